This design comes from an exercise in tuning for small area on the open sky130 flow, not from production work.
Function was checked by simulation only, so behaviour that the tests miss may differ from the original.
Order is by start time. A run may have started before the one above it ended, and the first run may already hold edits.
Some runs may be left out. An edit can pass the tests and still lose a function that they never use.
Power figures rest on the tool's default switching activity, not on a simulated workload.

## design.v

```verilog
module mc_fifo #(
    parameter int NUM_CHANNELS      = 4,
    parameter int BUFFER_SIZE       = 16,
    parameter int DATA_WIDTH        = 32,
    parameter int ALMOST_FULL_LEVEL = 14,
    localparam int LEVEL_WIDTH      = $clog2(BUFFER_SIZE + 1)
) (
    input  logic                                clock,
    input  logic                                rst_n,
    input  logic [NUM_CHANNELS*DATA_WIDTH-1:0]  data_in,
    input  logic [NUM_CHANNELS-1:0]             data_in_valid,
    output logic [NUM_CHANNELS-1:0]             data_in_full,
    output logic [NUM_CHANNELS-1:0]             data_in_almost_full,
    output logic [NUM_CHANNELS*DATA_WIDTH-1:0]  data_out,
    output logic [NUM_CHANNELS-1:0]             data_out_valid,
    input  logic [NUM_CHANNELS-1:0]             data_out_ack,
    input  logic [NUM_CHANNELS-1:0]             flush,
    output logic [NUM_CHANNELS*LEVEL_WIDTH-1:0] level,
    output logic [NUM_CHANNELS-1:0]             overflow
);
    localparam int PTR_WIDTH = $clog2(BUFFER_SIZE);
    localparam logic [PTR_WIDTH-1:0]   PTR_LAST = PTR_WIDTH'(BUFFER_SIZE - 1);
    localparam logic [LEVEL_WIDTH-1:0] LVL_FULL = LEVEL_WIDTH'(BUFFER_SIZE);
    localparam logic [LEVEL_WIDTH-1:0] LVL_AF   = LEVEL_WIDTH'(ALMOST_FULL_LEVEL);
    localparam logic [LEVEL_WIDTH-1:0] LVL_ONE  = LEVEL_WIDTH'(1);
    function automatic logic [PTR_WIDTH-1:0] ptr_inc(input logic [PTR_WIDTH-1:0] p);
        if (p == PTR_LAST)
            ptr_inc = {PTR_WIDTH{1'b0}};
        else
            ptr_inc = p + PTR_WIDTH'(1);
    endfunction
    for (genvar c = 0; c < NUM_CHANNELS; c++) begin : g_ch
        logic [DATA_WIDTH-1:0]  mem [BUFFER_SIZE];
        logic [PTR_WIDTH-1:0]   wr_ptr;
        logic [PTR_WIDTH-1:0]   rd_ptr;
        logic [LEVEL_WIDTH-1:0] lvl_q;
        logic [LEVEL_WIDTH-1:0] lvl_d;
        logic                   full_q;
        logic                   afull_q;
        logic                   valid_q;
        logic                   ovf_q;
        logic                   push;
        logic                   pop;
        logic                   wr_while_full;
        assign push          = data_in_valid[c] & ~full_q & ~flush[c];
        assign pop           = valid_q & data_out_ack[c] & ~flush[c];
        assign wr_while_full = data_in_valid[c] & full_q & ~flush[c];
        always_comb begin
            lvl_d = lvl_q;
            if (flush[c])
                lvl_d = '0;
            else if (push && !pop)
                lvl_d = lvl_q + LVL_ONE;
            else if (pop && !push)
                lvl_d = lvl_q - LVL_ONE;
        end
        always_ff @(posedge clock or negedge rst_n) begin
            if (!rst_n) begin
                lvl_q   <= '0;
                wr_ptr  <= '0;
                rd_ptr  <= '0;
                full_q  <= 1'b0;
                afull_q <= 1'b0;
                valid_q <= 1'b0;
                ovf_q   <= 1'b0;
            end else begin
                lvl_q   <= lvl_d;
                full_q  <= (lvl_d == LVL_FULL);
                afull_q <= (lvl_d >= LVL_AF);
                valid_q <= (lvl_d != '0);
                if (flush[c]) begin
                    wr_ptr <= '0;
                    rd_ptr <= '0;
                    ovf_q  <= 1'b0;
                end else begin
                    if (push)
                        wr_ptr <= ptr_inc(wr_ptr);
                    if (pop)
                        rd_ptr <= ptr_inc(rd_ptr);
                    if (wr_while_full)
                        ovf_q <= 1'b1;
                end
            end
        end
        always_ff @(posedge clock) begin
            if (push)
                mem[wr_ptr] <= data_in[c*DATA_WIDTH +: DATA_WIDTH];
        end
        assign data_out[c*DATA_WIDTH +: DATA_WIDTH]  = valid_q ? mem[rd_ptr] : '0;
        assign level[c*LEVEL_WIDTH +: LEVEL_WIDTH]   = lvl_q;
        assign data_in_full[c]                       = full_q;
        assign data_in_almost_full[c]                = afull_q;
        assign data_out_valid[c]                     = valid_q;
        assign overflow[c]                           = ovf_q;
    end
endmodule
```

## run.sh

```bash
#!/bin/bash
# synth_recipe.tcl (not shown) runs the flow's synth.tcl, then flattens the netlist and writes it again
# the make line also repeats each setting of config.mk as NAME=value (left out here)
make -C /OpenROAD-flow-scripts/flow DESIGN_CONFIG=/design/flow/config.mk WORK_HOME=/design/flow/orfs CLKGATE_MAP_FILE= SYNTH_SCRIPT=/design/flow/synth_recipe.tcl finish
```

## config.mk

```make
export PLATFORM = sky130hd
export DESIGN_NAME = mc_fifo
export DESIGN_NICKNAME = mc_fifo
export VERILOG_FILES = /design/flow/design.v
export SDC_FILE = /design/flow/constraint.sdc
export NUM_CORES = 4
export LEC_CHECK = 0
export CAP_MARGIN = 20
export CORE_MARGIN = 2
export CORE_UTILIZATION = 40
export SLEW_MARGIN = 20
```

## constraint.sdc

```tcl
create_clock -name core_clock -period 6.0 [get_ports {clock}]
set_input_delay 1.2000 -clock core_clock [delete_from_list [all_inputs] [get_ports {clock}]]
set_output_delay 1.2000 -clock core_clock [all_outputs]
set_load 0.01 [all_outputs]
```

==> summary.md, run 1 <==
| Metric | Value |
|---|---|
| Ys flop type | `edfxtp_1` |
| Via count | `around 38000` |
| Routed WL | `190000 microns` |
| GPL Wtd Cong | `about 0.75` |
| Pin count of the biggest net entering global routing | `88` |
| WP data required | `approximately 4800 ps` |
| Worst-path fanout max | `44` |
| DR WL/cell | `27.8 microns` |
| Max-slew violation count | `0` |
| Post-CTS resize count | `0` |
| Register area share after synthesis | `0.771` |
| Critical path cell sequence | `buf_12, mux4_2, mux4_2, and2_1, clkdlybuf4s50_1` |
| Setup Buffers After CTS | `0` |
| Measured slew at the worst slew-check pin | `~1100 ps` |
| Max Cap Violations | `0` |
| Power Dens Cells | `about 360 mW/mm^2` |
| DRT antenna net count | `0` |
| Buffers & Inverters on Critical Path | `2` |
| Status | `timing/DRC/antenna clean` |
| Clock Latency Late Sink | `approximately 860 ps` |
| Slowest cell on crit path | `dfrtp_4` |
| Final period utilization | `0.868` |
| Cell family with most CP delay | `multiplexers` |
| Sw frac | `0.237` |
| Overflow after GRT | `0` |
| Max Freq | `192 MHz` |
| Synthesized instance count | `~3500` |
| Initial Util | `0.402` |
| Most frequent CP cell | `mux4_2` |
| Core ar. | `between 0.2 and 0.25 sq mm` |
| Die area | `approximately 0.21 sq mm` |
| Flop pwr share | `0.489` |
| Max IR drop VDD | `approximately 280 uV` |
| Mapped cell area | `0.0820 sq mm` |
| EDFF count, synth | `2048` |
| Avg Inst Size Synth | `between 20 and 25 sq um` |
| Asr flop ratio synth | `0.0321` |
| Hold-fix buffers, CTS | `0` |
| Clk slew on worst S/H paths | `approximately 60 ps` |
| Share of cells above drive strength 1 | `0.279` |
| Total Neg Setup Slack | `0 ps` |
| Final nets | `approximately 4000` |
| Final period demand of the worst path | `5210 ps` |
| Leak | `just under 30 nW` |
| R2r startpoint | `g_ch[3].full_q$_DFF_PN0_` |
| RSZ-0062 raised after global routing | `no` |
| Slew Limit Headroom | `0.292` |
| H-tree levels | `4` |
| Simple-gate share of the synthesized area | `0.0251` |
| Total GRT Usage | `0.182` |
| Iter 0 DRT Violations | `3634` |
| HPWL reported at the end of detailed placement | `about 100000 microns` |
| Via/cell ratio | `5.51` |
| Worst R2R Path Depth | `5` |
| Final hold violations | `0` |
| Synth warnings | `1` |
| CP endpoint kind | `primary output` |
| Clk buf depth | `3` |
| Die width | `about 460 microns` |
| Clock power frac | `0.381` |
| Worst flop-to-flop path endpoint | `g_ch[3].mem[7][6]$_DFFE_PP_` |
| Post-route DRC | `0` |
| Num rows | `around 170` |
| Crit path DAT | `about 4000 ps` |
| Syn nets | `between 3000 and 4000` |
| Startpoint Class | `register` |
| Vias in the first global route | `39600` |
| Overall power | `about 34 mW` |
| Critical Setup Path Class | `reg2out` |
| Xor-xnor portion of the synthesized cell area | `0.00160` |
| Drt first pass iters | `5` |
| Final Setup Violations | `0` |
| Netlist cell types | `45` |
| P&R area growth vs syn | `16.7%` |
| CTS Root Buffer Type | `clkbuf_16` |
| Comb power frac | `0.130` |
| Die H | `between 400 and 500 microns` |
| Mux cell area share after synthesis | `0.177` |
| Buffers on Ports | `between 300 and 400` |
| CTS Buf Count | `~220` |
| CTS tree | `built` |
| Flops & latches, synth | `around 2100` |
| Adder-Cell Fraction of Synth Area | `0.00427` |
| Fin Clk Skew | `roughly 43 ps` |
| Class of the worst hold path | `in2async` |
| Net load switching power | `between 8 and 9 mW` |
| Compound-gate portion of the synthesized area | `0.00678` |
| CP peak stage delay | `~890 ps` |
| Number of top-level pins | `306` |
| Cells after DPL | `about 6400` |
| Int Pwr | `about 26 mW` |
| Flop2flop setup slack | `2720 ps` |
| Clk sink count | `around 2100` |
| Wire length of the first global-routing pass | `around 280000 microns` |
| Antenna violations before repair | `25` |
| Main combinational cell family by area after synthesis | `multiplexers` |
| Layout Cells excl Fill | `just under 7000` |
## through the flow
stage | util | worst slack, ps | cell area (sq um) | hold WS [ps]
global placement | 0.434 | 1300 | 88700 | 481
floorplan | - | 901 | 82000 | 464
detailed placement | 0.434 | 1270 | 88700 | 491
finish | 0.468 | 795 | 95600 | 291
global route | 0.468 | 551 | 95600 | 259
CTS | 0.468 | 641 | 95600 | 233
## logic make-up after synthesis
group	count (synthesis)
AOI/OAI and AO/OA	88
muxes	647
and+or+nand+nor	384
buffers and inverters	228
adders and majority gates	28
DFF	2116
xor gates and xnor gates	15
## layer usage
metal / global-route usage / up-vias / part of all wire
met3: 0.0333 / 278 / 0.056
met2: 0.300 / 1096 / 0.50
li1: - / 15800 / -
met1: 0.246 / 20500 / 0.42
met4: 0.0584 / 16 / 0.026
met5: 0 / - / 0.00052
## placed cells by master, fill, tap and decap left out, types with 6 or more instances in the layout
cell,netlist,routed
a21oi_1,37,37
a311oi_1,11,11
and2_1,157,133
and2_2,0,20
and3_2,0,6
buf_12,0,15
buf_4,20,104
bufinv_16,0,16
clkbuf_1,100,56
clkbuf_16,0,216
clkdlybuf4s50_1,0,304
clkinv_1,0,41
clkinv_2,0,38
dfrtp_1,68,50
dfrtp_2,0,9
dfrtp_4,0,9
diode_2,0,13
edfxtp_1,2048,2048
ha_1,28,28
inv_1,25,25
inv_6,0,8
mux4_2,640,640
nand2_1,61,61
nand2b_1,10,10
nand3_1,13,13
nor2_1,73,49
nor2_4,0,24
nor2b_1,12,11
nor3_1,18,10
nor3_2,0,8
nor4_1,7,6
nor4b_1,6,6
o21ai_0,17,17
or3_1,8,8
xnor2_1,7,7
xor2_1,8,8
## final cells by class
class / count / area, sq um
diodes: 13 / 32.5
clock buffers: 277 / 5680
clock inverters: 124 / 1240
fillers: 16800 / 109000
inverters: 25 / 93.8
multi-input cells: 1162 / 17900
flip-flops and latches: 2116 / 63200
well taps: 2688 / 3360
repair buffers: 423 / 4120
## power by group through the flow
stage                     Clock (mW)  Sequential, mW  Combinational, mW
after floorplan                    0            16.8               2.98
after global placement             0            17.1               4.53
after detailed placement           0            17.1               4.56
after CTS                       13.4            16.8               4.57
after global routing            14.0            16.9               4.78
final                           13.1            16.8               4.47
## sequential cells by signal, indices dropped and copies added, names as in the netlist
| signal | flops |
|---|---|
| g_ch.afull_q | 4 |
| g_ch.wr_ptr | 16 |
| g_ch.rd_ptr | 16 |
| g_ch.mem | 2048 |
| g_ch.valid_q | 4 |
| g_ch.full_q | 4 |
| g_ch.ovf_q | 4 |
| g_ch.lvl_q | 20 |
## how the worst max path moves through the flow
stage	slack [ps]	startpoint	cells past startpoint	end
finish	790	g_ch[1].rd_ptr[0]$_DFFE_PN0P_	5	data_out[55]
global route	550	g_ch[1].rd_ptr[0]$_DFFE_PN0P_	5	data_out[55]
CTS	640	g_ch[1].rd_ptr[0]$_DFFE_PN0P_	5	data_out[57]
detailed placement	1270	data_in_valid[3]	6	g_ch[3].mem[7][4]$_DFFE_PP_
global placement	1300	data_in_valid[3]	6	g_ch[3].mem[0][4]$_DFFE_PP_
floorplan	900	data_in_valid[0]	3	g_ch[0].mem[7][0]$_DFFE_PP_
## synthesized netlist by cell type (2+ instances only)
master     instances  share of area
a211o_1            2        0.00021
ha_1              28         0.0043
buf_4             20         0.0018
buf_6             33         0.0045
clkbuf_1         100         0.0046
a221oi_1           2        0.00021
a31o_2             2        0.00021
mux2_2             5        0.00069
nor2b_1           12        0.00092
a311oi_1          11         0.0012
nor4_1             7        0.00053
inv_1             25         0.0011
a22oi_1            2        0.00018
and3_1            11        0.00084
nor3_1            18         0.0011
nor2_1            73         0.0033
edfxtp_1        2048           0.75
xor2_1             8        0.00085
a211oi_1           4        0.00037
and4_1             2        0.00021
nand2_1           61         0.0028
o21ai_0           17         0.0010
nand2b_1          10        0.00076
or4_1              5        0.00046
mux4_2           640           0.18
buf_1             29         0.0013
nand3_1           13        0.00079
xnor2_1            7        0.00075
mux2i_1            2        0.00024
or3_1              8        0.00061
a21oi_1           37         0.0023
dfrtp_1           68          0.021
a31oi_1            2        0.00015
and2_1           157          0.012
nor4b_1            6        0.00064
buf_2             21         0.0013
o2111ai_1          2        0.00021
==> inputs of run 2 (changes only) <==
==> design.v (replaced) <==
module mc_fifo #(
    parameter int NUM_CHANNELS      = 4,
    parameter int BUFFER_SIZE       = 16,
    parameter int DATA_WIDTH        = 32,
    parameter int ALMOST_FULL_LEVEL = 14,
    localparam int LEVEL_WIDTH      = $clog2(BUFFER_SIZE + 1)
) (
    input  logic                                clock,
    input  logic                                rst_n,
    input  logic [NUM_CHANNELS*DATA_WIDTH-1:0]  data_in,
    input  logic [NUM_CHANNELS-1:0]             data_in_valid,
    output logic [NUM_CHANNELS-1:0]             data_in_full,
    output logic [NUM_CHANNELS-1:0]             data_in_almost_full,
    output logic [NUM_CHANNELS*DATA_WIDTH-1:0]  data_out,
    output logic [NUM_CHANNELS-1:0]             data_out_valid,
    input  logic [NUM_CHANNELS-1:0]             data_out_ack,
    input  logic [NUM_CHANNELS-1:0]             flush,
    output logic [NUM_CHANNELS*LEVEL_WIDTH-1:0] level,
    output logic [NUM_CHANNELS-1:0]             overflow
);
    localparam logic [LEVEL_WIDTH-1:0] LVL_FULL = LEVEL_WIDTH'(BUFFER_SIZE);
    localparam logic [LEVEL_WIDTH-1:0] LVL_AF   = LEVEL_WIDTH'(ALMOST_FULL_LEVEL);
    localparam logic [LEVEL_WIDTH-1:0] LVL_ONE  = LEVEL_WIDTH'(1);
    for (genvar c = 0; c < NUM_CHANNELS; c++) begin : g_ch
        logic [DATA_WIDTH-1:0]  mem [BUFFER_SIZE];
        logic [LEVEL_WIDTH-1:0] lvl_q;
        logic [LEVEL_WIDTH-1:0] lvl_d;
        logic                   ovf_q;
        logic                   full;
        logic                   valid;
        logic                   push;
        logic                   pop;
        logic [BUFFER_SIZE-1:0] sel;
        logic [DATA_WIDTH-1:0]  head;
        assign full  = (lvl_q == LVL_FULL);
        assign valid = (lvl_q != '0);
        assign push = data_in_valid[c] & ~full & ~flush[c];
        assign pop  = valid & data_out_ack[c] & ~flush[c];
        always_comb begin
            lvl_d = lvl_q;
            if (flush[c])
                lvl_d = '0;
            else if (push && !pop)
                lvl_d = lvl_q + LVL_ONE;
            else if (pop && !push)
                lvl_d = lvl_q - LVL_ONE;
        end
        always_ff @(posedge clock or negedge rst_n) begin
            if (!rst_n) begin
                lvl_q <= '0;
                ovf_q <= 1'b0;
            end else begin
                lvl_q <= lvl_d;
                if (flush[c])
                    ovf_q <= 1'b0;
                else if (data_in_valid[c] && full)
                    ovf_q <= 1'b1;
            end
        end
        always_ff @(posedge clock) begin
            if (push) begin
                mem[0] <= data_in[c*DATA_WIDTH +: DATA_WIDTH];
                for (int i = 1; i < BUFFER_SIZE; i++)
                    mem[i] <= mem[i-1];
            end
        end
        mc_fifo_dec #(
            .BUFFER_SIZE(BUFFER_SIZE),
            .LEVEL_WIDTH(LEVEL_WIDTH)
        ) u_dec (
            .lvl(lvl_q),
            .sel(sel)
        );
        always_comb begin
            head = '0;
            for (int i = 0; i < BUFFER_SIZE; i++)
                head = head | ({DATA_WIDTH{sel[i]}} & mem[i]);
        end
        assign data_out[c*DATA_WIDTH +: DATA_WIDTH] = head;
        assign level[c*LEVEL_WIDTH +: LEVEL_WIDTH]  = lvl_q;
        assign data_in_full[c]                      = full;
        assign data_in_almost_full[c]               = (lvl_q >= LVL_AF);
        assign data_out_valid[c]                    = valid;
        assign overflow[c]                          = ovf_q;
    end
endmodule
module mc_fifo_dec #(
    parameter int BUFFER_SIZE = 16,
    parameter int LEVEL_WIDTH = 5
) (
    input  logic [LEVEL_WIDTH-1:0] lvl,
    output logic [BUFFER_SIZE-1:0] sel
);
    always_comb
        for (int i = 0; i < BUFFER_SIZE; i++)
            sel[i] = (lvl == LEVEL_WIDTH'(i + 1));
endmodule
--- a/config.mk
+++ b/config.mk
@@ -10,2 +10,4 @@
 export CORE_UTILIZATION = 40
 export SLEW_MARGIN = 20
+export SYNTH_HIERARCHICAL = 1
+export SYNTH_MINIMUM_KEEP_SIZE = 0
==> run 2 against run 1 <==
Fmax fell by 2.6%. Clock power barely moved. Non-clock buffer count is 22 lower. Setup slack got worse by 140 ps. Still clean. Area after synthesis fell by 8.7%. Critical path depth grew 2. Via count rose by 7.8%. Flip-flop and latch count decreased by 44. Register-to-register slack lost 290 ps. Sequential power rose by 8%. Wire length shrank 1.4%.
==> summary.md, run 2 <==
| Metric | Value |
|---|---|
| Status | `timing/DRC/antenna clean` |
| Antenna violations before repair | `16` |
| Hold path depth | `0` |
| Avg Inst Size Synth | `about 20 sq um` |
| Startpoint Class | `register` |
| Post-route worst setup slack | `658 ps` |
| Clk buf depth | `3` |
| Mapped cell area | `0.0748 sq mm` |
| Clk slew on worst S/H paths | `about 60 ps` |
| Die width | `between 400 and 500 microns` |
| Top reg by flops | `g_ch.mem` |
| Die H | `roughly 440 microns` |
| Core ar. | `0.186 sq mm` |
| Crit path DAT | `between 4000 and 5000 ps` |
| Synth cell count leaders | `edfxtp_1 (2048), a221oi_1 (515), a22o_1 (512)` |
| Pin count of the biggest net entering global routing | `between 150 and 200` |
| Flop2flop setup slack | `2430 ps` |
| Hold path endpoint | `g_ch[1].mem[14][9]$_DFFE_PP_` |
| CTS tree | `built` |
| Final Setup Violations | `0` |
| Flops & latches, synth | `a little over 2000` |
| Max Freq | `about 190 MHz` |
| Biggest registers after layout | `g_ch.mem: 2048 flops, g_ch.lvl_q: 20 flops, g_ch.ovf_q: 4 flops` |
| Hold Crit Start | `g_ch[1].mem[13][9]$_DFFE_PP_` |
| Most common cell after layout, fill and taps aside | `edfxtp_1` |
| Max IR drop VDD | `between 300 and 400 uV` |
| Total GRT Usage | `0.190` |
| Number of top-level pins | `approximately 300` |
| Leak | `about 28 nW` |
| Iter 0 DRT Violations | `around 4700` |
| Worst R2R Path Depth | `5` |
| GPL Wtd Cong | `0.794` |
| Class of the worst hold path | `reg2reg` |
| WP data required | `around 4800 ps` |
| RSZ-0062 raised after global routing | `no` |
| Final nets | `roughly 4300` |
| Measured slew at the worst slew-check pin | `between 1000 and 1500 ps` |
| Layout Cells excl Fill | `just under 7000` |
| Via count | `between 40000 and 50000` |
| Post-route DRC | `0` |
| Area share of the largest cell type after synthesis | `0.822` |
| DR WL/cell | `roughly 28 microns` |
| Power Dens Cells | `around 440 mW/mm^2` |
| Most frequent cells in the layout | `edfxtp_1 (2048), a221oi_1 (515), a22o_1 (512), clkdlybuf4s50_1 (304), clkbuf_16 (209)` |
| Syn nets | `around 4000` |
| Drt first pass iters | `8` |
| Critical Setup Path Class | `reg2out` |
| FILL cells | `between 15000 and 20000` |
| Max FFs per register | `roughly 2000` |
| Register area share after synthesis | `0.830` |
| Hold-fix buffers, CTS | `0` |
| CTS Buf Count | `between 200 and 250` |
| HPWL reported at the end of detailed placement | `just over 100000 microns` |
| Synth area leaders | `edfxtp_1 (82%), a221oi_1 (6.0%), a22o_1 (6.0%)` |
| Fin Clk Skew | `~37 ps` |
| Routed WL | `between 150000 and 200000 microns` |
| Clk sink count | `a little over 2000` |
| H-tree levels | `4` |
| Total Neg Setup Slack | `0 ps` |
| Post-Place Setup Slack | `about 1500 ps` |
| Worst flop-to-flop path endpoint | `g_ch[3].mem[3][21]$_DFFE_PP_` |
| Wire length of the first global-routing pass | `~270000 microns` |
| Die area | `roughly 0.19 sq mm` |
| P&R area growth vs syn | `17.6%` |
| Final period demand of the worst path | `5340 ps` |
| Synth warnings | `12` |
| Synthesized instance count | `between 3000 and 4000` |
| Final hold violations | `0` |
| CTS Root Buffer Type | `clkbuf_16` |
| Max-slew violation count | `0` |
| Overall power | `39.1 mW` |
| Max Cap Violations | `0` |
| Post-CTS resize count | `0` |
| Setup Buffers After CTS | `0` |
| Buffers on Ports | `between 300 and 400` |
| Asr flop ratio synth | `0.0116` |
| Netlist cell types | `52` |
| Clock Latency Late Sink | `roughly 840 ps` |
| Slew Limit Headroom | `0.187` |
| DP Area | `~0.081 sq mm` |
| Share of cells above drive strength 1 | `0.116` |
| R2r startpoint | `g_ch[3].lvl_q[1]$_DFFE_PN0P_` |
| Vias in the first global route | `between 40000 and 50000` |
| Cells after DPL | `between 6000 and 7000` |
| Initial Util | `0.403` |
| Worst-path fanout max | `24` |
| CP endpoint kind | `primary output` |
| Via/cell ratio | `around 6.0` |
| Ys flop type | `edfxtp_1` |
| Num rows | `approximately 160` |
| Overflow after GRT | `0` |
| EDFF count, synth | `~2000` |
| DRT antenna net count | `0` |
| Finished Cell Area | `around 0.088 sq mm` |
| Top-count cell post-synth | `edfxtp_1` |
| Post-synth top area cell | `edfxtp_1` |
| Final period utilization | `0.890` |
[run 2: where the power goes]
| group | switching, mW | leakage (nW) | total, mW | internal, mW |
|---|---|---|---|---|
| Sequential | 0.823 | 19.5 | 18.2 | 17.3 |
| Combinational | 4.66 | 5.30 | 8.10 | 3.44 |
| Clock | 5.63 | 3.26 | 12.9 | 7.26 |
| Total | 11.1 | 28.1 | 39.1 | 28.0 |
[run 2: layout make-up]
type                            instances  area [sq um]  area share
Timing Repair Buffer                  401          3960      0.0450
Multi-Input combinational cell       1437         12100       0.137
Clock buffer                          248          5400      0.0613
Antenna cell                            8          20.0    0.000227
Tap cell                             2480          3100      0.0353
Clock inverter                        128          1330      0.0151
Inverter                                5          18.8    0.000213
Sequential cell                      2072         62100       0.706
[run 2: worst max-delay path by stage]
stage | from | to | slack [ps] | cells past startpoint
floorplan | flush[0] | g_ch[0].lvl_q[4]$_DFFE_PN0P_ | -10530 | 8
global placement | g_ch[2].lvl_q[2]$_DFFE_PN0P_ | data_out[79] | 1590 | 7
detailed placement | g_ch[1].lvl_q[2]$_DFFE_PN0P_ | data_out[32] | 1520 | 7
CTS | g_ch[1].lvl_q[2]$_DFFE_PN0P_ | data_out[49] | 590 | 7
global route | g_ch[0].lvl_q[2]$_DFFE_PN0P_ | data_out[30] | 490 | 7
finish | g_ch[1].lvl_q[2]$_DFFE_PN0P_ | data_out[32] | 660 | 7
[run 2: worst max-delay path, cell delays in order (launching register included)]
cell	delay [ps]
dfrtp_1	700
nand2b_1	380
nor3_4	580
buf_4	520
a22o_1	220
a221oi_1	50
nand4_1	260
clkdlybuf4s50_1	590
[run 2: per-stage QoR]
step | hold WS (ps) | util
after floorplan | 426 | -
after global placement | 427 | 0.438
after detailed placement | 434 | 0.438
after CTS | 421 | 0.474
after global routing | 440 | 0.474
final | 423 | 0.474
[run 2: metal layers]
| layer | global-route usage | wire length [microns] | vias to the layer above |
|---|---|---|---|
| li1 | - | - | 17100 |
| met1 | 0.266 | 78500 | 21300 |
| met2 | 0.298 | 89300 | 1780 |
| met3 | 0.0378 | 14100 | 307 |
| met4 | 0.0676 | 5390 | 0 |
| met5 | 0 | 0 | - |
[run 2: logic make-up after synthesis]
group / count (synthesis) / synth area share
multiplexers: 19 / 0.00274
adder cells (fa/ha/maj): 16 / 0.00308
XOR/XNOR: 4 / 0.000468
AO/OA/AOI/OAI: 1065 / 0.124
AND/OR/NAND/NOR: 333 / 0.0273
flip-flops: 2072 / 0.830
buffers and inverters: 226 / 0.0130
==> inputs of run 3 (changes only) <==
--- a/design.v
+++ b/design.v
@@ -72,8 +72,14 @@
             .sel(sel)
         );
-        always_comb begin
-            head = '0;
-            for (int i = 0; i < BUFFER_SIZE; i++)
-                head = head | ({DATA_WIDTH{sel[i]}} & mem[i]);
+        for (genvar b = 0; b < DATA_WIDTH; b++) begin : g_bit
+            logic [BUFFER_SIZE-1:0] col;
+            for (genvar i = 0; i < BUFFER_SIZE; i++) begin : g_row
+                assign col[i] = mem[i][b];
+            end
+            mc_fifo_ohmux #(.N(BUFFER_SIZE)) u_mux (
+                .sel(sel),
+                .d  (col),
+                .y  (head[b])
+            );
         end
         assign data_out[c*DATA_WIDTH +: DATA_WIDTH] = head;
@@ -96,2 +102,72 @@
             sel[i] = (lvl == LEVEL_WIDTH'(i + 1));
 endmodule
+module mc_fifo_ohmux #(
+    parameter int N = 16
+) (
+    input  logic [N-1:0] sel,
+    input  logic [N-1:0] d,
+    output logic         y
+);
+    localparam int NF = N / 3;           
+    localparam int NR = N - 3 * NF;      
+    localparam int NG = NF + (NR != 0);  
+    logic [NG-1:0] n;
+    for (genvar g = 0; g < NF; g++) begin : g_grp
+        mc_fifo_aoi222 u_aoi (
+            .a0(sel[3*g]),   .b0(d[3*g]),
+            .a1(sel[3*g+1]), .b1(d[3*g+1]),
+            .a2(sel[3*g+2]), .b2(d[3*g+2]),
+            .y (n[g])
+        );
+    end
+    if (NR == 1) begin : g_r1
+        mc_fifo_nand2 u_nand (.a(sel[N-1]), .b(d[N-1]), .y(n[NG-1]));
+    end else if (NR == 2) begin : g_r2
+        mc_fifo_aoi22 u_aoi (
+            .a0(sel[N-2]), .b0(d[N-2]),
+            .a1(sel[N-1]), .b1(d[N-1]),
+            .y (n[NG-1])
+        );
+    end
+    if (NG > 4) begin : g_wide
+        logic rest;
+        mc_fifo_and #(.W(NG - 3)) u_and (.a(n[NG-1:3]), .y(rest));
+        mc_fifo_nand #(.W(4)) u_nand (.a({rest, n[2:0]}), .y(y));
+    end else begin : g_narrow
+        mc_fifo_nand #(.W(NG)) u_nand (.a(n), .y(y));
+    end
+endmodule
+module mc_fifo_aoi222 (
+    input  logic a0, b0, a1, b1, a2, b2,
+    output logic y
+);
+    assign y = ~((a0 & b0) | (a1 & b1) | (a2 & b2));
+endmodule
+module mc_fifo_aoi22 (
+    input  logic a0, b0, a1, b1,
+    output logic y
+);
+    assign y = ~((a0 & b0) | (a1 & b1));
+endmodule
+module mc_fifo_nand2 (
+    input  logic a, b,
+    output logic y
+);
+    assign y = ~(a & b);
+endmodule
+module mc_fifo_and #(
+    parameter int W = 2
+) (
+    input  logic [W-1:0] a,
+    output logic         y
+);
+    assign y = &a;
+endmodule
+module mc_fifo_nand #(
+    parameter int W = 2
+) (
+    input  logic [W-1:0] a,
+    output logic         y
+);
+    assign y = ~&a;
+endmodule
==> run 3 against run 2 <==
Still clean. Final area decreased by 1.7%. Power decreased by 1.7%. Die area decreased by 2.6%. Worst hold slack improved by 7.5 ps. First-iteration DRC count increased by 42%. Setup slack improved by 41 ps. Final cell count decreased by 3.6%. Via count decreased by 3.2%. Fmax increased by 0.78%. Clock-buffer cell count decreased by 3. Largest cell class unchanged. Highest routed layer is now met5.
==> summary.md, run 3 <==
| Metric | Value |
|---|---|
| Num rows | `between 150 and 200` |
| Post-Place Setup Slack | `1590 ps` |
| Final nets | `~4100` |
| CTS Root Buffer Type | `clkbuf_16` |
| EDFF count, synth | `~2000` |
| Netlist cell types | `49` |
| Routed WL | `167000 microns` |
| GPL Wtd Cong | `~0.77` |
| Via count | `a little under 40000` |
| Max-slew violation count | `0` |
| Biggest registers after layout | `g_ch.mem: 2048 flops, g_ch.lvl_q: 20 flops, g_ch.ovf_q: 4 flops` |
| CTS tree | `built` |
| Antenna violations before repair | `8` |
| Drt first pass iters | `8` |
| Buffers on Ports | `305` |
| Measured slew at the worst slew-check pin | `1160 ps` |
| Slew Limit Headroom | `0.230` |
| Number of top-level pins | `about 310` |
| Die width | `between 400 and 500 microns` |
| Top-count cell post-synth | `edfxtp_1` |
| Fin Clk Skew | `32.9 ps` |
| Die H | `roughly 430 microns` |
| Post-route DRC | `0` |
| Ys flop type | `edfxtp_1` |
| Post-synth top area cell | `edfxtp_1` |
| Max IR drop VDD | `roughly 280 uV` |
| Flops & latches, synth | `about 2100` |
| CP endpoint kind | `primary output` |
| Clk sink count | `~2100` |
| Top reg by flops | `g_ch.mem` |
| Power Dens Cells | `445 mW/mm^2` |
| Hold-fix buffers, CTS | `0` |
| Max FFs per register | `approximately 2000` |
| Clk buf depth | `3` |
| Iter 0 DRT Violations | `about 6600` |
| Cells after DPL | `roughly 6100` |
| P&R area growth vs syn | `18.7%` |
| DR WL/cell | `25.5 microns` |
| HPWL reported at the end of detailed placement | `~90000 microns` |
| Register area share after synthesis | `0.852` |
| CTS Buf Count | `approximately 210` |
| Via/cell ratio | `approximately 6` |
| Leak | `approximately 27 nW` |
| Most frequent cells in the layout | `edfxtp_1 (2048), a222oi_1 (640), clkdlybuf4s50_1 (304), clkbuf_16 (210), nand2_1 (147)` |
| Share of cells above drive strength 1 | `0.114` |
| Final Setup Violations | `0` |
| Finished Cell Area | `slightly below 0.09 sq mm` |
| Core ar. | `around 0.18 sq mm` |
| WP data required | `4800 ps` |
| Critical Setup Path Class | `reg2out` |
| Startpoint Class | `register` |
| Final hold violations | `0` |
| Total GRT Usage | `0.174` |
| Synthesized instance count | `3419` |
| Max Freq | `189 MHz` |
| Status | `timing/DRC/antenna clean` |
| Mapped cell area | `0.0729 sq mm` |
| Final period demand of the worst path | `approximately 5300 ps` |
| Max Cap Violations | `0` |
| Worst-path fanout max | `21` |
| Clk slew on worst S/H paths | `around 60 ps` |
| Wire length of the first global-routing pass | `around 250000 microns` |
| DP Area | `between 0.07 and 0.08 sq mm` |
| Syn nets | `~3600` |
| Synth cell count leaders | `edfxtp_1 (2048), a222oi_1 (640), and3_1 (149)` |
| Class of the worst hold path | `reg2reg` |
| Area share of the largest cell type after synthesis | `0.844` |
| Asr flop ratio synth | `0.0116` |
| Clock Latency Late Sink | `840 ps` |
| DRT antenna net count | `0` |
| Crit path DAT | `about 4100 ps` |
| Layout Cells excl Fill | `~6500` |
| Avg Inst Size Synth | `between 20 and 25 sq um` |
| Die area | `0.186 sq mm` |
| Synth warnings | `12` |
| Most common cell after layout, fill and taps aside | `edfxtp_1` |
| Synth area leaders | `edfxtp_1 (84%), a222oi_1 (8.8%), and3_1 (1.3%)` |
| Post-route worst setup slack | `about 700 ps` |
| Pin count of the biggest net entering global routing | `between 200 and 250` |
| Initial Util | `0.403` |
| Post-CTS resize count | `0` |
| H-tree levels | `4` |
| Final period utilization | `0.883` |
| Setup Buffers After CTS | `0` |
| Overflow after GRT | `0` |
| RSZ-0062 raised after global routing | `no` |
| Vias in the first global route | `38700` |
[run 3: cell types whose count changed in the layout (fill, tap and decap cells not counted), moves of 5 or more]
cell / previous run / this run
a22o_1: 512 / 0
buf_4: 81 / 68
nor2_2: 0 / 5
nand2_1: 19 / 147
nor2_4: 11 / 6
a222oi_1: 0 / 640
clkinv_1: 43 / 50
and3_1: 6 / 141
a221oi_1: 515 / 3
and3_2: 14 / 7
[run 3: metrics by stage]
step	power (mW)	utilization	hold slack, ps	TNS [ps]
final	38.5	0.478	430	0
after global routing	40.0	0.478	441	0
after global placement	25.9	0.440	427	0
after floorplan	22.0	-	425	-9622000
after detailed placement	26.0	0.440	431	0
after CTS	38.9	0.478	418	0
[run 3: modules after synthesis (local to each module, per instance), a selection]
module	copies in the design	cell area (sq um)	cells	flops+latches
mc_fifo_nand2	128	3.75	1	0
mc_fifo_aoi222	640	10.0	1	0
mc_fifo	1	63600	2279	2072
[run 3: final timing paths]
path                                               from                      endpoint  slack (ps)  depth (start not counted)
min in group asynchronous                         rst_n  g_ch[2].lvl_q[4]$_DFFE_PN0P_         440                          1
hold reg to reg            g_ch[2].mem[12][2]$_DFFE_PP_  g_ch[2].mem[13][2]$_DFFE_PP_         430                          0
setup / recovery           g_ch[3].lvl_q[2]$_DFFE_PN0P_                 data_out[125]         700                          7
setup reg to reg           g_ch[0].lvl_q[1]$_DFFE_PN0P_   g_ch[0].mem[6][8]$_DFFE_PP_        2500                          6
max in group asynchronous                         rst_n  g_ch[1].lvl_q[2]$_DFFE_PN0P_        4990                          1
hold / removal             g_ch[2].mem[12][2]$_DFFE_PP_  g_ch[2].mem[13][2]$_DFFE_PP_         430                          0
[run 3: per-layer routing]
metal | global-route usage | vias to the layer above | wire [microns]
li1 | - | 16900 | -
met1 | 0.248 | 20300 | 69900
met2 | 0.268 | 1815 | 78500
met3 | 0.0344 | 241 | 14000
met4 | 0.0598 | 2 | 4400
met5 | 0 | - | 10
[run 3: kinds of logic (layout without fill, tap and decap cells)]
kind of cell               count (synthesis)  count (layout)  synth area share
DFF                                     2072            2072             0.852
AOI/OAI and AO/OA                        681             681            0.0917
and+or+nand+nor                          589             589            0.0456
buffers and inverters                     34             774           0.00318
adders and majority gates                 20              20           0.00385
muxes                                     19              19           0.00282
xor gates and xnor gates                   4               4          0.000481
other                                      0               5                 0
[run 3: area by class of cell]
cell class | count | area, sq um
fillers | 14900 | 94500
flip-flops and latches | 2072 | 62100
multi-input cells | 1313 | 10800
clock buffers | 245 | 5390
repair buffers | 387 | 3830
well taps | 2370 | 2970
clock inverters | 137 | 1350
inverters | 5 | 18.8
diodes | 5 | 12.5
[run 3: report_power, final]
group | leakage (nW) | internal (mW) | switching [mW]
Sequential | 19.5 | 17.3 | 0.791
Clock | 3.27 | 7.27 | 5.56
Combinational | 4.27 | 3.24 | 4.27
[run 3: critical path, cell delays in order, from the launching register on]
cell and delay, ps:
dfrtp_1 710, nand2b_1 380, nor2_4 710, buf_4 340
a222oi_1 90, and3_1 200, nand4_1 180, clkdlybuf4s50_1 610
==> inputs of run 4 (changes only) <==
==> flow/run.sh (new file) <==
#!/bin/bash
# Layout flow: the standard ORFS flow with three changes that only affect
# buffering:
#  - port buffers use the smallest buffer cell (every port still gets one);
#  - CTS uses small clock buffers with larger sink clusters, and inserts no
#    dummy loads.
# The full output of the flow goes to flow_standard.log in this folder; ORFS
# keeps each step's own log under orfs/logs.
set -euo pipefail
export BUFFER_PORTS_ARGS="-buffer_cell sky130_fd_sc_hd__buf_1"
export CTS_ARGS="-sink_clustering_enable -repair_clock_nets -dont_use_dummy_load -buf_list {sky130_fd_sc_hd__clkbuf_4 sky130_fd_sc_hd__clkbuf_8} -sink_clustering_size 20 -sink_clustering_max_diameter 60"
bash standard.sh finish > flow_standard.log 2>&1
==> standard.sh (new file) <==
#!/bin/bash
# synth_recipe.tcl (not shown) runs the flow's synth.tcl, then flattens the netlist and writes it again
# the make line also repeats each setting of config.mk as NAME=value (left out here)
make -C /OpenROAD-flow-scripts/flow DESIGN_CONFIG=/design/flow/config.mk WORK_HOME=/design/flow/orfs CLKGATE_MAP_FILE= SYNTH_SCRIPT=/design/flow/synth_recipe.tcl "${@:-finish}"
removed: run.sh
==> run 4 against run 3 <==
Worst hold slack worse by 55 ps. Final cell count down 3.5%. Clock power down 49%. Sequential power about the same. Fmax up 5.5%. Area after synthesis unchanged. Largest power group unchanged. Critical path type unchanged. First-iteration DRC count up 3.3%. Utilization down 3.6 points. Setup slack better by 280 ps.
==> summary.md, run 4 <==
| Metric | Value |
|---|---|
| Status | `timing/DRC/antenna clean` |
| Max Freq | `about 200 MHz` |
| P&R area growth vs syn | `9.73%` |
| Die width | `431 microns` |
| Synth warnings | `12` |
| Total GRT Usage | `0.170` |
| CP peak stage delay | `780 ps` |
| Met3 Use GR | `0.0317` |
| Netlist cell types | `between 40 and 50` |
| Max FFs per register | `~2000` |
| Startpoint Class | `register` |
| FILL cells | `between 15000 and 20000` |
| H-tree levels | `4` |
| Flops & latches, synth | `about 2100` |
| Antenna violations before repair | `7` |
| CTS Root Buffer Type | `clkbuf_8` |
| Max-slew violation count | `0` |
| Final Setup Violations | `0` |
| Final period utilization | `0.837` |
| Post-Place Setup Slack | `1820 ps` |
| Top Usage Layer GRT | `met2` |
| Worst-path fanout max | `20` |
| HPWL reported at the end of detailed placement | `between 80000 and 90000 microns` |
| Routed WL | `between 150000 and 200000 microns` |
| Num rows | `156` |
| Ys flop type | `edfxtp_1` |
| Measured slew at the worst slew-check pin | `1200 ps` |
| GPL Wtd Cong | `0.779` |
| Clock Latency Late Sink | `roughly 950 ps` |
| Pin count of the biggest net entering global routing | `~220` |
| Setup Buffers After CTS | `0` |
| Hold WS | `about 370 ps` |
| Clk buf depth | `3` |
| Overflow after GRT | `0` |
| Buffers on Ports | `305` |
| Leak | `roughly 24 nW` |
| Max IR drop VDD | `about 210 uV` |
| Post-route worst setup slack | `between 900 and 1000 ps` |
| Class of the worst hold path | `in2async` |
| Syn nets | `3581` |
| Critical Path Source | `g_ch[1].lvl_q[1]$_DFFE_PN0P_` |
| Clk sink count | `just over 2000` |
| Wire length of the first global-routing pass | `~240000 microns` |
| WP data required | `about 4800 ps` |
| Die H | `431 microns` |
| Number of top-level pins | `roughly 300` |
| Iter 0 DRT Violations | `between 6000 and 7000` |
| Synth cell count leaders | `edfxtp_1 (2048), a222oi_1 (640), and3_1 (149)` |
| Slowest cell on crit path | `dfrtp_1` |
| Via/cell ratio | `approximately 6.1` |
| Fin Clk Skew | `between 100 and 150 ps` |
| Asr flop ratio synth | `0.0116` |
| Critical Setup Path Class | `reg2out` |
| CTS tree | `built` |
| Cells after DPL | `around 6000` |
| Slew Limit Headroom | `0.203` |
| DRT antenna net count | `0` |
| Synth area leaders | `edfxtp_1 (84%), a222oi_1 (8.8%), and3_1 (1.3%)` |
| Post-route DRC | `0` |
| CP endpoint kind | `primary output` |
| Max Cap Violations | `0` |
| Drt first pass iters | `9` |
| Most common cell after layout, fill and taps aside | `edfxtp_1` |
| Final period demand of the worst path | `5020 ps` |
| Top-count cell post-synth | `edfxtp_1` |
| Avg Inst Size Synth | `about 21 sq um` |
| Synthesized instance count | `between 3000 and 4000` |
| Final nets | `~4000` |
| Hold-fix buffers, CTS | `0` |
| Total Neg Setup Slack | `0 ps` |
| DR WL/cell | `about 26 microns` |
| Area share of the largest cell type after synthesis | `0.844` |
| GR Layer Usage met2 | `0.257` |
| Via count | `approximately 38000` |
| Critical path cell sequence | `or3b_4, nor3_4, buf_4, a222oi_1, nand4_1, buf_1` |
| Most frequent cells in the layout | `edfxtp_1 (2048), a222oi_1 (640), buf_1 (304), clkbuf_8 (154), nand2_1 (147)` |
| Cell family with most CP delay | `simple AND/OR/NAND/NOR gates` |
| R2r startpoint | `g_ch[3].lvl_q[0]$_DFFE_PN0P_` |
| Mapped cell area | `between 0.07 and 0.08 sq mm` |
| Layout Cells excl Fill | `roughly 6300` |
| Share of cells above drive strength 1 | `0.0823` |
| Post-CTS resize count | `0` |
| Clk slew on worst S/H paths | `between 100 and 150 ps` |
| Post-synth top area cell | `edfxtp_1` |
| Final hold violations | `0` |
| Die area | `approximately 0.19 sq mm` |
| RSZ-0062 raised after global routing | `no` |
| Core ar. | `between 0.15 and 0.2 sq mm` |
| Vias in the first global route | `roughly 37000` |
| EDFF count, synth | `~2000` |
| Buffers & Inverters on Critical Path | `2` |
| Initial Util | `0.403` |
| Top reg by flops | `g_ch.mem` |
| Met1 usage | `0.244` |
| Biggest registers after layout | `g_ch.mem: 2048 flops, g_ch.lvl_q: 20 flops, g_ch.ovf_q: 4 flops` |
| Power Dens Cells | `between 300 and 400 mW/mm^2` |
| CTS Buf Count | `154` |
| Register area share after synthesis | `0.852` |
| Crit path DAT | `approximately 3800 ps` |
==> run 4: cell counts after synthesis <==
No cell type changed its count.
==> run 4: cell families after synthesis <==
logic type,share of synthesized area
compound gates,0.0917
xor+xnor,0.000481
fa+ha+maj,0.00385
buf+inv,0.00318
flops,0.852
mux,0.00282
simple gates,0.0456
==> run 4: layout make-up <==
type / instances / area, sq um / share of cell area
repair buffers: 382 / 1920 / 0.0241
diodes: 8 / 20.0 / 0.000250
inverters: 5 / 18.8 / 0.000235
clock buffers: 154 / 2120 / 0.0265
flip-flops and latches: 2072 / 62100 / 0.777
multi-input cells: 1313 / 10800 / 0.135
well taps: 2370 / 2970 / 0.0371
==> run 4: final timing paths <==
path	to	slack, ps	cells past startpoint
min	g_ch[2].lvl_q[4]$_DFFE_PN0P_	370	1
min in group core_clock	g_ch[1].mem[2][1]$_DFFE_PP_	380	0
max reg2reg	g_ch[3].mem[5][29]$_DFFE_PP_	2450	6
max in group asynchronous	g_ch[0].lvl_q[2]$_DFFE_PN0P_	4930	1
max	data_out[59]	980	6
min reg2reg	g_ch[1].mem[2][1]$_DFFE_PP_	380	0
==> run 4: modules after synthesis, one instance, submodules excluded, excerpt <==
module	cells	flip-flops and latches	times used
mc_fifo	2279	2072	1
mc_fifo_aoi222	1	0	640
mc_fifo_nand2	1	0	128
==> run 4: power by group <==
| part | internal, mW | switching [mW] | total (mW) |
|---|---|---|---|
| sequential | 17.3 | 0.776 | 18.1 |
| combinational | 2.00 | 4.26 | 6.26 |
| clock | 2.30 | 4.24 | 6.54 |
==> run 4: per-layer routing <==
metal  vias to the layer above  part of all wire
met1                     20000              0.42
met4                         0             0.035
met3                       237             0.079
met5                         -                 0
li1                      16600                 -
met2                      1647              0.46
==> run 4: through the flow <==
step | utilization | power, mW | instance area [sq um]
after floorplan | - | 22.0 | 72900
after global placement | 0.429 | 24.6 | 77700
after detailed placement | 0.430 | 24.7 | 77700
after CTS | 0.441 | 31.3 | 79800
after global routing | 0.442 | 32.2 | 79900
final | 0.442 | 30.9 | 79900
==> inputs of run 5 (changes only) <==
--- a/flow/run.sh
+++ b/flow/run.sh
@@ -9,4 +9,4 @@
 set -euo pipefail
 export BUFFER_PORTS_ARGS="-buffer_cell sky130_fd_sc_hd__buf_1"
-export CTS_ARGS="-sink_clustering_enable -repair_clock_nets -dont_use_dummy_load -buf_list {sky130_fd_sc_hd__clkbuf_4 sky130_fd_sc_hd__clkbuf_8} -sink_clustering_size 20 -sink_clustering_max_diameter 60"
+export CTS_ARGS="-sink_clustering_enable -repair_clock_nets -dont_use_dummy_load -buf_list {sky130_fd_sc_hd__clkbuf_8} -sink_clustering_size 20 -sink_clustering_max_diameter 60"
 bash standard.sh finish > flow_standard.log 2>&1
--- a/config.mk
+++ b/config.mk
@@ -8,5 +8,5 @@
 export CAP_MARGIN = 20
 export CORE_MARGIN = 2
-export CORE_UTILIZATION = 40
+export CORE_UTILIZATION = 65
 export SLEW_MARGIN = 20
 export SYNTH_HIERARCHICAL = 1
==> run 5 against run 4 <==
Sequential share of layout area is 1.3 points higher. Final cell count is 14% lower. Critical path depth is 1 higher. Sequential power hardly changed. Worst hold slack better by 41 ps. Global-route usage is 11 points higher. Largest cell class unchanged.
==> summary.md, run 5 <==
| Metric | Value |
|---|---|
| Status | `timing/DRC/antenna clean` |
| Iter 0 DRT Violations | `7673` |
| Antenna violations before repair | `8` |
| Via count | `a little under 40000` |
| Max FFs per register | `between 2000 and 2500` |
| Max Freq | `between 150 and 200 MHz` |
| Clk buf depth | `3` |
| Most common cell after layout, fill and taps aside | `edfxtp_1` |
| Syn nets | `3581` |
| Drt first pass iters | `9` |
| Register area share after synthesis | `0.852` |
| FILL cells | `around 6800` |
| Flop pwr share | `0.594` |
| Clk sink count | `between 2000 and 2500` |
| Flop2flop setup slack | `2240 ps` |
| Netlist cell types | `between 40 and 50` |
| DR WL/cell | `between 20 and 30 microns` |
| Die width | `339 microns` |
| Asr flop ratio synth | `0.0116` |
| Most frequent cells in the layout | `edfxtp_1 (2048), a222oi_1 (640), buf_1 (304), nand2_1 (147), clkbuf_8 (139)` |
| Leak | `24.0 nW` |
| DRT antenna net count | `0` |
| Buffers on Ports | `305` |
| Post-Place Setup Slack | `1730 ps` |
| Finished Cell Area | `a little under 0.08 sq mm` |
| Post-route worst setup slack | `850 ps` |
| Synth warnings | `12` |
| Clk slew on worst S/H paths | `110 ps` |
| DP Area | `0.0766 sq mm` |
| Slew Limit Headroom | `0.177` |
| Worst-path fanout max | `16` |
| CTS tree | `built` |
| CTS Root Buffer Type | `clkbuf_8` |
| Overflow after GRT | `0` |
| Number of top-level pins | `about 310` |
| P&R area growth vs syn | `7.96%` |
| Critical Setup Path Class | `reg2out` |
| Hold path depth | `0` |
| RSZ-0062 raised after global routing | `no` |
| Int Pwr | `about 21 mW` |
| Worst R2R Path Depth | `6` |
| Core ar. | `about 0.11 sq mm` |
| Top-count cell post-synth | `edfxtp_1` |
| Overall power | `30.5 mW` |
| Synthesized instance count | `between 3000 and 4000` |
| Hold-fix buffers, CTS | `0` |
| Post-route DRC | `0` |
| Synth cell count leaders | `edfxtp_1 (2048), a222oi_1 (640), and3_1 (149)` |
| Top reg by flops | `g_ch.mem` |
| Vias in the first global route | `slightly below 40000` |
| Startpoint Class | `register` |
| Biggest registers after layout | `g_ch.mem: 2048 flops, g_ch.lvl_q: 20 flops, g_ch.ovf_q: 4 flops` |
| H-tree levels | `4` |
| Initial Util | `0.657` |
| Die H | `339 microns` |
| Crit path DAT | `just under 4000 ps` |
| CTS Buf Count | `139` |
| Post-synth top area cell | `edfxtp_1` |
| Final period utilization | `0.858` |
| Via/cell ratio | `7.24` |
| Max-slew violation count | `0` |
| Share of cells above drive strength 1 | `0.0808` |
| Max Cap Violations | `0` |
| HPWL reported at the end of detailed placement | `about 90000 microns` |
| Final period demand of the worst path | `between 5000 and 6000 ps` |
| Measured slew at the worst slew-check pin | `roughly 1200 ps` |
| Power Dens Cells | `387 mW/mm^2` |
| Setup Buffers After CTS | `0` |
| Final hold violations | `0` |
| CP endpoint kind | `primary output` |
| WP data required | `about 4800 ps` |
| Die area | `between 0.1 and 0.15 sq mm` |
| GPL Wtd Cong | `approximately 0.8` |
| Mapped cell area | `0.0729 sq mm` |
| Routed WL | `161000 microns` |
| Net load switching power | `9.06 mW` |
| Layout Cells excl Fill | `5402` |
| Final nets | `slightly above 4000` |
| Sw frac | `0.297` |
| Synth area leaders | `edfxtp_1 (84%), a222oi_1 (8.8%), and3_1 (1.3%)` |
| Ys flop type | `edfxtp_1` |
| Avg Inst Size Synth | `21.3 sq um` |
| Wire length of the first global-routing pass | `roughly 240000 microns` |
| Flops & latches, synth | `2072` |
| Comb power frac | `0.207` |
| Final Setup Violations | `0` |
| Post-CTS resize count | `0` |
| Max IR drop VDD | `approximately 350 uV` |
| Pin count of the biggest net entering global routing | `230` |
| Area share of the largest cell type after synthesis | `0.844` |
| Class of the worst hold path | `reg2reg` |
| Clock Latency Late Sink | `roughly 860 ps` |
| Num rows | `about 120` |
| Core Util, Final | `0.709` |
| Total GRT Usage | `0.277` |
| EDFF count, synth | `a little over 2000` |
| Fin Clk Skew | `approximately 72 ps` |
| Clock power frac | `0.199` |
| Cells after DPL | `about 5300` |
run 5: final timing paths:
path / endpoint / startpoint
worst max-delay path: data_out[73] / g_ch[2].lvl_q[2]$_DFFE_PN0P_
worst min-delay path: g_ch[3].mem[13][3]$_DFFE_PP_ / g_ch[3].mem[12][3]$_DFFE_PP_
worst max register to register: g_ch[1].mem[9][24]$_DFFE_PP_ / g_ch[1].lvl_q[0]$_DFFE_PN0P_
worst min register to register: g_ch[3].mem[13][3]$_DFFE_PP_ / g_ch[3].mem[12][3]$_DFFE_PP_
max in group asynchronous: g_ch[1].lvl_q[4]$_DFFE_PN0P_ / rst_n
min in group asynchronous: g_ch[3].ovf_q$_DFFE_PN0P_ / rst_n
run 5: worst max-delay path: stages (launching register included):
cell      delay (ps)
dfrtp_1          700
nand2b_1         350
nor3_2           890
buf_4            460
a222oi_1         140
and3_1           220
nand4_1          170
buf_1            180
run 5: cell type report:
| cell class | instances | area (sq um) | share of cell area |
|---|---|---|---|
| sequential | 2072 | 62100 | 0.790 |
| multi-input combinational | 1313 | 10800 | 0.137 |
| timing repair buffer | 381 | 1940 | 0.0247 |
| clock buffer | 139 | 1910 | 0.0243 |
| tap | 1488 | 1860 | 0.0237 |
| inverter | 5 | 18.8 | 0.000239 |
| antenna | 4 | 10.0 | 0.000127 |
run 5: cell families after synthesis:
family,count (synthesis),share of synthesized area
DFF,2072,0.852
buffers and inverters,34,0.00318
xor gates and xnor gates,4,0.000481
AOI/OAI and AO/OA,681,0.0917
muxes,19,0.00282
and+or+nand+nor,589,0.0456
adders and majority gates,20,0.00385
run 5: power groups by stage:
stage                     Sequential [mW]  Combinational (mW)  Clock (mW)
final                                18.1                6.31        6.07
after global routing                 18.2                6.71        6.71
after CTS                            18.1                6.27        6.25
after detailed placement             18.4                6.25           0
after global placement               18.3                6.11           0
after floorplan                      18.4                3.57           0
run 5: modules after synthesis (local to each module, per instance), excerpt:
module	times used	flops+latches	area (sq um)	cells inside
mc_fifo_nand2	128	0	3.75	1
mc_fifo_aoi222	640	0	10.0	1
mc_fifo	1	2072	63600	2279
run 5: layer usage:
layer,part of all wire,GRT usage,up-vias,routed length (microns)
li1,-,-,16500,-
met1,0.39,0.405,20000,63400
met2,0.47,0.426,2312,75200
met3,0.11,0.0662,258,18200
met4,0.025,0.0811,6,4050
met5,0.00027,0,-,43
run 5: per-stage QoR:
step           setup TNS, ps  hold WS (ps)
2_1_floorplan       -9622000           425
3_3_place_gp               0           429
3_5_place_dp               0           431
4_1_cts                    0           401
5_1_grt                    0           431
6_report                   0           415
==> inputs of run 6 (changes only) <==
--- a/flow/run.sh
+++ b/flow/run.sh
@@ -9,4 +9,4 @@
 set -euo pipefail
 export BUFFER_PORTS_ARGS="-buffer_cell sky130_fd_sc_hd__buf_1"
-export CTS_ARGS="-sink_clustering_enable -repair_clock_nets -dont_use_dummy_load -buf_list {sky130_fd_sc_hd__clkbuf_8} -sink_clustering_size 20 -sink_clustering_max_diameter 60"
+export CTS_ARGS="-sink_clustering_enable -repair_clock_nets -dont_use_dummy_load -buf_list {sky130_fd_sc_hd__clkbuf_8} -sink_clustering_size 18 -sink_clustering_max_diameter 60"
 bash standard.sh finish > flow_standard.log 2>&1
--- a/config.mk
+++ b/config.mk
@@ -8,5 +8,5 @@
 export CAP_MARGIN = 20
 export CORE_MARGIN = 2
-export CORE_UTILIZATION = 65
+export CORE_UTILIZATION = 80
 export SLEW_MARGIN = 20
 export SYNTH_HIERARCHICAL = 1
==> run 6 against run 5 <==
Die area decreased by 19%. Utilization up 16 points. Area after synthesis stayed put. Global-route usage rose by 6.4 points. Clock-buffer cell count is 2 lower. Setup slack got worse by 72 ps. Non-clock buffer count shrank 17. Via count is 3.2% higher. Final cell count decreased by 6.1%. Critical path depth is 1 lower.
==> summary.md, run 6 <==
| Metric | Value |
|---|---|
| Final period utilization | `0.870` |
| Finished Cell Area | `around 0.078 sq mm` |
| Flop2flop setup slack | `approximately 2100 ps` |
| Leak | `around 24 nW` |
| Int Pwr | `roughly 21 mW` |
| Crit path DAT | `4020 ps` |
| Final period demand of the worst path | `~5200 ps` |
| Final nets | `a little over 4000` |
| Post-route worst setup slack | `777 ps` |
| Slowest cell on crit path | `dfrtp_1` |
| Max Cap Violations | `0` |
| Syn nets | `3581` |
| Flop pwr share | `0.596` |
| Biggest registers after layout | `g_ch.mem: 2048 flops, g_ch.lvl_q: 20 flops, g_ch.ovf_q: 4 flops` |
| Worst R2R Path Depth | `9` |
| Clk sink count | `between 2000 and 2500` |
| Max FFs per register | `between 2000 and 2500` |
| Worst flop-to-flop path endpoint | `g_ch[1].lvl_q[4]$_DFFE_PN0P_` |
| Die H | `between 300 and 400 microns` |
| Antenna violations before repair | `6` |
| Hold-fix buffers, CTS | `0` |
| Power Dens Cells | `roughly 390 mW/mm^2` |
| Clock power frac | `0.198` |
| Via/cell ratio | `~8.0` |
| Worst-path fanout max | `19` |
| Die area | `0.0935 sq mm` |
| EDFF count, synth | `2048` |
| Fin Clk Skew | `approximately 43 ps` |
| Die width | `306 microns` |
| Hold Crit Start | `g_ch[3].mem[5][20]$_DFFE_PP_` |
| Mapped cell area | `roughly 0.073 sq mm` |
| Most frequent cells in the layout | `edfxtp_1 (2048), a222oi_1 (640), buf_1 (304), nand2_1 (147), clkbuf_8 (137)` |
| CP peak stage delay | `780 ps` |
| Register area share after synthesis | `0.852` |
| DR WL/cell | `31.8 microns` |
| Class of the worst hold path | `reg2reg` |
| Critical path cell sequence | `or3b_4, nor3_4, buf_4, a222oi_1, nand4_1, buf_1` |
| Most common cell after layout, fill and taps aside | `edfxtp_1` |
| Max-slew violation count | `0` |
| Drt first pass iters | `12` |
| H-tree levels | `4` |
| Num rows | `between 100 and 150` |
| Comb power frac | `0.206` |
| Sw frac | `0.298` |
| Clk buf depth | `3` |
| Share of cells above drive strength 1 | `0.0781` |
| Top reg by flops | `g_ch.mem` |
| CP endpoint kind | `primary output` |
| Pin count of the biggest net entering global routing | `just over 200` |
| Synth area leaders | `edfxtp_1 (84%), a222oi_1 (8.8%), and3_1 (1.3%)` |
| Buffers on Ports | `305` |
| Status | `timing/DRC/antenna clean` |
| Setup Buffers After CTS | `0` |
| Initial Util | `0.808` |
| Top-count cell post-synth | `edfxtp_1` |
| Hold path depth | `0` |
| Hold path endpoint | `g_ch[3].mem[6][20]$_DFFE_PP_` |
| Slew Limit Headroom | `0.192` |
| CTS tree | `built` |
| Final hold violations | `0` |
| CTS Root Buffer Type | `clkbuf_8` |
| Ys flop type | `edfxtp_1` |
| DRT antenna net count | `0` |
| Synth warnings | `12` |
| Post-CTS resize count | `0` |
| Post-synth top area cell | `edfxtp_1` |
| Vias in the first global route | `around 40000` |
| DP Area | `about 0.076 sq mm` |
| Max Freq | `about 190 MHz` |
| P&R area growth vs syn | `7.15%` |
| Measured slew at the worst slew-check pin | `between 1000 and 1500 ps` |
| RSZ-0062 raised after global routing | `no` |
| Max IR drop VDD | `362 uV` |
| Core ar. | `around 0.09 sq mm` |
| Clock Latency Late Sink | `approximately 900 ps` |
| HPWL reported at the end of detailed placement | `approximately 90000 microns` |
| Critical Setup Path Class | `reg2out` |
| Post-route DRC | `0` |
| Net load switching power | `9.05 mW` |
| Area share of the largest cell type after synthesis | `0.844` |
| Routed WL | `~160000 microns` |
| Clk slew on worst S/H paths | `approximately 100 ps` |
| Synth cell count leaders | `edfxtp_1 (2048), a222oi_1 (640), and3_1 (149)` |
| WP data required | `roughly 4800 ps` |
| Total GRT Usage | `0.341` |
| Iter 0 DRT Violations | `between 9000 and 10000` |
| R2r startpoint | `g_ch[1].lvl_q[0]$_DFFE_PN0P_` |
| Flops & latches, synth | `~2100` |
| Via count | `~40000` |
| Synthesized instance count | `approximately 3400` |
| Post-Place Setup Slack | `approximately 1700 ps` |
| Wire length of the first global-routing pass | `approximately 240000 microns` |
| CTS Buf Count | `between 100 and 150` |
| Avg Inst Size Synth | `approximately 21 sq um` |
| Final Setup Violations | `0` |
| Startpoint Class | `register` |
| Netlist cell types | `49` |
| Overflow after GRT | `0` |
| Number of top-level pins | `between 300 and 400` |
| GPL Wtd Cong | `0.845` |
| Asr flop ratio synth | `0.0116` |
-- run 6: how the worst max path moves through the flow --
stage,startpoint,to,slack [ps],depth (start not counted)
floorplan,flush[0],g_ch[0].lvl_q[4]$_DFFE_PN0P_,-10840,8
global placement,g_ch[2].lvl_q[1]$_DFFE_PN0P_,data_out[83],1950,6
detailed placement,data_in_valid[1],g_ch[1].lvl_q[4]$_DFFE_PN0P_,1740,9
CTS,g_ch[2].lvl_q[1]$_DFFE_PN0P_,data_out[90],840,6
global route,g_ch[3].lvl_q[1]$_DFFE_PN0P_,data_out[125],720,6
finish,g_ch[2].lvl_q[1]$_DFFE_PN0P_,data_out[90],780,6
-- run 6: kinds of logic after synthesis --
kind of cell | after synthesis | synth area share
flip-flops | 2072 | 0.852
AO/OA/AOI/OAI | 681 | 0.0917
AND/OR/NAND/NOR | 589 | 0.0456
buffers and inverters | 34 | 0.00318
adder cells (fa/ha/maj) | 20 | 0.00385
multiplexers | 19 | 0.00282
XOR/XNOR | 4 | 0.000481
-- run 6: area by class of cell --
class / count / area (sq um)
repair buffers: 364 / 1760
fillers: 3591 / 12100
clock buffers: 137 / 1890
multi-input cells: 1313 / 10800
inverters: 5 / 18.8
well taps: 1176 / 1470
diodes: 4 / 10.0
flip-flops and latches: 2072 / 62100
-- run 6: power by group through the flow --
stage          combinational (mW)  clock (mW)  sequential (mW)
2_1_floorplan                3.57           0             18.4
3_3_place_gp                 5.86           0             18.3
3_5_place_dp                 6.08           0             18.4
4_1_cts                      6.11        6.08             18.1
5_1_grt                      6.52        6.51             18.2
6_report                     6.25        6.03             18.1
-- run 6: metal layers --
metal  track usage  up-vias  wire length [microns]
met4         0.142        8                   6220
met3        0.0862      452                  22600
met1         0.475    20000                  55200
met2         0.530     3469                  77300
met5             0        -                     51
li1              -    16500                      -
-- run 6: critical path: cells and delay by family, from the launching register on --
family                 cells  cell delay, ps
flip-flops                 1             780
AND/OR/NAND/NOR            3            1570
buffers and inverters      2             630
AO/OA/AOI/OAI              1             160
-- run 6: through the flow --
step                       TNS, ps  hold slack, ps   util  std cells  power (mW)
final                            0             417  0.866       5071        30.4
after global routing             0             415  0.866       5069        31.3
after CTS                        0             404  0.865       5065        30.3
after detailed placement         0             431  0.844       4928        24.5
after global placement           0             428  0.844       4928        24.1
after floorplan           -9622000             425      -       3419        22.0
-- run 6: Yosys stat by module, one instance, submodules excluded, excerpt --
module / cells / times used / flip-flops and latches
mc_fifo_nand2: 1 / 128 / 0
mc_fifo_aoi222: 1 / 640 / 0
mc_fifo: 2279 / 1 / 2072
==> inputs of run 7 (changes only) <==
--- a/design.v
+++ b/design.v
@@ -21,5 +21,5 @@
     localparam logic [LEVEL_WIDTH-1:0] LVL_FULL = LEVEL_WIDTH'(BUFFER_SIZE);
     localparam logic [LEVEL_WIDTH-1:0] LVL_AF   = LEVEL_WIDTH'(ALMOST_FULL_LEVEL);
-    localparam logic [LEVEL_WIDTH-1:0] LVL_ONE  = LEVEL_WIDTH'(1);
+    localparam bit                     LVL_POW2 = (BUFFER_SIZE == (1 << (LEVEL_WIDTH - 1)));
     for (genvar c = 0; c < NUM_CHANNELS; c++) begin : g_ch
         logic [DATA_WIDTH-1:0]  mem [BUFFER_SIZE];
@@ -33,16 +33,21 @@
         logic [BUFFER_SIZE-1:0] sel;
         logic [DATA_WIDTH-1:0]  head;
-        assign full  = (lvl_q == LVL_FULL);
+        if (LVL_POW2) begin : g_full_top
+            assign full = lvl_q[LEVEL_WIDTH-1];
+        end else begin : g_full_cmp
+            assign full = (lvl_q == LVL_FULL);
+        end
         assign valid = (lvl_q != '0);
         assign push = data_in_valid[c] & ~full & ~flush[c];
         assign pop  = valid & data_out_ack[c] & ~flush[c];
+        logic up;
+        logic dn;
+        assign up = push & ~pop;
+        assign dn = pop & ~push;
         always_comb begin
-            lvl_d = lvl_q;
             if (flush[c])
                 lvl_d = '0;
-            else if (push && !pop)
-                lvl_d = lvl_q + LVL_ONE;
-            else if (pop && !push)
-                lvl_d = lvl_q - LVL_ONE;
+            else
+                lvl_d = lvl_q + {{(LEVEL_WIDTH-1){dn}}, up | dn};
         end
         always_ff @(posedge clock or negedge rst_n) begin
@@ -98,7 +103,29 @@
     output logic [BUFFER_SIZE-1:0] sel
 );
-    always_comb
-        for (int i = 0; i < BUFFER_SIZE; i++)
-            sel[i] = (lvl == LEVEL_WIDTH'(i + 1));
+    localparam bit POW2 = (BUFFER_SIZE == (1 << (LEVEL_WIDTH - 1)));
+    if (POW2 && LEVEL_WIDTH == 5) begin : g_16
+        logic [3:0] lo_n;
+        logic [3:0] hi_n;
+        mc_fifo_predec_n u_lo (.a(lvl[1:0]), .y_n(lo_n));
+        mc_fifo_predec_n u_hi (.a(lvl[3:2]), .y_n(hi_n));
+        for (genvar i = 0; i < BUFFER_SIZE - 1; i++) begin : g_row
+            mc_fifo_nor2 u_nor (
+                .a(lo_n[(i + 1) % 4]),
+                .b(hi_n[(i + 1) / 4]),
+                .y(sel[i])
+            );
+        end
+        assign sel[BUFFER_SIZE-1] = lvl[LEVEL_WIDTH-1];
+    end else if (POW2) begin : g_pow2
+        always_comb begin
+            for (int i = 0; i < BUFFER_SIZE - 1; i++)
+                sel[i] = (lvl[LEVEL_WIDTH-2:0] == (LEVEL_WIDTH-1)'(i + 1));
+            sel[BUFFER_SIZE-1] = lvl[LEVEL_WIDTH-1];
+        end
+    end else begin : g_any
+        always_comb
+            for (int i = 0; i < BUFFER_SIZE; i++)
+                sel[i] = (lvl == LEVEL_WIDTH'(i + 1));
+    end
 endmodule
 module mc_fifo_ohmux #(
@@ -172,2 +199,24 @@
     assign y = ~&a;
 endmodule
+module mc_fifo_predec_n (
+    input  logic [1:0] a,
+    output logic [3:0] y_n
+);
+    for (genvar k = 0; k < 4; k++) begin : g_k
+        mc_fifo_neq2 #(.K(k)) u_neq (.a(a), .y(y_n[k]));
+    end
+endmodule
+module mc_fifo_neq2 #(
+    parameter int K = 0
+) (
+    input  logic [1:0] a,
+    output logic       y
+);
+    assign y = (a != 2'(K));
+endmodule
+module mc_fifo_nor2 (
+    input  logic a, b,
+    output logic y
+);
+    assign y = ~(a | b);
+endmodule
==> run 7 against run 6 <==
Final cell count fell by 0.99%. Critical path depth is the same. Non-clock buffer count is 9 higher. Highest routed layer unchanged. Worst hold slack gained 2.0 ps. Fmax is 4.6% higher. Critical path type unchanged. Clock power increased by 0.8%. Largest cell class unchanged. Final area shrank 0.11%. Still clean on timing, DRC and antenna. Synthesized cell count fell by 1.8%.
==> summary.md, run 7 <==
| Metric | Value |
|---|---|
| Cells after DPL | `slightly below 5000` |
| Total GRT Usage | `0.343` |
| Post-route worst setup slack | `a little over 1000 ps` |
| Clk slew on worst S/H paths | `110 ps` |
| Worst R2R Path Depth | `7` |
| H-tree levels | `4` |
| Post-synth top area cell | `edfxtp_1` |
| CTS tree | `built` |
| Max-slew violation count | `0` |
| Buffers on Ports | `slightly above 300` |
| Area share of the largest cell type after synthesis | `0.852` |
| Crit path DAT | `roughly 3800 ps` |
| Avg Inst Size Synth | `21.5 sq um` |
| Number of top-level pins | `around 310` |
| Top-count cell post-synth | `edfxtp_1` |
| P&R area growth vs syn | `8.04%` |
| Slew Limit Headroom | `0.178` |
| Clk buf depth | `3` |
| Via count | `approximately 40000` |
| Flop2flop setup slack | `1980 ps` |
| Initial Util | `0.804` |
| Synth area leaders | `edfxtp_1 (85%), a222oi_1 (8.9%), and3_1 (1.1%)` |
| Iter 0 DRT Violations | `9298` |
| GPL Wtd Cong | `0.830` |
| Power Dens Cells | `about 400 mW/mm^2` |
| Synth cell count leaders | `edfxtp_1 (2048), a222oi_1 (640), nand2_1 (144)` |
| Antenna violations before repair | `6` |
| Netlist cell types | `24` |
| Hold-fix buffers, CTS | `0` |
| RSZ-0062 raised after global routing | `no` |
| Final nets | `4010` |
| Num rows | `110` |
| DR WL/cell | `roughly 32 microns` |
| EDFF count, synth | `roughly 2000` |
| Overflow after GRT | `0` |
| Pin count of the biggest net entering global routing | `between 200 and 250` |
| Synth warnings | `11` |
| Clock Latency Late Sink | `slightly below 900 ps` |
| Setup Buffers After CTS | `0` |
| Final period utilization | `0.832` |
| Vias in the first global route | `roughly 39000` |
| DP Area | `between 0.07 and 0.08 sq mm` |
| Hold WS | `roughly 420 ps` |
| Via/cell ratio | `7.97` |
| Mapped cell area | `between 0.07 and 0.08 sq mm` |
| Final period demand of the worst path | `4990 ps` |
| Routed WL | `between 150000 and 200000 microns` |
| Most frequent cells in the layout | `edfxtp_1 (2048), a222oi_1 (640), buf_1 (304), nand2_1 (144), clkbuf_8 (137)` |
| Hold path depth | `0` |
| Fin Clk Skew | `54.4 ps` |
| CTS Root Buffer Type | `clkbuf_8` |
| Status | `timing/DRC/antenna clean` |
| Leak | `roughly 24 nW` |
| Worst-path fanout max | `32` |
| Max FFs per register | `about 2000` |
| Die width | `just over 300 microns` |
| Critical Setup Path Class | `reg2out` |
| HPWL reported at the end of detailed placement | `approximately 91000 microns` |
| Flops & latches, synth | `~2100` |
| Finished Cell Area | `0.0780 sq mm` |
| Startpoint Class | `register` |
| Die H | `between 300 and 400 microns` |
| Final Setup Violations | `0` |
| Ys flop type | `edfxtp_1` |
| Class of the worst hold path | `reg2reg` |
| Biggest registers after layout | `g_ch.mem: 2048 flops, g_ch.lvl_q: 20 flops, g_ch.ovf_q: 4 flops` |
| Clk sink count | `roughly 2100` |
| Syn nets | `3522` |
| Synthesized instance count | `3356` |
| Post-Place Setup Slack | `1340 ps` |
| Share of cells above drive strength 1 | `0.0734` |
| Die area | `around 0.09 sq mm` |
| Post-route DRC | `0` |
| Register area share after synthesis | `0.860` |
| Post-CTS resize count | `0` |
| Layout Cells excl Fill | `5021` |
| Final hold violations | `0` |
| Max Cap Violations | `0` |
| Core ar. | `0.0897 sq mm` |
| Most common cell after layout, fill and taps aside | `edfxtp_1` |
| Drt first pass iters | `10` |
| Asr flop ratio synth | `0.0116` |
| Max Freq | `200 MHz` |
| DRT antenna net count | `0` |
| Top reg by flops | `g_ch.mem` |
| Measured slew at the worst slew-check pin | `around 1200 ps` |
| CP endpoint kind | `primary output` |
| Wire length of the first global-routing pass | `237000 microns` |
| Max IR drop VDD | `between 400 and 500 uV` |
| WP data required | `4800 ps` |
| CTS Buf Count | `around 140` |
| Core Util, Final | `0.869` |
run 7: cell types whose count changed after synthesis, moves of 10 or more:
cell / delta
nor2_1: +54
and3_1: -21
nor3_1: -18
nor4_1: -16
inv_1: +15
nand3_1: -10
run 7: layout make-up:
class	instances	area [sq um]
clock buffers	137	1890
well taps	1176	1470
diodes	3	7.51
multi-input cells	1240	10200
flip-flops and latches	2072	62100
inverters	20	90.1
fillers	3516	11800
repair buffers	373	2210
run 7: per-layer routing:
metal / GRT usage / vias to the layer above / part of all wire
met5: 0 / - / 0.00034
met4: 0.133 / 8 / 0.031
met3: 0.0829 / 406 / 0.14
met2: 0.534 / 3489 / 0.48
met1: 0.488 / 20000 / 0.34
li1: - / 16100 / -
run 7: path summary, 6_finish.rpt:
check	start	endpoint
worst max-delay path	g_ch[0].lvl_q[3]$_DFF_PN0_	data_out[12]
worst max register to register	g_ch[3].lvl_q[4]$_DFF_PN0_	g_ch[3].mem[15][17]$_DFFE_PP_
min in group asynchronous	rst_n	g_ch[3].lvl_q[2]$_DFF_PN0_
worst min-delay path	g_ch[2].mem[11][22]$_DFFE_PP_	g_ch[2].mem[12][22]$_DFFE_PP_
max in group asynchronous	rst_n	g_ch[2].lvl_q[3]$_DFF_PN0_
worst min register to register	g_ch[2].mem[11][22]$_DFFE_PP_	g_ch[2].mem[12][22]$_DFFE_PP_
run 7: logic make-up after synthesis:
| kind of cell | share of synthesized area |
|---|---|
| fa+ha+maj | 0.00458 |
| buf+inv | 0.00340 |
| mux | 0.000624 |
| simple gates | 0.0385 |
| xor+xnor | 0.000971 |
| flops | 0.860 |
| compound gates | 0.0916 |
run 7: report_power, final:
| group | switching [mW] | internal [mW] | total [mW] |
|---|---|---|---|
| logic | 4.60 | 1.92 | 6.52 |
| clock network | 4.02 | 2.06 | 6.08 |
| registers | 0.838 | 17.7 | 18.5 |
| total | 9.46 | 21.7 | 31.1 |
run 7: per-stage QoR:
| stage | power, mW | TNS [ps] |
|---|---|---|
| after floorplan | 22.3 | -7203010 |
| after global routing | 32.0 | 0 |
| final | 31.1 | 0 |
| after global placement | 24.6 | 0 |
| after CTS | 30.9 | 0 |
| after detailed placement | 25.0 | 0 |
run 7: worst max-delay path: stages, from the launching register on:
cell	delay, ps
dfrtp_1	630
nand2_1	360
nor2_4	960
a222oi_1	300
and3_1	220
nand4_1	220
buf_1	210
run 7: per-module statistics from Yosys (local to each module, per instance), a selection:
| module | flip-flops and latches | area, sq um | cells inside |
|---|---|---|---|
| mc_fifo_nand2 | 0 | 3.75 | 1 |
| mc_fifo | 2072 | 63300 | 2236 |
| mc_fifo_nor2 | 0 | 3.75 | 1 |
| mc_fifo_aoi222 | 0 | 10.0 | 1 |
==> inputs of run 8 (changes only) <==
--- a/design.v
+++ b/design.v
@@ -41,13 +41,21 @@
         assign push = data_in_valid[c] & ~full & ~flush[c];
         assign pop  = valid & data_out_ack[c] & ~flush[c];
-        logic up;
-        logic dn;
+        logic                   up;
+        logic                   dn;
+        logic [LEVEL_WIDTH-1:0] cu;
+        logic [LEVEL_WIDTH-1:0] cd;
         assign up = push & ~pop;
         assign dn = pop & ~push;
         always_comb begin
+            cu[0] = up;
+            cd[0] = dn;
+            for (int i = 1; i < LEVEL_WIDTH; i++) begin
+                cu[i] = cu[i-1] & lvl_q[i-1];
+                cd[i] = cd[i-1] & ~lvl_q[i-1];
+            end
             if (flush[c])
                 lvl_d = '0;
             else
-                lvl_d = lvl_q + {{(LEVEL_WIDTH-1){dn}}, up | dn};
+                lvl_d = lvl_q ^ (cu | cd);
         end
         always_ff @(posedge clock or negedge rst_n) begin
==> run 8 against run 7 <==
Sequential share of layout area up 0.32 points. Die area is essentially flat. Largest cell class unchanged. Final cell count is 0.44% lower. Critical path type unchanged. Fmax shrank 0.24%. Flip-flop and latch count did not move.
==> summary.md, run 8 <==
| Metric | Value |
|---|---|
| Final period demand of the worst path | `between 5000 and 6000 ps` |
| Buffers & Inverters on Critical Path | `2` |
| Mapped cell area | `~0.072 sq mm` |
| Drt first pass iters | `10` |
| Synth warnings | `11` |
| Most common cell after layout, fill and taps aside | `edfxtp_1` |
| Die width | `between 300 and 400 microns` |
| Clk buf depth | `3` |
| Clk sink count | `~2100` |
| Net load switching power | `~7 mW` |
| Final period utilization | `0.834` |
| H-tree levels | `4` |
| Overall power | `roughly 27 mW` |
| Worst-path fanout max | `18` |
| Setup Buffers After CTS | `0` |
| Post-route DRC | `0` |
| Ys flop type | `edfxtp_1` |
| Startpoint Class | `register` |
| DR WL/cell | `31.8 microns` |
| Asr flop ratio synth | `0.0116` |
| Overflow after GRT | `0` |
| End of the critical path | `data_out[120]` |
| Via count | `39500` |
| Measured slew at the worst slew-check pin | `about 1200 ps` |
| Power Dens Cells | `around 350 mW/mm^2` |
| Clk slew on worst S/H paths | `about 100 ps` |
| Comb power frac | `0.127` |
| WP data required | `around 4800 ps` |
| Num rows | `between 100 and 150` |
| Flop2flop setup slack | `about 2400 ps` |
| Top-count cell post-synth | `edfxtp_1` |
| Syn nets | `3494` |
| Int Pwr | `roughly 20 mW` |
| Synth area leaders | `edfxtp_1 (85%), a222oi_1 (8.9%), and3_1 (1.1%)` |
| Antenna violations before repair | `7` |
| Crit path DAT | `approximately 3800 ps` |
| Core Util, Final | `0.866` |
| Wire length of the first global-routing pass | `between 200000 and 250000 microns` |
| Final nets | `3973` |
| Most frequent cells in the layout | `edfxtp_1 (2048), a222oi_1 (640), buf_1 (304), nand2_1 (140), clkbuf_8 (136)` |
| RSZ-0062 raised after global routing | `no` |
| Number of top-level pins | `just over 300` |
| Post-CTS resize count | `0` |
| CP peak stage delay | `about 840 ps` |
| Post-synth top area cell | `edfxtp_1` |
| Avg Inst Size Synth | `approximately 22 sq um` |
| P&R area growth vs syn | `7.61%` |
| Flops & latches, synth | `approximately 2100` |
| Sw frac | `0.258` |
| Crit path depth | `6` |
| Leak | `around 24 nW` |
| Critical path cell sequence | `nand2b_1, nor2_2, buf_4, a222oi_1, nand4_1, buf_1` |
| Vias in the first global route | `39000` |
| Die H | `just over 300 microns` |
| Initial Util | `0.804` |
| EDFF count, synth | `between 2000 and 2500` |
| Top reg by flops | `g_ch.mem` |
| CP endpoint kind | `primary output` |
| DRT antenna net count | `0` |
| R2r startpoint | `g_ch[1].lvl_q[4]$_DFF_PN0_` |
| Pin count of the biggest net entering global routing | `between 200 and 250` |
| Class of the worst hold path | `reg2reg` |
| Slew Limit Headroom | `0.200` |
| Area of the multi-input gates | `0.0102 sq mm` |
| Die area | `a little over 0.09 sq mm` |
| HPWL reported at the end of detailed placement | `91500 microns` |
| Synth cell count leaders | `edfxtp_1 (2048), a222oi_1 (640), nand2_1 (140)` |
| CTS tree | `built` |
| Via/cell ratio | `between 7 and 8` |
| Final Setup Violations | `0` |
| Clock Latency Late Sink | `~860 ps` |
| Cell family with most CP delay | `simple AND/OR/NAND/NOR gates` |
| Final hold violations | `0` |
| Seq. cell area | `about 0.062 sq mm` |
| Synthesized instance count | `roughly 3300` |
| Total GRT Usage | `0.338` |
| Max Freq | `between 150 and 200 MHz` |
| Share of cells above drive strength 1 | `0.0764` |
| Core ar. | `roughly 0.09 sq mm` |
| Biggest registers after layout | `g_ch.mem: 2048 flops, g_ch.lvl_q: 20 flops, g_ch.ovf_q: 4 flops` |
| FILL cells | `3600` |
| Worst flop-to-flop path endpoint | `g_ch[1].mem[14][5]$_DFFE_PN_` |
| Max IR drop VDD | `322 uV` |
| Max Cap Violations | `0` |
| Slowest cell on crit path | `nor2_2` |
| Area share of the largest cell type after synthesis | `0.852` |
| Critical Path Source | `g_ch[3].lvl_q[0]$_DFF_PN0_` |
| Critical Setup Path Class | `reg2out` |
| Hold-fix buffers, CTS | `0` |
| Register area share after synthesis | `0.860` |
| CTS Buf Count | `136` |
| Routed WL | `between 150000 and 200000 microns` |
| Max FFs per register | `2048` |
| Buffers on Ports | `roughly 310` |
| Fin Clk Skew | `~47 ps` |
| GPL Wtd Cong | `roughly 0.82` |
| Max-slew violation count | `0` |
| CTS Root Buffer Type | `clkbuf_8` |
| Status | `timing/DRC/antenna clean` |
| Worst R2R Path Depth | `5` |
| Iter 0 DRT Violations | `roughly 9000` |
| Clock power frac | `0.222` |
| Hold WS | `between 400 and 500 ps` |
| Flop pwr share | `0.651` |
| Netlist cell types | `32` |
==> run 8: changes by cell type in the layout (fill, tap and decap cells not counted), sizes merged, moves of 8 or more <==
cell    previous run  this run
a21oi             12         4
ha                20         8
inv               16         4
nand2b            24        16
nor2              88        80
nor3               0        16
nor3b              0         8
==> run 8: how the worst min path moves through the flow <==
stage	start	end	depth (start not counted)
after floorplan	g_ch[0].mem[9][0]$_DFFE_PN_	g_ch[0].mem[10][0]$_DFFE_PN_	0
after global placement	g_ch[2].mem[3][22]$_DFFE_PN_	g_ch[2].mem[4][22]$_DFFE_PN_	0
after detailed placement	g_ch[0].mem[13][6]$_DFFE_PN_	g_ch[0].mem[14][6]$_DFFE_PN_	0
after CTS	rst_n	g_ch[3].lvl_q[1]$_DFF_PN0_	1
after global routing	rst_n	g_ch[3].lvl_q[4]$_DFF_PN0_	1
final	g_ch[2].mem[9][26]$_DFFE_PN_	g_ch[2].mem[10][26]$_DFFE_PN_	0
==> run 8: layer usage <==
layer | GRT usage | vias up | routed length [microns]
li1 | - | 16100 | -
met2 | 0.531 | 3254 | 77000
met4 | 0.129 | 12 | 5480
met1 | 0.484 | 19700 | 55900
met3 | 0.0733 | 406 | 20800
met5 | 0 | - | 75
==> run 8: cell families (layout without fill, tap and decap cells) <==
kind of cell | Yosys count | in the layout | synth area share
fa+ha+maj | 8 | 8 | 0.00139
buf+inv | 32 | 509 | 0.00312
simple gates | 552 | 552 | 0.0416
xor+xnor | 12 | 12 | 0.00146
flops | 2072 | 2072 | 0.860
compound gates | 660 | 660 | 0.0907
other cells | 0 | 2 | 0
mux | 8 | 8 | 0.00139
==> run 8: worst reg2reg max path: stages (launching register included) <==
cell	delay (ps)
dfrtp_1	780
buf_4	440
nor2_4	140
and2_4	730
buf_12	480
buf_16	560
==> run 8: final cells by class <==
| type | instances | share of cell area |
|---|---|---|
| flip-flops and latches | 2072 | 0.800 |
| well taps | 1176 | 0.0189 |
| clock buffers | 136 | 0.0241 |
| diodes | 2 | 0.0000644 |
| multi-input cells | 1240 | 0.132 |
| inverters | 4 | 0.000193 |
| repair buffers | 369 | 0.0255 |
==> run 8: modules after synthesis (local to each module, per instance), a selection <==
module | cells | flops+latches
mc_fifo | 2224 | 2072
mc_fifo_aoi222 | 1 | 0
mc_fifo_nand2 | 1 | 0
mc_fifo_nor2 | 1 | 0
==> run 8: power groups by stage <==
stage | clock network, mW | logic, mW | registers, mW
finish | 6.04 | 3.44 | 17.7
global route | 6.52 | 3.61 | 17.8
CTS | 6.09 | 3.34 | 17.7
detailed placement | 0 | 3.33 | 18.0
global placement | 0 | 3.19 | 17.9
floorplan | 0 | 1.90 | 17.8
==> run 8: per-stage QoR <==
step	cells	instance area [sq um]	setup slack (ps)	TNS (ps)
global route	4999	77700	924	0
global placement	4843	75400	2140	0
CTS	4987	77400	1080	0
detailed placement	4851	75600	2030	0
finish	4999	77700	995	0
floorplan	3344	72300	-230	-1200
==> inputs of run 9 (changes only) <==
--- a/config.mk
+++ b/config.mk
@@ -6,8 +6,8 @@
 export NUM_CORES = 4
 export LEC_CHECK = 0
-export CAP_MARGIN = 20
+export CAP_MARGIN = 0
 export CORE_MARGIN = 2
 export CORE_UTILIZATION = 80
-export SLEW_MARGIN = 20
+export SLEW_MARGIN = 0
 export SYNTH_HIERARCHICAL = 1
 export SYNTH_MINIMUM_KEEP_SIZE = 0
==> run 9 against run 8 <==
Die area unchanged. Via count up 0.26%. Fmax down 0.40%. Final area down 0.51%. Clock-buffer cell count down 1.
==> summary.md, run 9 <==
| Metric | Value |
|---|---|
| Most common cell after layout, fill and taps aside | `edfxtp_1` |
| Pin count of the biggest net entering global routing | `about 230` |
| Die area | `0.0926 sq mm` |
| FILL cells | `between 3000 and 4000` |
| DRT antenna net count | `0` |
| Wire length of the first global-routing pass | `~240000 microns` |
| Post-CTS resize count | `0` |
| Slew Limit Headroom | `0.112` |
| WP data required | `about 4800 ps` |
| Buffers on Ports | `between 300 and 400` |
| HPWL reported at the end of detailed placement | `between 90000 and 100000 microns` |
| CTS tree | `built` |
| Initial Util | `0.804` |
| Synth cell count leaders | `edfxtp_1 (2048), a222oi_1 (640), nand2_1 (140)` |
| Synth area leaders | `edfxtp_1 (85%), a222oi_1 (8.9%), and3_1 (1.1%)` |
| Final hold violations | `0` |
| Antenna violations before repair | `6` |
| Core Util, Final | `0.861` |
| Mapped cell area | `slightly above 0.07 sq mm` |
| Post-Place Setup Slack | `around 2000 ps` |
| Final nets | `approximately 4000` |
| Max FFs per register | `2048` |
| CP endpoint kind | `primary output` |
| Netlist cell types | `32` |
| Biggest registers after layout | `g_ch.mem: 2048 flops, g_ch.lvl_q: 20 flops, g_ch.ovf_q: 4 flops` |
| Clock Latency Late Sink | `around 870 ps` |
| Setup Buffers After CTS | `0` |
| Syn nets | `roughly 3500` |
| Ys flop type | `edfxtp_1` |
| Flop pwr share | `0.652` |
| Seq. cell area | `approximately 0.062 sq mm` |
| Int Pwr | `20.1 mW` |
| Top-count cell post-synth | `edfxtp_1` |
| Max IR drop VDD | `approximately 360 uV` |
| Die width | `between 300 and 400 microns` |
| Clk buf depth | `3` |
| Most frequent cells in the layout | `edfxtp_1 (2048), a222oi_1 (640), buf_1 (304), nand2_1 (140), clkbuf_8 (135)` |
| Worst-path fanout max | `32` |
| Hold-fix buffers, CTS | `0` |
| Max Cap Violations | `0` |
| RSZ-0062 raised after global routing | `no` |
| Critical Setup Path Class | `reg2out` |
| Number of top-level pins | `about 310` |
| Share of cells above drive strength 1 | `0.0718` |
| Fin Clk Skew | `~40 ps` |
| Drt first pass iters | `13` |
| Post-route worst setup slack | `975 ps` |
| Clk slew on worst S/H paths | `between 100 and 150 ps` |
| Via/cell ratio | `about 8.0` |
| Register area share after synthesis | `0.860` |
| Die H | `between 300 and 400 microns` |
| Startpoint Class | `register` |
| Comb power frac | `0.125` |
| Overflow after GRT | `0` |
| Status | `timing/DRC/antenna clean` |
| Layout Cells excl Fill | `~5000` |
| P&R area growth vs syn | `7.06%` |
| Routed WL | `160000 microns` |
| Max Freq | `a little under 200 MHz` |
| Final Setup Violations | `0` |
| Area of the multi-input gates | `0.0102 sq mm` |
| Via count | `39600` |
| Post-route DRC | `0` |
| Asr flop ratio synth | `0.0116` |
| Sw frac | `0.259` |
| Area share of the largest cell type after synthesis | `0.852` |
| Power Dens Cells | `around 350 mW/mm^2` |
| Max-slew violation count | `0` |
| Top reg by flops | `g_ch.mem` |
| Num rows | `between 100 and 150` |
| Class of the worst hold path | `in2async` |
| DR WL/cell | `between 30 and 40 microns` |
| Synth warnings | `11` |
| Crit path DAT | `approximately 3800 ps` |
| CTS Root Buffer Type | `clkbuf_8` |
| GPL Wtd Cong | `a little over 0.8` |
| Final period utilization | `0.838` |
| Measured slew at the worst slew-check pin | `roughly 1300 ps` |
| Avg Inst Size Synth | `roughly 22 sq um` |
| Clk sink count | `between 2000 and 2500` |
| Post-synth top area cell | `edfxtp_1` |
| Core ar. | `~0.09 sq mm` |
| Final period demand of the worst path | `about 5000 ps` |
| Clock power frac | `0.223` |
| Vias in the first global route | `39200` |
| Hold WS | `about 430 ps` |
| Total GRT Usage | `0.340` |
| Synthesized instance count | `3344` |
| EDFF count, synth | `2048` |
| Overall power | `27.1 mW` |
| Net load switching power | `7.03 mW` |
| Cells after DPL | `just under 5000` |
| Iter 0 DRT Violations | `approximately 9400` |
| CTS Buf Count | `~140` |
| Flops & latches, synth | `between 2000 and 2500` |
| Leak | `around 23 nW` |
| H-tree levels | `4` |
run 9: cell types whose count changed in the layout (fill, tap and decap cells not counted), sizes merged:
cell,before,now
buf,368,350
clkbuf,137,136
diode,2,3
run 9: worst max-delay path, cell delays in order (launching register included):
cell and delay, ps:
dfrtp_1 590, nand2b_1 450, nor2_4 940, a222oi_1 270, and3_1 230, nand4_1 300
buf_1 200
run 9: worst paths after layout:
check | endpoint | slack (ps) | cells past startpoint | start
worst min-delay path | g_ch[0].lvl_q[2]$_DFF_PN0_ | 430 | 1 | rst_n
worst max-delay path | data_out[64] | 970 | 6 | g_ch[2].lvl_q[0]$_DFF_PN0_
max in group asynchronous | g_ch[2].lvl_q[0]$_DFF_PN0_ | 5020 | 1 | rst_n
min in group core_clock | g_ch[3].mem[7][22]$_DFFE_PN_ | 430 | 0 | g_ch[3].mem[6][22]$_DFFE_PN_
worst max register to register | g_ch[1].mem[0][31]$_DFFE_PN_ | 2460 | 4 | g_ch[1].lvl_q[4]$_DFF_PN0_
worst min register to register | g_ch[3].mem[7][22]$_DFFE_PN_ | 430 | 0 | g_ch[3].mem[6][22]$_DFFE_PN_
run 9: cells by family after synthesis:
logic type      after synthesis  synth area share
compound gates              660            0.0907
xor+xnor                     12           0.00146
fa+ha+maj                     8           0.00139
buf+inv                      32           0.00312
flops                      2072             0.860
mux                           8           0.00139
simple gates                552            0.0416
run 9: per-stage QoR:
stage / instance area [sq um] / setup TNS [ps]
after global routing: 77300 / 0
final: 77300 / 0
after floorplan: 72300 / -1200
after global placement: 75400 / 0
after detailed placement: 75400 / 0
after CTS: 77300 / 0
run 9: Yosys stat by module, one instance, submodules excluded, a selection:
module          cells  flops+latches
mc_fifo          2224           2072
mc_fifo_aoi222      1              0
mc_fifo_nand2       1              0
mc_fifo_nor2        1              0
run 9: area by class of cell:
type,count,share of cell area
Tap cell,1176,0.0190
Multi-Input combinational cell,1240,0.132
Sequential cell,2072,0.804
Timing Repair Buffer,351,0.0206
Clock buffer,135,0.0240
Antenna cell,3,0.0000972
Inverter,4,0.000194
run 9: power groups by stage:
| stage | Clock (mW) | Sequential, mW | Combinational, mW |
|---|---|---|---|
| CTS | 6.10 | 17.7 | 3.32 |
| finish | 6.05 | 17.7 | 3.38 |
| floorplan | 0 | 17.8 | 1.90 |
| detailed placement | 0 | 18.0 | 3.30 |
| global placement | 0 | 17.9 | 3.19 |
| global route | 6.54 | 17.8 | 3.54 |
run 9: per-layer routing:
layer | share of wire | wire length (microns) | GRT usage | up-vias
met2 | 0.48 | 76600 | 0.526 | 3473
met5 | 0.00039 | 63 | 0 | -
met1 | 0.35 | 55400 | 0.487 | 19600
li1 | - | - | - | 16100
met4 | 0.035 | 5550 | 0.133 | 10
met3 | 0.14 | 22100 | 0.0802 | 403
==> inputs of run 10 (changes only) <==
--- a/design.v
+++ b/design.v
@@ -19,7 +19,4 @@
     output logic [NUM_CHANNELS-1:0]             overflow
 );
-    localparam logic [LEVEL_WIDTH-1:0] LVL_FULL = LEVEL_WIDTH'(BUFFER_SIZE);
-    localparam logic [LEVEL_WIDTH-1:0] LVL_AF   = LEVEL_WIDTH'(ALMOST_FULL_LEVEL);
-    localparam bit                     LVL_POW2 = (BUFFER_SIZE == (1 << (LEVEL_WIDTH - 1)));
     for (genvar c = 0; c < NUM_CHANNELS; c++) begin : g_ch
         logic [DATA_WIDTH-1:0]  mem [BUFFER_SIZE];
@@ -30,33 +27,25 @@
         logic                   valid;
         logic                   push;
-        logic                   pop;
         logic [BUFFER_SIZE-1:0] sel;
         logic [DATA_WIDTH-1:0]  head;
-        if (LVL_POW2) begin : g_full_top
-            assign full = lvl_q[LEVEL_WIDTH-1];
-        end else begin : g_full_cmp
-            assign full = (lvl_q == LVL_FULL);
-        end
-        assign valid = (lvl_q != '0);
-        assign push = data_in_valid[c] & ~full & ~flush[c];
-        assign pop  = valid & data_out_ack[c] & ~flush[c];
-        logic                   up;
-        logic                   dn;
-        logic [LEVEL_WIDTH-1:0] cu;
-        logic [LEVEL_WIDTH-1:0] cd;
-        assign up = push & ~pop;
-        assign dn = pop & ~push;
-        always_comb begin
-            cu[0] = up;
-            cd[0] = dn;
-            for (int i = 1; i < LEVEL_WIDTH; i++) begin
-                cu[i] = cu[i-1] & lvl_q[i-1];
-                cd[i] = cd[i-1] & ~lvl_q[i-1];
-            end
-            if (flush[c])
-                lvl_d = '0;
-            else
-                lvl_d = lvl_q ^ (cu | cd);
-        end
+        logic                   ovf_d;
+        logic                   afull;
+        mc_fifo_ctrl #(
+            .BUFFER_SIZE      (BUFFER_SIZE),
+            .ALMOST_FULL_LEVEL(ALMOST_FULL_LEVEL),
+            .LEVEL_WIDTH      (LEVEL_WIDTH)
+        ) u_ctrl (
+            .lvl_q (lvl_q),
+            .ovf_q (ovf_q),
+            .wr    (data_in_valid[c]),
+            .ack   (data_out_ack[c]),
+            .flush (flush[c]),
+            .lvl_d (lvl_d),
+            .ovf_d (ovf_d),
+            .push  (push),
+            .full  (full),
+            .afull (afull),
+            .valid (valid)
+        );
         always_ff @(posedge clock or negedge rst_n) begin
             if (!rst_n) begin
@@ -65,8 +54,5 @@
             end else begin
                 lvl_q <= lvl_d;
-                if (flush[c])
-                    ovf_q <= 1'b0;
-                else if (data_in_valid[c] && full)
-                    ovf_q <= 1'b1;
+                ovf_q <= ovf_d;
             end
         end
@@ -99,5 +85,5 @@
         assign level[c*LEVEL_WIDTH +: LEVEL_WIDTH]  = lvl_q;
         assign data_in_full[c]                      = full;
-        assign data_in_almost_full[c]               = (lvl_q >= LVL_AF);
+        assign data_in_almost_full[c]               = afull;
         assign data_out_valid[c]                    = valid;
         assign overflow[c]                          = ovf_q;
@@ -229,2 +215,52 @@
     assign y = ~(a | b);
 endmodule
+module mc_fifo_ctrl #(
+    parameter int BUFFER_SIZE       = 16,
+    parameter int ALMOST_FULL_LEVEL = 14,
+    parameter int LEVEL_WIDTH       = 5
+) (
+    input  logic [LEVEL_WIDTH-1:0] lvl_q,
+    input  logic                   ovf_q,
+    input  logic                   wr,
+    input  logic                   ack,
+    input  logic                   flush,
+    output logic [LEVEL_WIDTH-1:0] lvl_d,
+    output logic                   ovf_d,
+    output logic                   push,
+    output logic                   full,
+    output logic                   afull,
+    output logic                   valid
+);
+    localparam logic [LEVEL_WIDTH-1:0] LVL_FULL = LEVEL_WIDTH'(BUFFER_SIZE);
+    localparam logic [LEVEL_WIDTH-1:0] LVL_AF   = LEVEL_WIDTH'(ALMOST_FULL_LEVEL);
+    localparam bit                     LVL_POW2 = (BUFFER_SIZE == (1 << (LEVEL_WIDTH - 1)));
+    logic pop;
+    if (LVL_POW2) begin : g_full_top
+        assign full = lvl_q[LEVEL_WIDTH-1];
+    end else begin : g_full_cmp
+        assign full = (lvl_q == LVL_FULL);
+    end
+    assign valid = (lvl_q != '0);
+    assign afull = (lvl_q >= LVL_AF);
+    assign push = wr & ~full & ~flush;
+    assign pop  = valid & ack & ~flush;
+    logic                   up;
+    logic                   dn;
+    logic [LEVEL_WIDTH-1:0] cu;
+    logic [LEVEL_WIDTH-1:0] cd;
+    assign up = push & ~pop;
+    assign dn = pop & ~push;
+    always_comb begin
+        cu[0] = up;
+        cd[0] = dn;
+        for (int i = 1; i < LEVEL_WIDTH; i++) begin
+            cu[i] = cu[i-1] & lvl_q[i-1];
+            cd[i] = cd[i-1] & ~lvl_q[i-1];
+        end
+        if (flush)
+            lvl_d = '0;
+        else
+            lvl_d = lvl_q ^ (cu | cd);
+    end
+    assign ovf_d = ~flush & (ovf_q | (wr & full));
+endmodule
==> run 10 against run 9 <==
Setup slack got worse by 11 ps. Clock power decreased by 1%. Non-clock buffer count increased by 2. Area after synthesis about the same. Global-route usage decreased by 0.51 points.
==> summary.md, run 10 <==
| Metric | Value |
|---|---|
| Max Cap Violations | `0` |
| Initial Util | `0.805` |
| HPWL reported at the end of detailed placement | `between 80000 and 90000 microns` |
| Most common cell after layout, fill and taps aside | `edfxtp_1` |
| Hold-fix buffers, CTS | `0` |
| Syn nets | `3498` |
| Leak | `about 23 nW` |
| Share of cells above drive strength 1 | `0.0726` |
| CP endpoint kind | `primary output` |
| Max FFs per register | `2048` |
| Fin Clk Skew | `slightly above 40 ps` |
| Clk buf depth | `3` |
| Synth warnings | `12` |
| Synth area leaders | `edfxtp_1 (85%), a222oi_1 (8.9%), and3_1 (1.1%)` |
| CTS Root Buffer Type | `clkbuf_8` |
| Routed WL | `roughly 160000 microns` |
| DRT antenna net count | `0` |
| Die H | `304 microns` |
| Top-count cell post-synth | `edfxtp_1` |
| Iter 0 DRT Violations | `~9300` |
| Worst-path fanout max | `15` |
| Sw frac | `0.257` |
| Most frequent cells in the layout | `edfxtp_1 (2048), a222oi_1 (640), buf_1 (304), nand2_1 (140), clkbuf_8 (135)` |
| Flops & latches, synth | `a little over 2000` |
| Die width | `304 microns` |
| Antenna violations before repair | `6` |
| Comb power frac | `0.125` |
| Ys flop type | `edfxtp_1` |
| GPL Wtd Cong | `roughly 0.84` |
| Final Setup Violations | `0` |
| Clk sink count | `2072` |
| Total GRT Usage | `0.335` |
| Core Util, Final | `0.862` |
| Setup Buffers After CTS | `0` |
| Netlist cell types | `32` |
| Post-CTS resize count | `0` |
| Clk slew on worst S/H paths | `around 110 ps` |
| Clock Latency Late Sink | `850 ps` |
| CTS tree | `built` |
| EDFF count, synth | `slightly above 2000` |
| Startpoint Class | `register` |
| Register area share after synthesis | `0.860` |
| Slew Limit Headroom | `0.109` |
| Overflow after GRT | `0` |
| DP Area | `roughly 0.075 sq mm` |
| Pin count of the biggest net entering global routing | `around 190` |
| Post-synth top area cell | `edfxtp_1` |
| Max Freq | `about 200 MHz` |
| Vias in the first global route | `38800` |
| Wire length of the first global-routing pass | `between 200000 and 250000 microns` |
| Net load switching power | `between 6 and 7 mW` |
| Finished Cell Area | `between 0.07 and 0.08 sq mm` |
| Measured slew at the worst slew-check pin | `roughly 1300 ps` |
| Die area | `approximately 0.093 sq mm` |
| Buffers & Inverters on Critical Path | `3` |
| Drt first pass iters | `10` |
| Post-route DRC | `0` |
| Cell family with most CP delay | `simple AND/OR/NAND/NOR gates` |
| Int Pwr | `between 20 and 25 mW` |
| Layout Cells excl Fill | `4983` |
| Clock power frac | `0.221` |
| CTS Buf Count | `approximately 140` |
| Most frequent CP cell | `buf_4` |
| Class of the worst hold path | `reg2reg` |
| Critical Setup Path Class | `reg2out` |
| Final nets | `3956` |
| Flop pwr share | `0.654` |
| Mapped cell area | `roughly 0.072 sq mm` |
| H-tree levels | `4` |
| Final period utilization | `0.839` |
| FILL cells | `between 3000 and 4000` |
| DR WL/cell | `31.6 microns` |
| Via/cell ratio | `7.92` |
| Slowest cell on crit path | `nor2_2` |
| WP data required | `4800 ps` |
| Final period demand of the worst path | `around 5000 ps` |
| Num rows | `110` |
| Biggest registers after layout | `g_ch.mem: 2048 flops, g_ch.lvl_q: 20 flops, g_ch.ovf_q: 4 flops` |
| Area share of the largest cell type after synthesis | `0.852` |
| Status | `timing/DRC/antenna clean` |
| Avg Inst Size Synth | `21.6 sq um` |
| Power Dens Cells | `approximately 350 mW/mm^2` |
| Via count | `39500` |
| Max-slew violation count | `0` |
| P&R area growth vs syn | `7.10%` |
| Final hold violations | `0` |
| Top reg by flops | `g_ch.mem` |
| Critical path cell sequence | `nand2b_1, nor2_2, buf_4, buf_4, a222oi_1, nand4_1, buf_1` |
| Max IR drop VDD | `~270 uV` |
| RSZ-0062 raised after global routing | `no` |
| Synthesized instance count | `roughly 3300` |
| Synth cell count leaders | `edfxtp_1 (2048), a222oi_1 (640), nand2_1 (140)` |
| Cells after DPL | `a little under 5000` |
| Core ar. | `between 0.08 and 0.09 sq mm` |
| Number of top-level pins | `a little over 300` |
| Overall power | `~27 mW` |
| Asr flop ratio synth | `0.0116` |
| Buffers on Ports | `between 300 and 400` |
| CP peak stage delay | `roughly 930 ps` |
| Crit path DAT | `3840 ps` |
run 10: changes by cell type in the layout (fill, tap and decap cells not counted):
cell    change
and3_2      +1
nor2_4      +5
buf_12      +2
and3_1      -1
nor2_2      -5
run 10: logic make-up (layout without fill, tap and decap cells):
kind of cell    after synthesis  count (layout)  synth area share
other cells                   0               3                 0
fa+ha+maj                     8               8           0.00139
mux                           8               8           0.00139
buf+inv                      36             492           0.00353
compound gates              660             660            0.0907
simple gates                552             552            0.0416
xor+xnor                     12              12           0.00146
flops                      2072            2072             0.860
run 10: final cells by class:
type | instances | area, sq um | share of cell area
flip-flops and latches | 2072 | 62100 | 0.803
diodes | 3 | 7.51 | 0.0000971
well taps | 1176 | 1470 | 0.0190
repair buffers | 353 | 1630 | 0.0211
clock buffers | 135 | 1860 | 0.0240
multi-input cells | 1240 | 10300 | 0.133
inverters | 4 | 15.0 | 0.000194
run 10: per-stage QoR:
stage / setup TNS (ps) / worst slack (ps) / hold slack (ps)
6_report: 0 / 964 / 418
5_1_grt: 0 / 826 / 439
4_1_cts: 0 / 955 / 403
3_5_place_dp: 0 / 1910 / 431
3_3_place_gp: 0 / 1990 / 428
2_1_floorplan: -1280 / -232 / 425
run 10: worst paths after layout:
| kind | startpoint | to | slack (ps) | cells past startpoint |
|---|---|---|---|---|
| hold reg to reg | g_ch[3].mem[2][20]$_DFFE_PP_ | g_ch[3].mem[3][20]$_DFFE_PP_ | 420 | 0 |
| setup reg to reg | g_ch[1].lvl_q[4]$_DFF_PN0_ | g_ch[1].mem[13][14]$_DFFE_PP_ | 3020 | 3 |
| max in group asynchronous | rst_n | g_ch[0].lvl_q[2]$_DFF_PN0_ | 4960 | 1 |
| hold / removal | g_ch[3].mem[2][20]$_DFFE_PP_ | g_ch[3].mem[3][20]$_DFFE_PP_ | 420 | 0 |
| setup / recovery | g_ch[1].lvl_q[0]$_DFF_PN0_ | data_out[42] | 960 | 7 |
| min in group asynchronous | rst_n | g_ch[3].lvl_q[1]$_DFF_PN0_ | 450 | 1 |
run 10: routing by layer:
metal	GRT usage	up-vias	share of wire
met2	0.527	3349	0.48
li1	-	16100	-
met3	0.0752	388	0.13
met4	0.124	8	0.034
met5	0	-	0.00035
met1	0.476	19600	0.35
run 10: worst reg2reg max path, cell delays in order, from the launching register on:
cell and delay (ps):
dfrtp_1 820, nor2_4 280, and2_4 570, buf_12 690
run 10: Yosys stat by module, one instance, submodules excluded, a selection:
module,cells,flops+latches,copies in the design
mc_fifo,2088,2072,1
mc_fifo_aoi222,1,0,640
mc_fifo_nand2,1,0,128
mc_fifo_nor2,1,0,60
run 10: power groups by stage:
| stage | Combinational, mW | Clock (mW) | Sequential [mW] |
|---|---|---|---|
| finish | 3.37 | 5.98 | 17.7 |
| global route | 3.52 | 6.47 | 17.8 |
| CTS | 3.32 | 6.06 | 17.6 |
| detailed placement | 3.31 | 0 | 18.0 |
| global placement | 3.22 | 0 | 17.9 |
| floorplan | 1.90 | 0 | 17.9 |
==> inputs of run 11 (changes only) <==
==> design.v: back to that of run 8 <==
--- a/flow/run.sh
+++ b/flow/run.sh
@@ -9,4 +9,4 @@
 set -euo pipefail
 export BUFFER_PORTS_ARGS="-buffer_cell sky130_fd_sc_hd__buf_1"
-export CTS_ARGS="-sink_clustering_enable -repair_clock_nets -dont_use_dummy_load -buf_list {sky130_fd_sc_hd__clkbuf_8} -sink_clustering_size 18 -sink_clustering_max_diameter 60"
+export CTS_ARGS="-sink_clustering_enable -repair_clock_nets -dont_use_dummy_load -buf_list {sky130_fd_sc_hd__clkbuf_4} -sink_clustering_size 10 -sink_clustering_max_diameter 40"
 bash standard.sh finish > flow_standard.log 2>&1
==> run 11 against run 10 <==
Largest cell class unchanged. Sequential power is essentially flat. Fmax shrank 4.5%. Power shrank 0.42%. Die area is essentially flat. Combinational power is essentially flat. Via count grew 1.4%. Still clean on timing, DRC and antenna. Critical path type unchanged. Synthesized cell count shrank 0.12%.
==> summary.md, run 11 <==
| Metric | Value |
|---|---|
| Status | `timing/DRC/antenna clean` |
| Power Dens Cells | `~350 mW/mm^2` |
| Class of the worst hold path | `in2async` |
| Final hold violations | `0` |
| Overflow after GRT | `0` |
| Final nets | `4049` |
| Hold-fix buffers, CTS | `0` |
| Hold WS | `around 120 ps` |
| Fin Clk Skew | `57.8 ps` |
| P&R area growth vs syn | `6.90%` |
| Final period utilization | `0.879` |
| Crit path DAT | `a little over 4000 ps` |
| Max IR drop VDD | `roughly 290 uV` |
| FILL cells | `roughly 3800` |
| Measured slew at the worst slew-check pin | `between 1000 and 1500 ps` |
| Clk sink count | `just over 2000` |
| Share of cells above drive strength 1 | `0.0944` |
| Critical Setup Path Class | `reg2out` |
| CTS tree | `built` |
| Avg Inst Size Synth | `~22 sq um` |
| EDFF count, synth | `2048` |
| Clock Latency Late Sink | `1180 ps` |
| Biggest registers after layout | `g_ch.mem: 2048 flops, g_ch.lvl_q: 20 flops, g_ch.ovf_q: 4 flops` |
| Die width | `around 300 microns` |
| Post-route DRC | `0` |
| Cell family with most CP delay | `simple AND/OR/NAND/NOR gates` |
| Area of the multi-input gates | `0.0102 sq mm` |
| GR Layer Usage met2 | `0.521` |
| DRT antenna net count | `0` |
| Register area share after synthesis | `0.860` |
| Flops & latches, synth | `2072` |
| CTS Root Buffer Type | `clkbuf_4` |
| Slowest cell on crit path | `nor2_2` |
| Seq. cell area | `roughly 0.062 sq mm` |
| Routed WL | `between 150000 and 200000 microns` |
| Total GRT Usage | `0.340` |
| Critical path cell sequence | `nand2b_1, nor2_2, buf_4, a222oi_1, nand4_1, buf_1` |
| Clk buf depth | `3` |
| Post-synth top area cell | `edfxtp_1` |
| Number of top-level pins | `roughly 310` |
| Slew Limit Headroom | `0.108` |
| Pin count of the biggest net entering global routing | `226` |
| Most common cell after layout, fill and taps aside | `edfxtp_1` |
| Worst-path fanout max | `17` |
| Netlist cell types | `32` |
| Final period demand of the worst path | `~5300 ps` |
| Top Usage Layer GRT | `met2` |
| DR WL/cell | `approximately 31 microns` |
| Initial Util | `0.804` |
| Wire length of the first global-routing pass | `237000 microns` |
| Antenna violations before repair | `6` |
| Max-slew violation count | `0` |
| Mapped cell area | `roughly 0.072 sq mm` |
| Post-CTS resize count | `0` |
| Drt first pass iters | `10` |
| Met1 usage | `0.486` |
| Synthesized instance count | `3344` |
| RSZ-0062 raised after global routing | `no` |
| Flop2flop setup slack | `between 2000 and 2500 ps` |
| Most frequent cells in the layout | `edfxtp_1 (2048), a222oi_1 (640), buf_1 (304), clkbuf_4 (230), nand2_1 (140)` |
| Syn nets | `3494` |
| CTS Buf Count | `230` |
| CP peak stage delay | `~920 ps` |
| Buffers on Ports | `just over 300` |
| Post-route worst setup slack | `~730 ps` |
| Core ar. | `about 0.09 sq mm` |
| Synth area leaders | `edfxtp_1 (85%), a222oi_1 (8.9%), and3_1 (1.1%)` |
| R2r startpoint | `g_ch[1].lvl_q[4]$_DFF_PN0_` |
| Max FFs per register | `between 2000 and 2500` |
| Synth cell count leaders | `edfxtp_1 (2048), a222oi_1 (640), nand2_1 (140)` |
| Asr flop ratio synth | `0.0116` |
| Clk slew on worst S/H paths | `between 100 and 150 ps` |
| Die H | `between 300 and 400 microns` |
| Synth warnings | `11` |
| Die area | `just over 0.09 sq mm` |
| Max Freq | `around 190 MHz` |
| Worst flop-to-flop path endpoint | `g_ch[1].mem[6][29]$_DFFE_PN_` |
| Post-Place Setup Slack | `around 2000 ps` |
| Final Setup Violations | `0` |
| WP data required | `4800 ps` |
| Num rows | `between 100 and 150` |
| GPL Wtd Cong | `0.823` |
| Area share of the largest cell type after synthesis | `0.852` |
| Max Cap Violations | `0` |
| Setup Buffers After CTS | `0` |
| Via count | `40000` |
| Ys flop type | `edfxtp_1` |
| Leak | `around 23 nW` |
| HPWL reported at the end of detailed placement | `90300 microns` |
| Worst R2R Path Depth | `4` |
| Startpoint Class | `register` |
| Top-count cell post-synth | `edfxtp_1` |
| Vias in the first global route | `roughly 40000` |
| Top reg by flops | `g_ch.mem` |
| CP endpoint kind | `primary output` |
| Buffers & Inverters on Critical Path | `2` |
| Via/cell ratio | `7.87` |
| Iter 0 DRT Violations | `around 9300` |
| H-tree levels | `4` |
| Met3 Use GR | `0.0843` |
-- run 11: cell count changes after synthesis, sizes merged --
cell	change
buf	-4
-- run 11: logic make-up (layout without fill, tap and decap cells) --
family,after synthesis,in the layout,synth area share
AO/OA/AOI/OAI,660,660,0.0907
XOR/XNOR,12,12,0.00146
adder cells (fa/ha/maj),8,8,0.00139
buffers and inverters,32,585,0.00312
flip-flops,2072,2072,0.860
multiplexers,8,8,0.00139
other,0,11,0
AND/OR/NAND/NOR,552,552,0.0416
-- run 11: area by class of cell --
cell class / count / area share
multi-input combinational: 1240 / 0.133
clock buffer: 230 / 0.0224
timing repair buffer: 351 / 0.0206
tap: 1176 / 0.0191
sequential: 2072 / 0.805
inverter: 4 / 0.000195
antenna: 11 / 0.000357
-- run 11: metal layers --
metal,share of wire,routed length [microns],up-vias
met5,0.00028,45,-
met4,0.032,5180,8
met3,0.14,22000,400
met2,0.48,76400,3458
met1,0.35,55800,19800
li1,-,-,16400
-- run 11: per-module statistics from Yosys (local to each module, per instance), a selection --
module / area (sq um) / cells inside / flops+latches / times used
mc_fifo_nand2: 3.75 / 1 / 0 / 128
mc_fifo: 63300 / 2224 / 2072 / 1
mc_fifo_aoi222: 10.0 / 1 / 0 / 640
mc_fifo_nor2: 3.75 / 1 / 0 / 60
-- run 11: where the power goes --
group | total [mW] | switching (mW) | internal (mW)
logic | 3.37 | 2.42 | 0.953
clock network | 5.86 | 4.11 | 1.75
registers | 17.7 | 0.582 | 17.1
total | 26.9 | 7.10 | 19.8
-- run 11: worst max path at each step --
stage                     cells after the start                       start                         end  slack [ps]
final                                         6  g_ch[3].lvl_q[2]$_DFF_PN0_               data_out[116]         730
after global routing                          6  g_ch[1].lvl_q[1]$_DFF_PN0_                data_out[36]         600
after CTS                                     6  g_ch[2].lvl_q[0]$_DFF_PN0_                data_out[64]         730
after detailed placement                      6  g_ch[2].lvl_q[0]$_DFF_PN0_                data_out[64]        2010
after global placement                        6  g_ch[3].lvl_q[2]$_DFF_PN0_               data_out[121]        2140
after floorplan                               7                    flush[0]  g_ch[0].lvl_q[4]$_DFF_PN0_        -230
-- run 11: worst reg2reg max path: stages, from the launching register on --
cell     delay [ps]
dfrtp_1         790
buf_4           450
nor2_4          150
and2_4          740
buf_12          730
-- run 11: stage by stage --
step	utilization	instances	setup TNS, ps	power, mW	instance area [sq um]
2_1_floorplan	-	3344	-1200	19.7	72300
3_3_place_gp	0.840	4843	0	21.1	75400
3_5_place_dp	0.840	4843	0	21.3	75400
4_1_cts	0.860	5073	0	26.9	77100
5_1_grt	0.860	5081	0	27.7	77200
6_report	0.860	5084	0	26.9	77200
==> inputs of run 12 (changes only) <==
--- a/config.mk
+++ b/config.mk
@@ -9,4 +9,6 @@
 export CORE_MARGIN = 2
 export CORE_UTILIZATION = 80
+export GPL_ROUTABILITY_DRIVEN = 0
+export GPL_TIMING_DRIVEN = 0
 export SLEW_MARGIN = 0
 export SYNTH_HIERARCHICAL = 1
==> run 12 against run 11 <==
Sequential share of layout area down 2.1 points. Die area unchanged. Via count up 2.0%. Sequential power about the same. Clock power about the same. Register-to-register slack better by 360 ps. Final area up 2.7%. Utilization up 2.3 points. Combinational power up 11%. Setup slack better by 270 ps. Clock skew up 1.1 ps. Largest cell class unchanged. Highest routed layer unchanged.
==> summary.md, run 12 <==
| Metric | Value |
|---|---|
| EDFF count, synth | `just over 2000` |
| Final period demand of the worst path | `~5000 ps` |
| Final hold violations | `0` |
| DRT antenna net count | `0` |
| Critical path cell sequence | `nand2b_1, nor2_4, buf_16, a222oi_1, nand4_1, buf_1` |
| Clk buf depth | `3` |
| Max-slew violation count | `0` |
| Num rows | `110` |
| Final period utilization | `0.833` |
| Worst flop-to-flop path endpoint | `g_ch[2].mem[8][19]$_DFFE_PN_` |
| Hold-fix buffers, CTS | `0` |
| Synth area leaders | `edfxtp_1 (85%), a222oi_1 (8.9%), and3_1 (1.1%)` |
| Flop2flop setup slack | `around 2800 ps` |
| Drt first pass iters | `12` |
| Final nets | `between 4000 and 5000` |
| Clk sink count | `2072` |
| Max FFs per register | `~2000` |
| Via/cell ratio | `7.93` |
| Netlist cell types | `32` |
| Initial Util | `0.804` |
| Setup Buffers After CTS | `0` |
| Share of cells above drive strength 1 | `0.111` |
| Ys flop type | `edfxtp_1` |
| Via count | `roughly 41000` |
| Net load switching power | `around 7.2 mW` |
| Register area share after synthesis | `0.860` |
| Worst R2R Path Depth | `6` |
| Critical Setup Path Class | `reg2out` |
| Syn nets | `~3500` |
| CP endpoint kind | `primary output` |
| Fin Clk Skew | `about 59 ps` |
| Crit path DAT | `around 3800 ps` |
| RSZ-0062 raised after global routing | `no` |
| CTS Root Buffer Type | `clkbuf_4` |
| Die area | `around 0.093 sq mm` |
| Max IR drop VDD | `about 270 uV` |
| Post-route DRC | `0` |
| Total GRT Usage | `0.356` |
| Top reg by flops | `g_ch.mem` |
| Antenna violations before repair | `14` |
| P&R area growth vs syn | `9.77%` |
| Biggest registers after layout | `g_ch.mem: 2048 flops, g_ch.lvl_q: 20 flops, g_ch.ovf_q: 4 flops` |
| Final Setup Violations | `0` |
| Die H | `a little over 300 microns` |
| Sw frac | `0.265` |
| Pin count of the biggest net entering global routing | `87` |
| Vias in the first global route | `around 42000` |
| Routed WL | `around 170000 microns` |
| Comb power frac | `0.138` |
| Slew Limit Headroom | `0.440` |
| Clk slew on worst S/H paths | `roughly 110 ps` |
| Hold WS | `between 100 and 150 ps` |
| Cell family with most CP delay | `simple AND/OR/NAND/NOR gates` |
| Most common cell after layout, fill and taps aside | `edfxtp_1` |
| Buffers & Inverters on Critical Path | `2` |
| CTS tree | `built` |
| Max Freq | `about 200 MHz` |
| Most frequent cells in the layout | `edfxtp_1 (2048), a222oi_1 (640), buf_1 (300), clkbuf_4 (229), nand2_1 (140)` |
| Number of top-level pins | `approximately 300` |
| Overflow after GRT | `0` |
| Wire length of the first global-routing pass | `around 250000 microns` |
| Clock Latency Late Sink | `approximately 1100 ps` |
| Total Neg Setup Slack | `0 ps` |
| Asr flop ratio synth | `0.0116` |
| Flops & latches, synth | `around 2100` |
| Startpoint Class | `register` |
| Class of the worst hold path | `in2async` |
| CP peak stage delay | `670 ps` |
| DR WL/cell | `32.2 microns` |
| Measured slew at the worst slew-check pin | `between 800 and 900 ps` |
| Power Dens Cells | `344 mW/mm^2` |
| CTS Buf Count | `between 200 and 250` |
| R2r startpoint | `g_ch[2].lvl_q[4]$_DFF_PN0_` |
| Clock power frac | `0.214` |
| Worst-path fanout max | `17` |
| Int Pwr | `~20 mW` |
| Status | `timing/DRC/antenna clean` |
| FILL cells | `between 3000 and 4000` |
| Area of the multi-input gates | `roughly 0.010 sq mm` |
| HPWL reported at the end of detailed placement | `between 100000 and 150000 microns` |
| Flop pwr share | `0.648` |
| Leak | `approximately 24 nW` |
| Area share of the largest cell type after synthesis | `0.852` |
| Post-CTS resize count | `0` |
| H-tree levels | `4` |
| Post-synth top area cell | `edfxtp_1` |
| Max Cap Violations | `0` |
| WP data required | `~4800 ps` |
| Mapped cell area | `between 0.07 and 0.08 sq mm` |
| Seq. cell area | `around 0.062 sq mm` |
| Core ar. | `0.0897 sq mm` |
| Iter 0 DRT Violations | `9191` |
| Synthesized instance count | `3344` |
| Synth warnings | `11` |
| Avg Inst Size Synth | `21.6 sq um` |
| Top-count cell post-synth | `edfxtp_1` |
| Buffers on Ports | `roughly 300` |
| Die width | `304 microns` |
| Slowest cell on crit path | `dfrtp_1` |
| Synth cell count leaders | `edfxtp_1 (2048), a222oi_1 (640), nand2_1 (140)` |
run 12: cell counts after synthesis:
No cell type changed its count.
run 12: metal layers:
metal  share of wire  track usage
met5         0.00061            0
met4           0.040        0.160
met3            0.15        0.102
met2            0.48        0.557
met1            0.33        0.477
run 12: cell families after synthesis:
family / count (synthesis) / synth area share
DFF: 2072 / 0.860
AOI/OAI and AO/OA: 660 / 0.0907
and+or+nand+nor: 552 / 0.0416
buffers and inverters: 32 / 0.00312
xor gates and xnor gates: 12 / 0.00146
muxes: 8 / 0.00139
adders and majority gates: 8 / 0.00139
run 12: layout make-up:
type	count	share of cell area
Timing Repair Buffer	390	0.0411
Sequential cell	2072	0.784
Buffer	28	0.00373
Tap cell	1176	0.0186
Antenna cell	10	0.000316
Multi-Input combinational cell	1240	0.131
Inverter	4	0.000190
Clock buffer	229	0.0217
run 12: worst max path at each step:
stage / from / end / slack [ps] / cells past startpoint
6_report: g_ch[3].lvl_q[1]$_DFF_PN0_ / data_out[112] / 1000 / 6
5_1_grt: g_ch[3].lvl_q[1]$_DFF_PN0_ / data_out[112] / 890 / 6
4_1_cts: g_ch[3].lvl_q[1]$_DFF_PN0_ / data_out[112] / 950 / 6
3_5_place_dp: flush[2] / g_ch[2].mem[10][9]$_DFFE_PN_ / 2040 / 7
3_3_place_gp: data_in_valid[3] / g_ch[3].lvl_q[4]$_DFF_PN0_ / -1050 / 6
2_1_floorplan: flush[0] / g_ch[0].lvl_q[4]$_DFF_PN0_ / -230 / 7
run 12: per-module statistics from Yosys, one instance, submodules excluded, a selection:
module          cells  cell area (sq um)  copies in the design
mc_fifo          2224              63300                     1
mc_fifo_aoi222      1               10.0                   640
mc_fifo_nand2       1               3.75                   128
mc_fifo_nor2        1               3.75                    60
run 12: through the flow:
stage,util,worst slack [ps],total power [mW],cell area [sq um],std cells
2_1_floorplan,-,-230,19.7,72300,3344
3_3_place_gp,0.835,-1050,21.1,74900,4821
3_5_place_dp,0.863,2040,21.6,77500,4910
4_1_cts,0.883,945,27.2,79200,5139
5_1_grt,0.883,886,28.0,79200,5146
6_report,0.883,1000,27.2,79200,5149
run 12: power by group through the flow:
stage          clock [mW]  sequential [mW]  combinational (mW)
5_1_grt              6.38             17.7                3.90
4_1_cts              5.91             17.6                3.67
3_3_place_gp            0             18.0                3.14
3_5_place_dp            0             17.9                3.66
2_1_floorplan           0             17.8                1.90
6_report             5.84             17.7                3.75
==> inputs of run 13 (changes only) <==
--- a/config.mk
+++ b/config.mk
@@ -9,5 +9,4 @@
 export CORE_MARGIN = 2
 export CORE_UTILIZATION = 80
-export GPL_ROUTABILITY_DRIVEN = 0
 export GPL_TIMING_DRIVEN = 0
 export SLEW_MARGIN = 0
==> run 13 against run 12 <==
Still clean. Critical path depth is the same. Sequential power is essentially flat. Area after synthesis is the same. Non-clock buffer count is the same. Via count is the same. Fmax is the same. Critical path type unchanged. Critical endpoint unchanged.
==> summary.md, run 13 <==
| Metric | Value |
|---|---|
| Power Dens Cells | `between 300 and 400 mW/mm^2` |
| EDFF count, synth | `between 2000 and 2500` |
| CTS Root Buffer Type | `clkbuf_4` |
| Flop2flop setup slack | `2790 ps` |
| Total GRT Usage | `0.356` |
| Routed WL | `166000 microns` |
| Top reg by flops | `g_ch.mem` |
| DRT antenna net count | `0` |
| Final period utilization | `0.833` |
| P&R area growth vs syn | `9.77%` |
| Drt first pass iters | `12` |
| Via/cell ratio | `approximately 8` |
| Flops & latches, synth | `about 2100` |
| Leak | `roughly 24 nW` |
| Cell family with most CP delay | `simple AND/OR/NAND/NOR gates` |
| Initial Util | `0.804` |
| Crit path DAT | `3800 ps` |
| RSZ-0062 raised after global routing | `no` |
| GPL Wtd Cong | `0.843` |
| Share of cells above drive strength 1 | `0.111` |
| Post-Place Setup Slack | `2040 ps` |
| R2r startpoint | `g_ch[2].lvl_q[4]$_DFF_PN0_` |
| Via count | `just over 40000` |
| CTS tree | `built` |
| Max Freq | `approximately 200 MHz` |
| Max FFs per register | `just over 2000` |
| CTS Buf Count | `229` |
| Clk slew on worst S/H paths | `roughly 110 ps` |
| Clock Latency Late Sink | `between 1000 and 1500 ps` |
| Synth cell count leaders | `edfxtp_1 (2048), a222oi_1 (640), nand2_1 (140)` |
| Mapped cell area | `0.0722 sq mm` |
| Clk buf depth | `3` |
| Seq. cell area | `approximately 0.062 sq mm` |
| Wire length of the first global-routing pass | `246000 microns` |
| Final hold violations | `0` |
| Status | `timing/DRC/antenna clean` |
| Antenna violations before repair | `14` |
| Overflow after GRT | `0` |
| Pin count of the biggest net entering global routing | `just under 90` |
| Top-count cell post-synth | `edfxtp_1` |
| DR WL/cell | `32.2 microns` |
| Synth area leaders | `edfxtp_1 (85%), a222oi_1 (8.9%), and3_1 (1.1%)` |
| Die width | `304 microns` |
| Post-route DRC | `0` |
| Iter 0 DRT Violations | `between 9000 and 10000` |
| HPWL reported at the end of detailed placement | `roughly 100000 microns` |
| Critical Setup Path Class | `reg2out` |
| Post-CTS resize count | `0` |
| Most common cell after layout, fill and taps aside | `edfxtp_1` |
| H-tree levels | `4` |
| Asr flop ratio synth | `0.0116` |
| Die area | `about 0.09 sq mm` |
| Hold WS | `between 100 and 150 ps` |
| Biggest registers after layout | `g_ch.mem: 2048 flops, g_ch.lvl_q: 20 flops, g_ch.ovf_q: 4 flops` |
| Final nets | `4115` |
| Max-slew violation count | `0` |
| Final Setup Violations | `0` |
| Ys flop type | `edfxtp_1` |
| Worst R2R Path Depth | `6` |
| CP peak stage delay | `about 670 ps` |
| Num rows | `110` |
| Startpoint Class | `register` |
| Measured slew at the worst slew-check pin | `between 800 and 900 ps` |
| Critical path cell sequence | `nand2b_1, nor2_4, buf_16, a222oi_1, nand4_1, buf_1` |
| Clk sink count | `around 2100` |
| Register area share after synthesis | `0.860` |
| Slowest cell on crit path | `dfrtp_1` |
| Number of top-level pins | `between 300 and 400` |
| Avg Inst Size Synth | `around 22 sq um` |
| Max IR drop VDD | `265 uV` |
| Netlist cell types | `32` |
| Area share of the largest cell type after synthesis | `0.852` |
| Vias in the first global route | `~42000` |
| CP endpoint kind | `primary output` |
| Worst flop-to-flop path endpoint | `g_ch[2].mem[8][19]$_DFFE_PN_` |
| Most frequent cells in the layout | `edfxtp_1 (2048), a222oi_1 (640), buf_1 (300), clkbuf_4 (229), nand2_1 (140)` |
| Syn nets | `~3500` |
| Post-route worst setup slack | `1000 ps` |
| Die H | `approximately 300 microns` |
| Buffers & Inverters on Critical Path | `2` |
| Setup Buffers After CTS | `0` |
| Post-synth top area cell | `edfxtp_1` |
| Core ar. | `roughly 0.090 sq mm` |
| Slew Limit Headroom | `0.440` |
| Hold-fix buffers, CTS | `0` |
| Fin Clk Skew | `about 59 ps` |
| Worst-path fanout max | `17` |
| Buffers on Ports | `approximately 300` |
| Area of the multi-input gates | `between 0.01 and 0.015 sq mm` |
| Synth warnings | `11` |
| Final period demand of the worst path | `approximately 5000 ps` |
| Max Cap Violations | `0` |
| FILL cells | `between 3000 and 4000` |
| Synthesized instance count | `approximately 3300` |
| WP data required | `approximately 4800 ps` |
| Class of the worst hold path | `in2async` |
-- run 13: cell counts in the layout (fill, tap and decap cells not counted) --
Identical to the previous run, type by type.
-- run 13: worst reg2reg max path, cell delays in order, from the launching register on --
cell	delay [ps]
dfrtp_1	510
nor2_4	180
and2_4	580
buf_16	410
buf_16	410
buf_16	390
buf_16	340
-- run 13: how the worst max path moves through the flow --
stage                                              end                        from  slack (ps)  cells past startpoint
after global placement      g_ch[3].lvl_q[4]$_DFF_PN0_            data_in_valid[3]       -1050                      6
final                                    data_out[112]  g_ch[3].lvl_q[1]$_DFF_PN0_        1000                      6
after global routing                     data_out[112]  g_ch[3].lvl_q[1]$_DFF_PN0_         890                      6
after CTS                                data_out[112]  g_ch[3].lvl_q[1]$_DFF_PN0_         950                      6
after floorplan             g_ch[0].lvl_q[4]$_DFF_PN0_                    flush[0]        -230                      7
after detailed placement  g_ch[2].mem[10][9]$_DFFE_PN_                    flush[2]        2040                      7
-- run 13: kinds of logic after synthesis --
group / count (synthesis) / share of synthesized area
fa+ha+maj: 8 / 0.00139
buf+inv: 32 / 0.00312
flops: 2072 / 0.860
xor+xnor: 12 / 0.00146
mux: 8 / 0.00139
simple gates: 552 / 0.0416
compound gates: 660 / 0.0907
-- run 13: modules after synthesis (local to each module, per instance), excerpt --
module          flops+latches  area [sq um]  cells  copies in the design
mc_fifo                  2072         63300   2224                     1
mc_fifo_aoi222              0          10.0      1                   640
mc_fifo_nand2               0          3.75      1                   128
mc_fifo_nor2                0          3.75      1                    60
-- run 13: final cells by class --
| class | count | area share |
|---|---|---|
| inverters | 4 | 0.000190 |
| plain buffers | 28 | 0.00373 |
| clock buffers | 229 | 0.0217 |
| repair buffers | 390 | 0.0411 |
| well taps | 1176 | 0.0186 |
| diodes | 10 | 0.000316 |
| multi-input cells | 1240 | 0.131 |
| flip-flops and latches | 2072 | 0.784 |
-- run 13: per-stage QoR --
step                instances  cell area (sq um)  power (mW)   util  TNS (ps)
finish                   5149              79200        27.2  0.883         0
global route             5146              79200        28.0  0.883         0
global placement         4821              74900        21.1  0.835   -433030
floorplan                3344              72300        19.7      -     -1200
detailed placement       4910              77500        21.6  0.863         0
CTS                      5139              79200        27.2  0.883         0
-- run 13: where the power goes --
part	leakage (nW)	total, mW	switching [mW]	internal [mW]
Clock	1.05	5.84	4.09	1.75
Combinational	3.72	3.75	2.55	1.19
Sequential	19.5	17.7	0.583	17.1
-- run 13: per-layer routing --
metal | vias up | GRT usage | wire length (microns)
li1 | 16500 | - | -
met4 | 16 | 0.160 | 6720
met5 | - | 0 | 102
met1 | 19900 | 0.477 | 55000
met2 | 3796 | 0.557 | 79800
met3 | 561 | 0.102 | 24400

static timing again, ports no longer ideal:
Ports are ideal in the flow. The routed layouts listed here were re-timed in OpenROAD. Step 1 sets driving cells, clkbuf_16 on the clock port and buf_2 on the other inputs (assumed; they add their load-dependent delay and slew). Step 2 also shifts input and output timing later by t, the mid clock arrival at the registers, as if the neighbouring blocks saw the same clock. Three values: ideal, step 1, step 2; two values: the first two.
run | t, ns | slack for setup (ns) | worst hold slack (ns)
run 1 | 0.925 | 0.795 / 0.709 / 1.499 | 0.291 / 0.228 / 0.503
run 2 | 0.910 | 0.658 / 0.578 / 1.456 | 0.423 / 0.423 / 0.423
run 3 | 0.901 | 0.699 / 0.628 / 1.528 | 0.430 / 0.386 / 0.430
run 4 | 0.975 | 0.975 / 0.903 / 1.856 | 0.375 / 0.324 / 0.383
run 5 | 0.899 | 0.850 / 0.774 / 1.674 | 0.415 / 0.415 / 0.415
run 6 | 0.916 | 0.777 / 0.706 / 1.623 | 0.417 / 0.409 / 0.417
run 7 | 0.941 | 1.007 / 0.932 / 1.309 | 0.419 / 0.376 / 0.419
run 8 | 0.911 | 0.995 / 0.922 / 1.833 | 0.433 / 0.396 / 0.433
run 9 | 0.923 | 0.975 / 0.901 / 1.824 | 0.426 / 0.378 / 0.426
run 10 | 0.895 | 0.964 / 0.894 / 1.789 | 0.418 / 0.403 / 0.418
run 11 | 1.221 | 0.728 / 0.655 / 1.876 | 0.116 / 0.066 / 0.421
run 12 | 1.188 | 1.002 / 0.932 / 2.010 | 0.150 / 0.114 / 0.418
run 13 | 1.188 | 1.002 / 0.932 / 2.010 | 0.150 / 0.114 / 0.418
After both steps every run listed still meets setup and hold.
